This is an optimization exercise on Yosys and OpenROAD, whose aim is small area, not a production implementation. At most, simulation tests tie the RTL to the original design; equivalence was not proved. The runs stand in the order in which they began. Some may have run side by side, so a run need not build on the results above it, and the first need not be the original design. Not every run is shown, and edits may drop behaviour that the tests do not exercise. Only the layout flow was run in runs 2 to 6; the RTL was not checked for function there. Power figures rest on the tool's default switching activity, not on a simulated workload. No driver is modelled on the clock port, so clocking that relies on it looks cheaper here than on a real chip.

--- design/flow/constraint.sdc ---
create_clock -name core_clock -period 4.0 [get_ports {clk}]
set_input_delay 0.8000 -clock core_clock [delete_from_list [all_inputs] [get_ports {clk}]]
set_output_delay 0.8000 -clock core_clock [all_outputs]
set_load 0.01 [all_outputs]
--- design/flow/run.sh ---
#!/bin/bash
# synth_recipe.tcl (not shown) runs the flow's synth.tcl, then flattens the netlist and writes it again
# the make line also repeats each setting of config.mk as NAME=value (left out here)
make -C /OpenROAD-flow-scripts/flow DESIGN_CONFIG=/design/flow/config.mk WORK_HOME=/design/flow/orfs CLKGATE_MAP_FILE= SYNTH_SCRIPT=/design/flow/synth_recipe.tcl finish
--- design/flow/design.v ---
`timescale 1ns / 1ps
package deq_pkg;
    localparam int DEPTH   = 32;
    localparam int IDX_W   = $clog2(DEPTH);
    localparam int DATA_W  = 32;
    localparam int REQ_W   = 3;
    localparam int STAT_W  = 2;
    localparam logic [REQ_W-1:0] REQ_PUSH_FRONT = 3'd0;
    localparam logic [REQ_W-1:0] REQ_PUSH_BACK  = 3'd1;
    localparam logic [REQ_W-1:0] REQ_POP_FRONT  = 3'd2;
    localparam logic [REQ_W-1:0] REQ_POP_BACK   = 3'd3;
    localparam logic [REQ_W-1:0] REQ_READ_ALL   = 3'd4;
endpackage
`timescale 1ns / 1ps
module deq_ram #(
    parameter int DATA_W = 32,
    parameter int WORDS  = 32,
    parameter int ADDR_W = $clog2(WORDS)
) (
    input  logic              clk,
    input  logic              we,
    input  logic [ADDR_W-1:0] waddr,
    input  logic [DATA_W-1:0] wdata,
    input  logic              re,
    input  logic [ADDR_W-1:0] raddr,
    input  logic              xsel,
    input  logic [DATA_W-1:0] xdata,
    output logic [DATA_W-1:0] rdata
);
    logic [DATA_W-1:0] mem [WORDS];
    logic [WORDS-1:0]  wsel;
    logic [WORDS-1:0]  rsel;
    always_comb
    begin
        for (int k = 0; k < WORDS; k++)
        begin
            wsel[k] = we && (waddr == ADDR_W'(k));
            rsel[k] = re && (raddr == ADDR_W'(k));
        end
    end
    for (genvar k = 0; k < WORDS; k++)
    begin : g_word
        always_ff @(posedge clk)
        begin
            if (wsel[k])
            begin
                mem[k] <= wdata;
            end
        end
    end
    always_comb
    begin
        rdata = {DATA_W{xsel}} & xdata;
        for (int k = 0; k < WORDS; k++)
        begin
            rdata = rdata | ({DATA_W{rsel[k]}} & mem[k]);
        end
    end
endmodule
`timescale 1ns / 1ps
module double_ended_queue (
    input  logic                                 clk,
    input  logic                                 rst_n,
    input  logic                                 start,
    output logic                                 busy,
    input  logic        [deq_pkg::REQ_W-1:0]     req_type,
    input  logic signed [deq_pkg::DATA_W-1:0]    push_value,
    output logic                                 done,
    output logic signed [deq_pkg::DATA_W-1:0]    out_value,
    output logic        [deq_pkg::STAT_W-1:0]    status,
    output logic                                 is_last
);
    localparam int IW = deq_pkg::IDX_W;
    logic          busy_reg, busy_next;
    logic          done_reg, done_next;
    logic          nonempty_reg, nonempty_next;
    logic [IW-1:0] front_reg, front_next;
    logic [IW-1:0] back_reg, back_next;
    logic [IW-1:0] raddr_reg, raddr_next;
    logic          res_mem_reg, res_mem_next;
    logic          res_push_reg, res_push_next;
    logic          res_full_reg, res_full_next;
    logic [deq_pkg::DATA_W-1:0] push_reg;
    logic          one;
    logic          full;
    logic          mem_we;
    logic [IW-1:0] mem_waddr;
    logic [deq_pkg::DATA_W-1:0] mem_rdata;
    assign one  = (front_reg == back_reg);
    assign full = nonempty_reg && (back_reg + IW'(1) == front_reg);
    always_comb
    begin
        busy_next     = busy_reg;
        done_next     = 1'b0;
        nonempty_next = nonempty_reg;
        front_next    = front_reg;
        back_next     = back_reg;
        raddr_next    = (req_type == deq_pkg::REQ_POP_BACK) ? back_reg : front_reg;
        res_mem_next  = 1'b0;
        res_push_next = 1'b0;
        res_full_next = full;
        mem_we        = 1'b0;
        mem_waddr     = req_type[0] ? back_reg + IW'(1) : front_reg - IW'(1);
        if (busy_reg)
        begin
            done_next    = 1'b1;
            res_mem_next = 1'b1;
            raddr_next   = raddr_reg + IW'(1);
            busy_next    = (raddr_next != back_reg);
        end
        else if (start)
        begin
            unique case (req_type)
                deq_pkg::REQ_PUSH_FRONT, deq_pkg::REQ_PUSH_BACK:
                begin
                    done_next     = 1'b1;
                    res_push_next = 1'b1;
                    if (!full)
                    begin
                        mem_we        = 1'b1;
                        nonempty_next = 1'b1;
                        if (req_type[0])
                        begin
                            back_next = mem_waddr;
                        end
                        else
                        begin
                            front_next = mem_waddr;
                        end
                    end
                end
                deq_pkg::REQ_POP_FRONT, deq_pkg::REQ_POP_BACK:
                begin
                    done_next = 1'b1;
                    if (nonempty_reg)
                    begin
                        res_mem_next  = 1'b1;
                        nonempty_next = !one;
                        if (req_type[0])
                        begin
                            back_next = back_reg - IW'(1);
                        end
                        else
                        begin
                            front_next = front_reg + IW'(1);
                        end
                    end
                end
                deq_pkg::REQ_READ_ALL:
                begin
                    done_next = 1'b1;
                    if (nonempty_reg)
                    begin
                        res_mem_next = 1'b1;
                        busy_next    = !one;
                    end
                end
                default:
                begin
                end
            endcase
        end
    end
    always_ff @(posedge clk or negedge rst_n)
    begin
        if (!rst_n)
        begin
            busy_reg     <= 1'b0;
            done_reg     <= 1'b0;
            nonempty_reg <= 1'b0;
            front_reg    <= '0;
            back_reg     <= '1;
        end
        else
        begin
            busy_reg     <= busy_next;
            done_reg     <= done_next;
            nonempty_reg <= nonempty_next;
            front_reg    <= front_next;
            back_reg     <= back_next;
        end
    end
    always_ff @(posedge clk)
    begin
        raddr_reg    <= raddr_next;
        res_mem_reg  <= res_mem_next;
        res_push_reg <= res_push_next;
        res_full_reg <= res_full_next;
        push_reg     <= push_value;
    end
    deq_ram #(
        .DATA_W (deq_pkg::DATA_W),
        .WORDS  (deq_pkg::DEPTH)
    ) u_ram (
        .clk   (clk),
        .we    (mem_we),
        .waddr (mem_waddr),
        .wdata (push_value),
        .re    (res_mem_reg),
        .raddr (raddr_reg),
        .xsel  (res_push_reg),
        .xdata (push_reg),
        .rdata (mem_rdata)
    );
    assign busy      = busy_reg;
    assign done      = done_reg;
    assign out_value = $signed(mem_rdata);
    assign status    = {res_push_reg && res_full_reg, !res_mem_reg && !res_push_reg};
    assign is_last   = !busy_reg;
endmodule
--- design/flow/config.mk ---
export PLATFORM = sky130hd
export DESIGN_NAME = double_ended_queue
export DESIGN_NICKNAME = double_ended_queue
export VERILOG_FILES = /design/flow/design.v
export SDC_FILE = /design/flow/constraint.sdc
export NUM_CORES = 4
export LEC_CHECK = 0
export CAP_MARGIN = 20
export CORE_MARGIN = 2
export CORE_UTILIZATION = 40
export SLEW_MARGIN = 20
==> results of run 1 <==
==> final timing paths <==
check / start / endpoint / cells after the start
worst max-delay path: raddr_reg[0] / out_value[27] / 10
worst min-delay path: rst_n / done_reg / 1
worst max register to register: back_reg[0] / u_ram.mem[1][16] / 7
worst min register to register: back_reg[4] / back_reg[4] / 2
max in group asynchronous: rst_n / nonempty_reg / 1
min in group core_clock: push_value[24] / push_reg[24] / 1
==> worst reg2reg max path: cells and delay by family (launching register included) <==
kind / cells / cell delay [ns]
AND/OR/NAND/NOR: 2 / 1.06
AO/OA/AOI/OAI: 2 / 0.85
flip-flops: 1 / 0.67
buffers and inverters: 1 / 0.33
adder cells (fa/ha/maj): 1 / 0.27
XOR/XNOR: 1 / 0.16
==> power breakdown <==
group	switching (mW)	total (mW)	internal, mW
combinational	4.50	7.97	3.47
clock	4.22	9.93	5.71
sequential	0.282	12.9	12.6
==> routing by layer <==
metal	up-vias	part of all wire, %	track usage (%)
li1	10046	-	-
met1	13065	37	37.1
met2	2006	47	43.8
met3	351	12	5.24
met4	0	4.5	10.6
met5	-	0	0
==> logic make-up (layout without fill, tap and decap cells) <==
kind of cell,count (synthesis),count (layout),share of synthesized area (%)
AND/OR/NAND/NOR,471,473,6.83
flip-flops,1077,1077,79.6
buffers and inverters,164,562,2.00
AO/OA/AOI/OAI,508,508,10.5
XOR/XNOR,22,22,0.481
multiplexers,11,11,0.291
adder cells (fa/ha/maj),10,10,0.313
other,0,4,0
==> cells in the mapped netlist, types with 17 or more instances <==
master	count
edfxtp_1	1024
nand2_1	34
buf_6	17
a2111oi_0	32
a22oi_1	320
clkbuf_1	90
dfxtp_1	40
nand3_1	87
and2_1	25
nor2_1	49
a222oi_1	56
and3_1	149
a21boi_0	28
nand4_1	55
or4_1	32
buf_2	42
==> area by class of cell <==
type / instances / share of cell area [%]
sequential: 1077 / 64.2
multi-input combinational: 1024 / 17.6
timing repair buffer: 352 / 7.84
clock buffer: 147 / 5.98
tap: 1298 / 3.27
clock inverter: 52 / 1.01
inverter: 11 / 0.0831
antenna: 4 / 0.0201
==> timing repair <==
item,in CTS,in global routing
setup buffers,38,11
hold buffers,0,0
gates cloned,10,3
endpoints found under the setup margin,32,32
resized for setup,398,75
pin swaps,107,70
==> results.ini, run 1 <==
[place]
place_hpwl_mm = 77.4
port_buffers = 74
place_area_mm2 = 0.0444
place_inst = 3703
pre_cts_ws_ns = -0.334
gp_congestion = 0.876

[outcome]
so.violations = negative setup slack
status = finished with violations

[worst_setup_path]
crit_slowest_cell = or4_4
critPathMaxStageDelay_ns = 0.54
cp_num_buf_inv = 3
cp-start-kind = register
worstPathArrival_ns = 3.34
cp_max_fo = 7
r2r_setup_slack_ns = 0.32
crit_path_cell_trace = ha_4 -> and3_4 -> ha_4 -> and2_4 -> buf_4 -> clkbuf_16 -> a222oi_1 -> nand4_1 -> or4_4 -> buf_6
required_ns = 3.20
crit_family = simple AND/OR/NAND/NOR gates
crit_type = reg -> out
crit_path_end_kind = primary output
critPathMostFrequentCell = ha_4

[cells_and_area]
largest_register_ffs = 1024
layout.cells.non_filler = 3965
fillCellCount = 8016
drive_gt1_share_pct = 28.9
seqCellArea_mm2 = 0.0319
final_common_cell = edfxtp_1
multi_input_comb_area_mm2 = 0.00877
final_core_util_pct = 49.9
area_delta_synth_final_pct = 24.2
mostFrequentLayoutCells = 1024 x edfxtp_1, 286 x a22oi_1, 177 x buf_4
final_area_mm2 = 0.0497
fin_nets = 2620

[yosys]
yosys-top-cells-area = edfxtp_1 77%, a22oi_1 6.0%, and3_1 2.3%
syn-cell-area_mm2 = 0.0400
synth_area_leader_cell = edfxtp_1
postSynth.asyncResetShare_pct = 1.21
yosysUniqueCellTypes = 59
synth_seq_cells = 1077
ys.flop_type = edfxtp_1
avgSynthCellArea_um2 = 17.7
synth-seq-area-share_pct = 79.6
synth_edf_count = 1024
synth_top_area_share_pct = 76.8
netlist_instances = 2263
syn-num-nets = 2311
yosysWarnings = 3

[route]
drc_errors = 0
drt_iter0_drc = 4092
wire_per_inst_um = 36.1
drt-vias-per-instance = 6.42
vias = 25468
first_pass_iters = 7
antenna_left = 0
wl_mm = 143

[global_route]
antenna_found_initial = 4
grt_pass1_vias = 24603
grt_first_pass_wirelength_mm = 195
grt-ovfl-total = 0
grt_max_degree = 34
grt_usage_pct = 27.4

[cts]
clkLatencyLatePin_ns = 0.69
cts_root_buf = clkbuf_16
cts_htree_levels = 3
cts_tree = built
clk_path_buf_depth = 3
clock-sinks = 1077
path_clk_slew_ns = 0.06
cts_buffers = 106

[power]
vdd_drop_max_uv = 408
fin_total_pwr_mw = 30.8
p_leak_nw = 16.7
p_per_area_mw_per_mm2 = 619

[timing]
fin_skew_ns = 0.0269
rsz0062_at_grt = true
setup_violations = 26
fin_crit_ns = 4.14
setup_ws_ns = -0.139
timing.slew.headroom_pct = 28.8
hold_ws_ns = 0.522
max_freq_ghz = 0.242
final_hold_viol_count = 0
timing.setup.tns_ns = -1.51
maxSlewViolCount = 0
max_slew.worst_pin.slew_ns = 1.06
fin_crit_sh_pct = 103

[floorplanning]
coreArea_mm2 = 0.0997
die_y_um = 320
chipWidth_um = 320
ios = 75
die_area_mm2 = 0.103
initial_core_util_pct = 40.1
num_rows = 116

[hold_path]
hp-class = in -> async

[run]
drv_cap = 0

==> run 2: changes to the inputs <==
--- a/design/flow/design.v
+++ b/design/flow/design.v
@@ -77,45 +77,48 @@
     logic [IW-1:0] front_reg, front_next;
     logic [IW-1:0] back_reg, back_next;
     logic [IW-1:0] raddr_reg, raddr_next;
-    logic          res_mem_reg, res_mem_next;
-    logic          res_push_reg, res_push_next;
-    logic          res_full_reg, res_full_next;
-    logic [deq_pkg::DATA_W-1:0] push_reg;
+    logic [deq_pkg::DATA_W-1:0] res_value_reg, res_value_next;
+    logic [deq_pkg::STAT_W-1:0] res_status_reg, res_status_next;
     logic          one;
     logic          full;
     logic          mem_we;
     logic [IW-1:0] mem_waddr;
-    logic [deq_pkg::DATA_W-1:0] mem_rdata;
+    logic          mem_re;
+    logic          res_push;
     assign one  = (front_reg == back_reg);
     assign full = nonempty_reg && (back_reg + IW'(1) == front_reg);
     always_comb
     begin
-        busy_next     = busy_reg;
-        done_next     = 1'b0;
-        nonempty_next = nonempty_reg;
-        front_next    = front_reg;
-        back_next     = back_reg;
-        raddr_next    = (req_type == deq_pkg::REQ_POP_BACK) ? back_reg : front_reg;
-        res_mem_next  = 1'b0;
-        res_push_next = 1'b0;
-        res_full_next = full;
-        mem_we        = 1'b0;
-        mem_waddr     = req_type[0] ? back_reg + IW'(1) : front_reg - IW'(1);
+        busy_next       = busy_reg;
+        done_next       = 1'b0;
+        nonempty_next   = nonempty_reg;
+        front_next      = front_reg;
+        back_next       = back_reg;
+        raddr_next      = (req_type == deq_pkg::REQ_POP_BACK) ? back_reg : front_reg;
+        mem_re          = 1'b0;
+        res_push        = 1'b0;
+        res_status_next = 2'd0;
+        mem_we          = 1'b0;
+        mem_waddr       = req_type[0] ? back_reg + IW'(1) : front_reg - IW'(1);
         if (busy_reg)
         begin
-            done_next    = 1'b1;
-            res_mem_next = 1'b1;
-            raddr_next   = raddr_reg + IW'(1);
-            busy_next    = (raddr_next != back_reg);
+            done_next  = 1'b1;
+            mem_re     = 1'b1;
+            raddr_next = raddr_reg + IW'(1);
+            busy_next  = (raddr_next != back_reg);
         end
         else if (start)
         begin
             unique case (req_type)
                 deq_pkg::REQ_PUSH_FRONT, deq_pkg::REQ_PUSH_BACK:
                 begin
-                    done_next     = 1'b1;
-                    res_push_next = 1'b1;
-                    if (!full)
+                    done_next = 1'b1;
+                    res_push  = 1'b1;
+                    if (full)
+                    begin
+                        res_status_next = 2'd2;
+                    end
+                    else
                     begin
                         mem_we        = 1'b1;
                         nonempty_next = 1'b1;
@@ -134,7 +137,7 @@
                     done_next = 1'b1;
                     if (nonempty_reg)
                     begin
-                        res_mem_next  = 1'b1;
+                        mem_re        = 1'b1;
                         nonempty_next = !one;
                         if (req_type[0])
                         begin
@@ -145,14 +148,22 @@
                             front_next = front_reg + IW'(1);
                         end
                     end
+                    else
+                    begin
+                        res_status_next = 2'd1;
+                    end
                 end
                 deq_pkg::REQ_READ_ALL:
                 begin
                     done_next = 1'b1;
                     if (nonempty_reg)
                     begin
-                        res_mem_next = 1'b1;
-                        busy_next    = !one;
+                        mem_re    = 1'b1;
+                        busy_next = !one;
+                    end
+                    else
+                    begin
+                        res_status_next = 2'd1;
                     end
                 end
                 default:
@@ -182,11 +193,9 @@
     end
     always_ff @(posedge clk)
     begin
-        raddr_reg    <= raddr_next;
-        res_mem_reg  <= res_mem_next;
-        res_push_reg <= res_push_next;
-        res_full_reg <= res_full_next;
-        push_reg     <= push_value;
+        raddr_reg      <= raddr_next;
+        res_value_reg  <= res_value_next;
+        res_status_reg <= res_status_next;
     end
     deq_ram #(
         .DATA_W (deq_pkg::DATA_W),
@@ -196,15 +205,15 @@
         .we    (mem_we),
         .waddr (mem_waddr),
         .wdata (push_value),
-        .re    (res_mem_reg),
-        .raddr (raddr_reg),
-        .xsel  (res_push_reg),
-        .xdata (push_reg),
-        .rdata (mem_rdata)
+        .re    (mem_re),
+        .raddr (raddr_next),
+        .xsel  (res_push),
+        .xdata (push_value),
+        .rdata (res_value_next)
     );
     assign busy      = busy_reg;
     assign done      = done_reg;
-    assign out_value = $signed(mem_rdata);
-    assign status    = {res_push_reg && res_full_reg, !res_mem_reg && !res_push_reg};
+    assign out_value = $signed(res_value_reg);
+    assign status    = res_status_reg;
     assign is_last   = !busy_reg;
 endmodule
==> run 2 against run 1 <==
Net effect:
- the run now finishes clean
- cell count grew 4.8%
- core utilization decreased by 0.36 points
- critical path type is now reg -> reg
- critical path depth up 2
- worst hold slack lost 0.040 ns
- largest cell class unchanged
- setup slack improved by 0.27 ns
- clock skew increased by 0.0032 ns
- area after synthesis rose by 0.94%
- total power is 16% higher
- sequential share of layout area grew 0.12 points
- sequential cell count down 1
- via count grew 4.0%
- combinational power up 54%
==> results.ini, run 2 <==
[cts]
clk_path_buf_depth = 3
cts_buffers = 105
cts_tree = built
clock-sinks = 1076
cts_root_buf = clkbuf_16
cts_htree_levels = 3
path_clk_slew_ns = 0.06
cts-resized-gates = 0
cts_setup_buffers = 0
cts_hold_buf = 0
clkLatencyLatePin_ns = 0.69

[power]
p_leak_nw = 16.2
p_per_area_mw_per_mm2 = 719
vdd_drop_max_uv = 578

[timing]
fin_crit_ns = 3.87
hold_ws_ns = 0.482
maxSlewViolCount = 0
setup_violations = 0
timing.slew.headroom_pct = 26.2
final_hold_viol_count = 0
max_freq_ghz = 0.259
rsz0062_at_grt = false
max_slew.worst_pin.slew_ns = 1.10
fin_crit_sh_pct = 96.7
fin_skew_ns = 0.0300

[cells_and_area]
final_area_mm2 = 0.0496
area_delta_synth_final_pct = 22.6
fin_nets = 2813
largest_register_ffs = 1024
final_common_cell = edfxtp_1
mostFrequentLayoutCells = 1024 x edfxtp_1, 284 x a22oi_1, 243 x buf_4
drive_gt1_share_pct = 20.4

[worst_setup_path]
crit_type = reg -> reg
rr_worst_depth = 12
cp-start-kind = register
required_ns = 4.58
cp_max_fo = 10
crit_path_end_kind = register
worstPathArrival_ns = 4.44

[yosys]
synth_most_common_cell = edfxtp_1
yosysWarnings = 3
syn-cell-area_mm2 = 0.0404
synth_xor_area_share_pct = 0.610
yosys-top-cells-area = edfxtp_1 76%, a22oi_1 5.3%, dfxtp_1 1.9%
yosysUniqueCellTypes = 87
synth-seq-area-share_pct = 78.8
synth_common_cells = 1024 x edfxtp_1, 284 x a22oi_1, 160 x nand2_1
synth_fa_ha_area_share_pct = 0.155
syn-num-nets = 2437
postSynth.asyncResetShare_pct = 1.21
synth_simple_gate_area_share_pct = 5.73
synthMuxAreaShare_pct = 0.663
synth_area_leader_cell = edfxtp_1
synth_top_area_share_pct = 76.1
synth_edf_count = 1024
synth_compound_area_share_pct = 12.3
synth_comb_area_leader = compound AO/OA/AOI/OAI gates
netlist_instances = 2394
synth_seq_cells = 1076
ys.flop_type = edfxtp_1
avgSynthCellArea_um2 = 16.9

[route]
wire_per_inst_um = 35.2
wl_mm = 146
drt_iter0_drc = 4733
first_pass_iters = 8
drc_errors = 0
drt-vias-per-instance = 6.37
vias = 26476
antenna_left = 0

[floorplanning]
chipWidth_um = 322
die_y_um = 322
coreArea_mm2 = 0.100
die_area_mm2 = 0.104
ios = 75
num_rows = 116
initial_core_util_pct = 40.4

[place]
port_buffers = 74
gp_congestion = 0.885
place_hpwl_mm = 85.5
place_area_mm2 = 0.0460

[global_route]
grt_max_degree = 39
grt_usage_pct = 27.9
grt_pass1_vias = 25320
grt-ovfl-total = 0
grt_first_pass_wirelength_mm = 201
antenna_found_initial = 4

[run]
drv_cap = 0

[hold_path]
hp-class = reg -> reg
hold_depth = 2

[outcome]
status = finished clean

## run 2: changes by cell type after synthesis, sizes merged, moves of 55 or more
cell and delta:
nor3 +55, and3 -151, nand2 +127, a22o +57, a221oi +66, a21oi +73
## run 2: cells by family (layout without fill, tap and decap cells)
group / count (synthesis) / count (layout)
fa+ha+maj: 5 / 5
mux: 26 / 26
simple gates: 459 / 459
compound gates: 659 / 659
other cells: 0 / 2
flops: 1076 / 1076
buf+inv: 144 / 607
xor+xnor: 25 / 25
## run 2: layout make-up
class                           count  area, um2
Timing Repair Buffer              400       4200
Antenna cell                        2       5.00
Inverter                           13       50.0
Sequential cell                  1076      31900
Clock inverter                     52        619
Fill cell                        8186      50600
Tap cell                         1298       1620
Multi-Input combinational cell   1174       8290
Clock buffer                      142       2910
## run 2: worst max-delay path: stages, from the launching register on
cell and delay [ns]:
dfxtp_1 0.49, ha_1 0.40, and3_1 0.29, mux2_2 0.43
nor2_4 0.16, clkinv_2 0.15, buf_4 0.24, nand2_2 0.14
nor2_2 0.12, buf_12 0.19, a221oi_1 0.53, nand3_1 0.26
or3_1 0.35
## run 2: routing by layer
metal	wire length, um	GRT usage, %
met1	54800	38.2
met2	66100	43.0
met3	18300	6.14
met4	6970	12.0
met5	85	0
## run 2: report_power, final
group          leakage, nW  switching (mW)  total [mW]  internal [mW]
logic                 4.83            7.66        12.3           4.59
registers             9.67           0.442        13.2           12.8
clock network         1.72            4.28        10.2           5.88
## run 2: per-stage QoR
step	power [mW]	utilization, %	instances	TNS (ns)	setup WS [ns]
CTS	35.4	49.5	4155	0	0.168
detailed placement	25.4	46.0	3961	-3.10	-0.410
finish	35.6	49.5	4157	0	0.133
global route	36.6	49.5	4155	0	0.0510
global placement	25.3	45.9	3957	-6.59	-0.426
floorplan	18.9	-	2394	-4.98	-0.00972
## run 2: worst paths after layout
kind / startpoint / endpoint / slack [ns]
setup / recovery: raddr_reg[0] / res_value_reg[24] / 0.13
hold / removal: u_ram.mem[19][17] / res_value_reg[17] / 0.48
setup reg to reg: raddr_reg[0] / res_value_reg[24] / 0.13
hold reg to reg: u_ram.mem[19][17] / res_value_reg[17] / 0.48
max in group asynchronous: rst_n / done_reg / 3.07
min in group asynchronous: rst_n / front_reg[4] / 0.52
==> run 3: changes to the inputs <==
==> design/flow/flow/run.sh (new file) <==
#!/bin/bash
# Standard layout with smaller port buffers and a clock tree without dummy loads.
export BUFFER_PORTS_ARGS="-buffer_cell sky130_fd_sc_hd__buf_4"
export CTS_ARGS="-sink_clustering_enable -repair_clock_nets -dont_use_dummy_load -buf_list sky130_fd_sc_hd__clkbuf_8"
bash standard.sh > flow.log 2>&1
==> design/flow/standard.sh (new file) <==
#!/bin/bash
# synth_recipe.tcl (not shown) runs the flow's synth.tcl, then flattens the netlist and writes it again
# the make line also repeats each setting of config.mk as NAME=value (left out here)
make -C /OpenROAD-flow-scripts/flow DESIGN_CONFIG=/design/flow/config.mk WORK_HOME=/design/flow/orfs CLKGATE_MAP_FILE= SYNTH_SCRIPT=/design/flow/synth_recipe.tcl "${@:-finish}"
--- a/design/flow/config.mk
+++ b/design/flow/config.mk
@@ -7,5 +7,6 @@
 export LEC_CHECK = 0
 export CAP_MARGIN = 20
 export CORE_MARGIN = 2
-export CORE_UTILIZATION = 40
+export CORE_UTILIZATION = 60
+export GPL_TIMING_DRIVEN = 0
 export SLEW_MARGIN = 20
removed: design/flow/run.sh
==> run 3 against run 2 <==
Net effect:
- area after synthesis unchanged
- critical endpoint is now res_value_reg[20]
- largest cell class unchanged
- fmax shrank 5.1%
- now fails the layout checks on negative setup slack
- total power fell by 8.8%
==> results.ini, run 3 <==
[floorplanning]
ios = 75
die_y_um = 264
coreArea_mm2 = 0.0669
initial_core_util_pct = 60.4
die_area_mm2 = 0.0694
chipWidth_um = 264
num_rows = 95

[timing]
setup_ws_ns = -0.0761
max_freq_ghz = 0.245
maxSlewViolCount = 0
setup_violations = 1
rsz0062_at_grt = true
timing.slew.headroom_pct = 21.3
fin_crit_ns = 4.08
fin_skew_ns = 0.0624
max_slew.worst_pin.slew_ns = 1.18
fin_crit_sh_pct = 102
final_hold_viol_count = 0

[cells_and_area]
area_delta_synth_final_pct = 16.6
seqCellArea_mm2 = 0.0319
final_core_util_pct = 70.4
fin_nets = 2802
final_area_mm2 = 0.0471
largest_register_ffs = 1024
final_common_cell = edfxtp_1
mostFrequentLayoutCells = 1024 x edfxtp_1, 284 x a22oi_1, 167 x clkbuf_8
layout.cells.non_filler = 3632
multi_input_comb_area_mm2 = 0.00832
fillCellCount = 4337
drive_gt1_share_pct = 20.9

[place]
place_hpwl_mm = 97.2
gp_congestion = 0.881
port_buffers = 74
place_inst = 3414
place_area_mm2 = 0.0441
pre_cts_ws_ns = -1.04

[yosys]
synth-seq-area-share_pct = 78.8
syn-num-nets = 2437
avgSynthCellArea_um2 = 16.9
synth_edf_count = 1024
syn-cell-area_mm2 = 0.0404
synth_top_area_share_pct = 76.1
postSynth.asyncResetShare_pct = 1.21
synth_fa_ha_area_share_pct = 0.155
synth_area_leader_cell = edfxtp_1
synth_common_cells = 1024 x edfxtp_1, 284 x a22oi_1, 160 x nand2_1
yosysWarnings = 3
synth_compound_area_share_pct = 12.3
synth_comb_area_leader = compound AO/OA/AOI/OAI gates
synthMuxAreaShare_pct = 0.663
synth_seq_cells = 1076
synth_simple_gate_area_share_pct = 5.73
ys.flop_type = edfxtp_1
synth_xor_area_share_pct = 0.610
synth_most_common_cell = edfxtp_1
yosys-top-cells-area = edfxtp_1 76%, a22oi_1 5.3%, dfxtp_1 1.9%
yosysUniqueCellTypes = 87
netlist_instances = 2394

[hold_path]
hp-class = in -> reg
hp-start = start
worstHoldEndpoint = done_reg
hold_depth = 3

[global_route]
antenna_found_initial = 2
grt_first_pass_wirelength_mm = 204
grt-ovfl-total = 0
grt_pass1_vias = 25610
grt_max_degree = 34
grt_usage_pct = 43.8

[route]
wl_mm = 151
drc_errors = 0
drt_iter0_drc = 5598
vias = 27176
wire_per_inst_um = 41.7
antenna_left = 0
drt-vias-per-instance = 7.48
first_pass_iters = 8

[power]
fin_total_pwr_mw = 32.5
p_per_area_mw_per_mm2 = 690
p_leak_nw = 15.4
vdd_drop_max_uv = 528

[cts]
clkLatencyLatePin_ns = 0.84
clk_path_buf_depth = 3
cts_tree = built
cts_root_buf = clkbuf_8
path_clk_slew_ns = 0.05
cts_htree_levels = 4
cts_buffers = 166
clock-sinks = 1076

[worst_setup_path]
worstPathArrival_ns = 4.84
rr_worst_depth = 10
cp-start-kind = register
r2r_setup_slack_ns = -0.08
r2r_start = busy_reg
crit_path_end_kind = register
required_ns = 4.76
crit_type = reg -> reg
reg2reg_to = res_value_reg[20]
cp_max_fo = 10

[run]
drv_cap = 0

[outcome]
so.violations = negative setup slack
status = finished with violations

## run 3: cell count changes in the layout (fill, tap and decap cells not counted), moves of 42 or more
cell             previous run  this run
clkbuf_16                 107         0
clkbuf_8                   10       167
buf_2                       0        42
buf_12                     79        36
buf_4                     243       135
clkdlybuf4s50_1            74         0
## run 3: power by group
part | switching (mW) | internal (mW) | leakage [nW]
combinational | 8.63 | 3.41 | 4.54
sequential | 0.181 | 12.8 | 9.67
clock | 3.85 | 3.65 | 1.19
total | 12.7 | 19.8 | 15.4
## run 3: worst max path at each step
| stage | startpoint | to | slack [ns] |
|---|---|---|---|
| 2_1_floorplan | busy_reg | u_ram.mem[16][0] | -0.01 |
| 3_3_place_gp | busy_reg | u_ram.mem[30][0] | -4.53 |
| 3_5_place_dp | req_type[1] | res_value_reg[29] | -1.04 |
| 4_1_cts | raddr_reg[0] | res_value_reg[0] | -0.005 |
| 5_1_grt | raddr_reg[0] | res_value_reg[20] | -0.02 |
| 6_report | busy_reg | res_value_reg[20] | -0.08 |
## run 3: cell families (layout without fill, tap and decap cells)
logic type	after synthesis	after routing
buffers and inverters	144	507
flip-flops	1076	1076
multiplexers	26	26
XOR/XNOR	25	25
AO/OA/AOI/OAI	659	659
AND/OR/NAND/NOR	459	459
other	0	2
adder cells (fa/ha/maj)	5	5
## run 3: what timing repair did
action                      CTS  global route
hold endpoints to repair      8             0
setup buffers                38            13
gates resized for setup      56            45
pin swaps                    24             9
setup endpoints to repair  1053           216
hold buffers                  1             0
## run 3: per-layer routing
layer	up-vias	share of wire, %	global-route usage [%]
met5	-	0	0
met4	0	5.5	20.7
met3	500	16	15.4
met2	2641	43	63.2
met1	13578	35	60.1
li1	10457	-	-
## run 3: cell type report
type | count | area share [%]
Sequential cell | 1076 | 67.6
Multi-Input combinational cell | 1174 | 17.7
Timing Repair Buffer | 199 | 5.86
Clock buffer | 166 | 4.85
Tap cell | 873 | 2.32
Buffer | 129 | 1.60
Inverter | 13 | 0.104
Antenna cell | 2 | 0.0106
## run 3: per-stage QoR
| stage | setup TNS, ns | hold slack, ns |
|---|---|---|
| 3_3_place_gp | -4242.81 | 0.475 |
| 4_1_cts | -0.00544 | 0.208 |
| 5_1_grt | -0.0235 | 0.257 |
| 3_5_place_dp | -444.68 | 0.465 |
| 6_report | -0.0761 | 0.239 |
| 2_1_floorplan | -4.98 | 0.440 |
## run 3: worst max-delay path, cell delays in order, from the launching register on
cell and delay [ns]:
dfrtp_1 0.52, buf_4 0.23, clkbuf_1 0.42, o22a_1 0.51
buf_2 0.40, buf_2 0.40, nand3_1 0.38, a21oi_1 0.42
a221oi_1 0.10, nand4_1 0.43, or3_1 0.20
==> run 4: changes to the inputs <==
==> design/flow/run.sh (new file) <==
#!/bin/bash
# synth_recipe.tcl (not shown) runs the flow's synth.tcl, then flattens the netlist and writes it again
# the make line also repeats each setting of config.mk as NAME=value (left out here)
make -C /OpenROAD-flow-scripts/flow DESIGN_CONFIG=/design/flow/config.mk WORK_HOME=/design/flow/orfs CLKGATE_MAP_FILE= SYNTH_SCRIPT=/design/flow/synth_recipe.tcl finish
removed: design/flow/flow/run.sh
removed: design/flow/standard.sh
==> run 4 against run 3 <==
Net effect:
- still fails the layout checks on negative setup slack
- combinational power up 3%
- synthesized cell count unchanged
- first-iteration DRC count is 2.5% higher
- largest cell class unchanged
==> results.ini, run 4 <==
[outcome]
status = finished with violations
so.violations = negative setup slack

[yosys]
synth_common_cells = 1024 x edfxtp_1, 284 x a22oi_1, 160 x nand2_1
synth-seq-area-share_pct = 78.8
yosys-top-cells-area = edfxtp_1 76%, a22oi_1 5.3%, dfxtp_1 1.9%
synth_area_leader_cell = edfxtp_1
postSynth.asyncResetShare_pct = 1.21
avgSynthCellArea_um2 = 16.9
syn-num-nets = 2437
synth_edf_count = 1024
syn-cell-area_mm2 = 0.0404
yosysUniqueCellTypes = 87
synth_seq_cells = 1076
yosysWarnings = 3
netlist_instances = 2394
synth_top_area_share_pct = 76.1
ys.flop_type = edfxtp_1
synth_most_common_cell = edfxtp_1

[timing]
fin_crit_ns = 4.04
setup_ws_ns = -0.0447
timing.slew.headroom_pct = 20.0
timing.setup.tns_ns = -0.0447
hold_ws_ns = 0.499
maxSlewViolCount = 0
final_hold_viol_count = 0
fin_skew_ns = 0.0192
max_freq_ghz = 0.247
max_slew.worst_pin.slew_ns = 1.20
rsz0062_at_grt = false
fin_crit_sh_pct = 101
setup_violations = 1

[route]
drt-vias-per-instance = 7.43
wl_mm = 151
vias = 27162
first_pass_iters = 10
drc_errors = 0
drt_iter0_drc = 5736
antenna_left = 0
wire_per_inst_um = 41.3

[cts]
clk_path_buf_depth = 3
cts_htree_levels = 3
cts_hold_buf = 0
clkLatencyLatePin_ns = 0.68
cts_buffers = 103
cts_tree = built
path_clk_slew_ns = 0.06
clock-sinks = 1076
cts_root_buf = clkbuf_16

[power]
p_switching_mw = 13.1
p_per_area_mw_per_mm2 = 718
switching_share_pct = 37.9
clkPwrFrac_pct = 26.8
vdd_drop_max_uv = 504
p_leak_nw = 15.8
internal_power_mw = 21.5
combPwrFrac_pct = 35.8
seqPwrFrac_pct = 37.4

[worst_setup_path]
crit_family = simple AND/OR/NAND/NOR gates
crit_type = in -> reg
required_ns = 4.61
cp_max_fo = 10
reg2reg_to = res_value_reg[20]
r2r_setup_slack_ns = 0.07
crit_path_end_kind = register
worstPathArrival_ns = 4.65
critPathMaxStageDelay_ns = 0.62
rr_worst_depth = 12
cp_num_buf_inv = 2
cp-start-kind = input port
r2r_start = raddr_reg[0]
crit_path_cell_trace = clkdlybuf4s50_1 -> nand2b_1 -> o221a_2 -> nor4_4 -> nand2_2 -> nor2_4 -> buf_4 -> a22oi_1 -> nand4_1 -> or3_1
crit_slowest_cell = nor4_4

[global_route]
grt_first_pass_wirelength_mm = 205
antenna_found_initial = 5
grt_pass1_vias = 25362
grt-ovfl-total = 0
grt_max_degree = 34
grt_usage_pct = 43.6

[cells_and_area]
final_common_cell = edfxtp_1
area_delta_synth_final_pct = 19.5
final_core_util_pct = 72.2
largest_register_ffs = 1024
fin_nets = 2741
mostFrequentLayoutCells = 1024 x edfxtp_1, 284 x a22oi_1, 156 x nand2_1
drive_gt1_share_pct = 18.4
layout.cells.non_filler = 3658

[floorplanning]
die_area_mm2 = 0.0694
coreArea_mm2 = 0.0669
chipWidth_um = 264
num_rows = 95
die_y_um = 264
ios = 75
initial_core_util_pct = 60.4

[place]
place_inst = 3419
gp_congestion = 0.894
place_hpwl_mm = 96.8
pre_cts_ws_ns = -1.48
port_buffers = 74

[hold_path]
hp-start = u_ram.mem[27][6]
hp-class = reg -> reg
hold_depth = 2
worstHoldEndpoint = res_value_reg[6]

[run]
drv_cap = 0

## run 4: logic make-up after synthesis
group           after synthesis  share of synthesized area (%)
compound gates              659                           12.3
xor+xnor                     25                          0.610
fa+ha+maj                     5                          0.155
buf+inv                     144                           1.72
flops                      1076                           78.8
mux                          26                          0.663
simple gates                459                           5.73
## run 4: worst register-to-register path: cells and delay by family (launching register included)
kind	cells	cell delay, ns
simple gates	5	1.49
buf+inv	4	0.98
mux	1	0.42
flops	1	0.39
compound gates	1	0.35
fa+ha+maj	1	0.15
## run 4: metrics by stage
step	total power [mW]	area, um2
after global routing	35.3	48300
after global placement	24.0	42200
final	34.7	48300
after detailed placement	24.4	44400
after CTS	33.9	48200
after floorplan	18.9	40400
## run 4: power groups by stage
stage	clock network [mW]	registers, mW	logic [mW]
6_report	9.28	13.0	12.4
5_1_grt	9.67	13.0	12.6
4_1_cts	9.25	13.0	11.7
3_5_place_dp	0	13.2	11.2
3_3_place_gp	0	13.2	10.8
2_1_floorplan	0	13.2	5.71
## run 4: repair_timing
action | in CTS | in global routing
hold endpoints to repair | 0 | 0
endpoints found under the setup margin | 1051 | 333
pin swaps | 28 | 5
gates resized for setup | 88 | 40
setup buffers | 44 | 6
## run 4: worst max path at each step
| stage | end | startpoint | slack (ns) | depth (start not counted) |
|---|---|---|---|---|
| after floorplan | u_ram.mem[16][0] | busy_reg | -0.01 | 10 |
| after global placement | u_ram.mem[11][9] | start | -5.00 | 9 |
| after detailed placement | res_value_reg[29] | req_type[1] | -1.48 | 12 |
| after CTS | res_value_reg[25] | req_type[1] | -0.0003 | 12 |
| after global routing | res_value_reg[13] | req_type[1] | 0.002 | 11 |
| final | res_value_reg[3] | req_type[1] | -0.04 | 10 |
## run 4: area by class of cell
type / count / area [um2]
antenna: 2 / 5.00
buffer: 127 / 781
clock buffer: 147 / 2790
clock inverter: 43 / 340
fill: 4221 / 18600
inverter: 13 / 48.8
multi-input combinational: 1174 / 8380
sequential: 1076 / 31900
tap: 873 / 1090
timing repair buffer: 203 / 2990
## run 4: per-layer routing
metal | global-route usage (%) | part of all wire (%) | up-vias
met2 | 63.1 | 43 | 2708
met3 | 14.9 | 17 | 526
met4 | 19.8 | 5.8 | 2
met5 | 0 | 0.0086 | -
met1 | 60.4 | 34 | 13468
li1 | - | - | 10458
==> run 5: changes to the inputs <==
--- a/design/flow/design.v
+++ b/design/flow/design.v
@@ -77,48 +77,48 @@
     logic [IW-1:0] front_reg, front_next;
     logic [IW-1:0] back_reg, back_next;
     logic [IW-1:0] raddr_reg, raddr_next;
-    logic [deq_pkg::DATA_W-1:0] res_value_reg, res_value_next;
-    logic [deq_pkg::STAT_W-1:0] res_status_reg, res_status_next;
+    logic [IW-1:0] rnext_reg, rnext_next;
+    logic          res_mem_reg, res_mem_next;
+    logic          res_push_reg, res_push_next;
+    logic          res_full_reg, res_full_next;
+    logic [deq_pkg::DATA_W-1:0] push_reg;
     logic          one;
     logic          full;
     logic          mem_we;
     logic [IW-1:0] mem_waddr;
-    logic          mem_re;
-    logic          res_push;
+    logic [deq_pkg::DATA_W-1:0] mem_rdata;
     assign one  = (front_reg == back_reg);
     assign full = nonempty_reg && (back_reg + IW'(1) == front_reg);
     always_comb
     begin
-        busy_next       = busy_reg;
-        done_next       = 1'b0;
-        nonempty_next   = nonempty_reg;
-        front_next      = front_reg;
-        back_next       = back_reg;
-        raddr_next      = (req_type == deq_pkg::REQ_POP_BACK) ? back_reg : front_reg;
-        mem_re          = 1'b0;
-        res_push        = 1'b0;
-        res_status_next = 2'd0;
-        mem_we          = 1'b0;
-        mem_waddr       = req_type[0] ? back_reg + IW'(1) : front_reg - IW'(1);
+        busy_next     = busy_reg;
+        done_next     = 1'b0;
+        nonempty_next = nonempty_reg;
+        front_next    = front_reg;
+        back_next     = back_reg;
+        raddr_next    = req_type[0] ? back_reg : front_reg;
+        rnext_next    = front_reg + IW'(1);
+        res_mem_next  = 1'b0;
+        res_push_next = 1'b0;
+        res_full_next = full;
+        mem_we        = 1'b0;
+        mem_waddr     = req_type[0] ? back_reg + IW'(1) : front_reg - IW'(1);
         if (busy_reg)
         begin
-            done_next  = 1'b1;
-            mem_re     = 1'b1;
-            raddr_next = raddr_reg + IW'(1);
-            busy_next  = (raddr_next != back_reg);
+            done_next    = 1'b1;
+            res_mem_next = 1'b1;
+            raddr_next   = rnext_reg;
+            rnext_next   = rnext_reg + IW'(1);
+            busy_next    = (rnext_reg != back_reg);
         end
         else if (start)
         begin
             unique case (req_type)
                 deq_pkg::REQ_PUSH_FRONT, deq_pkg::REQ_PUSH_BACK:
                 begin
-                    done_next = 1'b1;
-                    res_push  = 1'b1;
-                    if (full)
-                    begin
-                        res_status_next = 2'd2;
-                    end
-                    else
+                    done_next     = 1'b1;
+                    res_push_next = 1'b1;
+                    if (!full)
                     begin
                         mem_we        = 1'b1;
                         nonempty_next = 1'b1;
@@ -137,7 +137,7 @@
                     done_next = 1'b1;
                     if (nonempty_reg)
                     begin
-                        mem_re        = 1'b1;
+                        res_mem_next  = 1'b1;
                         nonempty_next = !one;
                         if (req_type[0])
                         begin
@@ -147,10 +147,6 @@
                         begin
                             front_next = front_reg + IW'(1);
                         end
-                    end
-                    else
-                    begin
-                        res_status_next = 2'd1;
                     end
                 end
                 deq_pkg::REQ_READ_ALL:
@@ -158,12 +154,8 @@
                     done_next = 1'b1;
                     if (nonempty_reg)
                     begin
-                        mem_re    = 1'b1;
-                        busy_next = !one;
-                    end
-                    else
-                    begin
-                        res_status_next = 2'd1;
+                        res_mem_next = 1'b1;
+                        busy_next    = !one;
                     end
                 end
                 default:
@@ -193,9 +185,12 @@
     end
     always_ff @(posedge clk)
     begin
-        raddr_reg      <= raddr_next;
-        res_value_reg  <= res_value_next;
-        res_status_reg <= res_status_next;
+        raddr_reg    <= raddr_next;
+        rnext_reg    <= rnext_next;
+        res_mem_reg  <= res_mem_next;
+        res_push_reg <= res_push_next;
+        res_full_reg <= res_full_next;
+        push_reg     <= push_value;
     end
     deq_ram #(
         .DATA_W (deq_pkg::DATA_W),
@@ -205,15 +200,15 @@
         .we    (mem_we),
         .waddr (mem_waddr),
         .wdata (push_value),
-        .re    (mem_re),
-        .raddr (raddr_next),
-        .xsel  (res_push),
-        .xdata (push_value),
-        .rdata (res_value_next)
+        .re    (res_mem_reg),
+        .raddr (raddr_reg),
+        .xsel  (res_push_reg),
+        .xdata (push_reg),
+        .rdata (mem_rdata)
     );
     assign busy      = busy_reg;
     assign done      = done_reg;
-    assign out_value = $signed(res_value_reg);
-    assign status    = res_status_reg;
+    assign out_value = $signed(mem_rdata);
+    assign status    = {res_push_reg && res_full_reg, !res_mem_reg && !res_push_reg};
     assign is_last   = !busy_reg;
 endmodule
==> design/flow/flow/run.sh (new file) <==
#!/bin/bash
# Standard layout with buf_4 port buffers and a clock tree of larger sink
# clusters without dummy loads.
export BUFFER_PORTS_ARGS="-buffer_cell sky130_fd_sc_hd__buf_4"
export CTS_ARGS="-sink_clustering_enable -repair_clock_nets -dont_use_dummy_load -buf_list {sky130_fd_sc_hd__clkbuf_8 sky130_fd_sc_hd__clkbuf_16} -root_buf sky130_fd_sc_hd__clkbuf_16 -sink_clustering_size 30 -sink_clustering_max_diameter 100"
bash standard.sh > flow.log 2>&1
==> design/flow/standard.sh (new file) <==
#!/bin/bash
# synth_recipe.tcl (not shown) runs the flow's synth.tcl, then flattens the netlist and writes it again
# the make line also repeats each setting of config.mk as NAME=value (left out here)
make -C /OpenROAD-flow-scripts/flow DESIGN_CONFIG=/design/flow/config.mk WORK_HOME=/design/flow/orfs CLKGATE_MAP_FILE= SYNTH_SCRIPT=/design/flow/synth_recipe.tcl "${@:-finish}"
--- a/design/flow/config.mk
+++ b/design/flow/config.mk
@@ -9,4 +9,5 @@
 export CORE_MARGIN = 2
 export CORE_UTILIZATION = 60
 export GPL_TIMING_DRIVEN = 0
+export SETUP_SLACK_MARGIN = 0.15
 export SLEW_MARGIN = 20
removed: design/flow/run.sh
==> run 5 against run 4 <==
Net effect:
- still fails the layout checks on negative setup slack
- sequential cell count is 6 higher
- sequential power hardly changed
- worst hold slack worse by 0.48 ns
- clock skew is 0.030 ns higher
- total power is 20% lower
- critical endpoint is now out_value[7]
==> results.ini, run 5 <==
[outcome]
status = finished with violations
so.violations = negative setup slack

[route]
antenna_left = 0
wl_mm = 172
drc_errors = 0
wire_per_inst_um = 46.5
vias = 29166
first_pass_iters = 6
drt-vias-per-instance = 7.87
drt_iter0_drc = 6463

[worst_setup_path]
reg2reg_to = u_ram.mem[9][15]
cp-start-kind = register
crit_path_end_kind = primary output
crit_type = reg -> out
r2r_setup_slack_ns = 0.23
worstPathArrival_ns = 3.71
required_ns = 3.20
r2r_start = back_reg[1]
cp_max_fo = 10
rr_worst_depth = 12

[yosys]
syn-num-nets = 2459
avgSynthCellArea_um2 = 16.9
ys.flop_type = edfxtp_1
postSynth.asyncResetShare_pct = 1.20
synth_most_common_cell = edfxtp_1
synth_seq_cells = 1082
yosys-top-cells-area = edfxtp_1 75%, a22oi_1 5.6%, and3_1 2.8%
synth-seq-area-share_pct = 78.3
synth_edf_count = 1024
yosysUniqueCellTypes = 66
yosysWarnings = 3
synth_area_leader_cell = edfxtp_1
synth_top_area_share_pct = 75.3
synth_common_cells = 1024 x edfxtp_1, 303 x a22oi_1, 182 x and3_1
netlist_instances = 2416
syn-cell-area_mm2 = 0.0409

[cts]
clock-sinks = 1082
clkLatencyLatePin_ns = 0.67
cts_htree_levels = 2
cts_root_buf = clkbuf_16
cts_tree = built
path_clk_slew_ns = 0.10
cts_buffers = 42
cts_hold_buf = 0
clk_path_buf_depth = 3

[timing]
final_hold_viol_count = 0
fin_skew_ns = 0.0493
timing.setup.tns_ns = -6.14
max_slew.worst_pin.slew_ns = 0.969
setup_ws_ns = -0.510
max_freq_ghz = 0.222
fin_crit_ns = 4.51
timing.slew.headroom_pct = 33.5
maxSlewViolCount = 0
rsz0062_at_grt = true
fin_crit_sh_pct = 113
setup_violations = 30

[global_route]
grt_pass1_vias = 26787
grt_usage_pct = 48.6
grt_first_pass_wirelength_mm = 226
grt-ovfl-total = 0
antenna_found_initial = 13
grt_max_degree = 34

[cells_and_area]
final_common_cell = edfxtp_1
final_core_util_pct = 75.8
drive_gt1_share_pct = 29.9
final_area_mm2 = 0.0510
fin_nets = 2868
area_delta_synth_final_pct = 24.8
fillCellCount = 3888
mostFrequentLayoutCells = 1024 x edfxtp_1, 232 x a22oi_1, 187 x buf_4
largest_register_ffs = 1024

[place]
port_buffers = 73
place_hpwl_mm = 106
gp_congestion = 0.950
place_area_mm2 = 0.0448

[floorplanning]
initial_core_util_pct = 60.7
coreArea_mm2 = 0.0673
die_area_mm2 = 0.0702
die_y_um = 265
ios = 75
chipWidth_um = 265
num_rows = 95

[power]
p_per_area_mw_per_mm2 = 542
fin_total_pwr_mw = 27.6
p_leak_nw = 17.4
vdd_drop_max_uv = 518

[run]
drv_cap = 0

[hold_path]
hp-class = in -> async

==> run 5: power by group <==
| part | leakage [nW] | internal (mW) | total, mW | switching (mW) |
|---|---|---|---|---|
| Combinational | 7.15 | 3.81 | 9.53 | 5.72 |
| Sequential | 9.73 | 12.7 | 12.9 | 0.204 |
| Clock | 0.518 | 1.91 | 5.23 | 3.33 |
==> run 5: worst max path at each step <==
| stage | start | to | slack, ns |
|---|---|---|---|
| 2_1_floorplan | back_reg[0] | u_ram.mem[16][0] | 0.08 |
| 3_3_place_gp | back_reg[0] | u_ram.mem[16][23] | -3.39 |
| 3_5_place_dp | back_reg[0] | u_ram.mem[13][29] | -0.64 |
| 6_report | raddr_reg[4] | out_value[7] | -0.51 |
| 5_1_grt | raddr_reg[1] | out_value[7] | -0.39 |
| 4_1_cts | raddr_reg[3] | out_value[7] | -0.33 |
==> run 5: per-stage QoR <==
| stage | cells | worst slack, ns | hold WS [ns] |
|---|---|---|---|
| floorplan | 2416 | 0.0820 | 0.487 |
| global placement | 3362 | -3.39 | 0.538 |
| detailed placement | 3445 | -0.637 | 0.540 |
| CTS | 3656 | -0.329 | 0.0132 |
| global route | 3697 | -0.390 | 0.0231 |
| finish | 3706 | -0.510 | 0.0224 |
==> run 5: worst max-delay path: stages, from the launching register on <==
cell and delay (ns):
dfxtp_2 0.41, nor2b_1 0.17, buf_2 0.21, buf_8 0.20
clkbuf_8 0.22, a222oi_1 0.80, nand3_1 0.32, or4_4 0.57
buf_6 0.14
==> run 5: layout make-up <==
class	instances	area [um2]	area share (%)
clock buffer	42	1050	2.06
antenna	10	25.0	0.0491
sequential	1082	32000	62.8
multi-input combinational	1154	9660	18.9
buffer	166	2200	4.32
tap	873	1090	2.14
timing repair buffer	366	4890	9.60
inverter	13	48.8	0.0957
==> run 5: timing repair <==
action / 4_1_cts / 5_1_grt
setup buffers: 162 / 39
pin swaps: 132 / 60
cloned: 8 / 1
setup endpoints to repair: 1056 / 113
gates resized for setup: 601 / 100
==> run 5: layer usage <==
metal  up-vias  share of wire, %  GRT usage [%]
met3       804                18           19.4
met5         -              0.10              0
met2      3188                42           68.7
met1     14524                32           63.1
met4        14               8.7           31.0
li1      10636                 -              -
==> run 5: cell families (layout without fill, tap and decap cells) <==
family / Yosys count / after routing / synth area share (%)
fa+ha+maj: 5 / 5 / 0.153
other cells: 0 / 10 / 0
xor+xnor: 28 / 28 / 0.600
mux: 45 / 45 / 1.15
simple gates: 626 / 626 / 8.72
buf+inv: 180 / 587 / 2.20
compound gates: 450 / 450 / 8.90
flops: 1082 / 1082 / 78.3
==> run 6: changes to the inputs <==
--- a/design/flow/design.v
+++ b/design/flow/design.v
@@ -76,49 +76,52 @@
     logic          nonempty_reg, nonempty_next;
     logic [IW-1:0] front_reg, front_next;
     logic [IW-1:0] back_reg, back_next;
-    logic [IW-1:0] raddr_reg, raddr_next;
     logic [IW-1:0] rnext_reg, rnext_next;
-    logic          res_mem_reg, res_mem_next;
-    logic          res_push_reg, res_push_next;
-    logic          res_full_reg, res_full_next;
-    logic [deq_pkg::DATA_W-1:0] push_reg;
+    logic [IW-1:0] raddr;
+    logic [deq_pkg::DATA_W-1:0] res_value_reg, res_value_next;
+    logic [deq_pkg::STAT_W-1:0] res_status_reg, res_status_next;
     logic          one;
     logic          full;
     logic          mem_we;
     logic [IW-1:0] mem_waddr;
-    logic [deq_pkg::DATA_W-1:0] mem_rdata;
+    logic          mem_re;
+    logic          res_push;
     assign one  = (front_reg == back_reg);
     assign full = nonempty_reg && (back_reg + IW'(1) == front_reg);
     always_comb
     begin
-        busy_next     = busy_reg;
-        done_next     = 1'b0;
-        nonempty_next = nonempty_reg;
-        front_next    = front_reg;
-        back_next     = back_reg;
-        raddr_next    = req_type[0] ? back_reg : front_reg;
-        rnext_next    = front_reg + IW'(1);
-        res_mem_next  = 1'b0;
-        res_push_next = 1'b0;
-        res_full_next = full;
-        mem_we        = 1'b0;
-        mem_waddr     = req_type[0] ? back_reg + IW'(1) : front_reg - IW'(1);
+        busy_next       = busy_reg;
+        done_next       = 1'b0;
+        nonempty_next   = nonempty_reg;
+        front_next      = front_reg;
+        back_next       = back_reg;
+        raddr           = req_type[0] ? back_reg : front_reg;
+        rnext_next      = front_reg + IW'(1);
+        mem_re          = 1'b0;
+        res_push        = 1'b0;
+        res_status_next = 2'd0;
+        mem_we          = 1'b0;
+        mem_waddr       = req_type[0] ? back_reg + IW'(1) : front_reg - IW'(1);
         if (busy_reg)
         begin
-            done_next    = 1'b1;
-            res_mem_next = 1'b1;
-            raddr_next   = rnext_reg;
-            rnext_next   = rnext_reg + IW'(1);
-            busy_next    = (rnext_reg != back_reg);
+            done_next  = 1'b1;
+            mem_re     = 1'b1;
+            raddr      = rnext_reg;
+            rnext_next = rnext_reg + IW'(1);
+            busy_next  = (rnext_reg != back_reg);
         end
         else if (start)
         begin
             unique case (req_type)
                 deq_pkg::REQ_PUSH_FRONT, deq_pkg::REQ_PUSH_BACK:
                 begin
-                    done_next     = 1'b1;
-                    res_push_next = 1'b1;
-                    if (!full)
+                    done_next = 1'b1;
+                    res_push  = 1'b1;
+                    if (full)
+                    begin
+                        res_status_next = 2'd2;
+                    end
+                    else
                     begin
                         mem_we        = 1'b1;
                         nonempty_next = 1'b1;
@@ -137,7 +140,7 @@
                     done_next = 1'b1;
                     if (nonempty_reg)
                     begin
-                        res_mem_next  = 1'b1;
+                        mem_re        = 1'b1;
                         nonempty_next = !one;
                         if (req_type[0])
                         begin
@@ -148,14 +151,22 @@
                             front_next = front_reg + IW'(1);
                         end
                     end
+                    else
+                    begin
+                        res_status_next = 2'd1;
+                    end
                 end
                 deq_pkg::REQ_READ_ALL:
                 begin
                     done_next = 1'b1;
                     if (nonempty_reg)
                     begin
-                        res_mem_next = 1'b1;
-                        busy_next    = !one;
+                        mem_re    = 1'b1;
+                        busy_next = !one;
+                    end
+                    else
+                    begin
+                        res_status_next = 2'd1;
                     end
                 end
                 default:
@@ -185,12 +196,9 @@
     end
     always_ff @(posedge clk)
     begin
-        raddr_reg    <= raddr_next;
-        rnext_reg    <= rnext_next;
-        res_mem_reg  <= res_mem_next;
-        res_push_reg <= res_push_next;
-        res_full_reg <= res_full_next;
-        push_reg     <= push_value;
+        rnext_reg      <= rnext_next;
+        res_value_reg  <= res_value_next;
+        res_status_reg <= res_status_next;
     end
     deq_ram #(
         .DATA_W (deq_pkg::DATA_W),
@@ -200,15 +208,15 @@
         .we    (mem_we),
         .waddr (mem_waddr),
         .wdata (push_value),
-        .re    (res_mem_reg),
-        .raddr (raddr_reg),
-        .xsel  (res_push_reg),
-        .xdata (push_reg),
-        .rdata (mem_rdata)
+        .re    (mem_re),
+        .raddr (raddr),
+        .xsel  (res_push),
+        .xdata (push_value),
+        .rdata (res_value_next)
     );
     assign busy      = busy_reg;
     assign done      = done_reg;
-    assign out_value = $signed(mem_rdata);
-    assign status    = {res_push_reg && res_full_reg, !res_mem_reg && !res_push_reg};
+    assign out_value = $signed(res_value_reg);
+    assign status    = res_status_reg;
     assign is_last   = !busy_reg;
 endmodule
==> run 6 against run 5 <==
Net effect:
- still fails the layout checks on negative setup slack
- final area fell by 7.6%
- fmax rose by 9.5%
- area after synthesis decreased by 0.70%
- register-to-register slack got worse by 0.35 ns
- via count fell by 4.8%
- non-clock buffer count shrank 143
- worst hold slack better by 0.39 ns
- cell count down 3.1%
- setup slack better by 0.39 ns
- critical path type is now reg -> reg
- critical endpoint is now res_value_reg[9]
- largest power group unchanged
==> results.ini, run 6 <==
[power]
p_per_area_mw_per_mm2 = 619
p_leak_nw = 15.6
vdd_drop_max_uv = 529

[place]
gp_congestion = 0.994
pre_cts_ws_ns = -1.60
place_hpwl_mm = 106
port_buffers = 72

[route]
wl_mm = 162
vias = 27770
drc_errors = 0
antenna_left = 0
first_pass_iters = 8
drt-vias-per-instance = 7.74
drt_iter0_drc = 5687
wire_per_inst_um = 45.1

[cts]
clk_path_buf_depth = 3
clkLatencyLatePin_ns = 0.66
path_clk_slew_ns = 0.11
cts_buffers = 43
clock-sinks = 1076
cts_tree = built
cts_root_buf = clkbuf_16
cts_htree_levels = 2

[yosys]
synth_seq_cells = 1076
synth-seq-area-share_pct = 78.5
netlist_instances = 2417
synth_top_area_share_pct = 75.8
yosys-top-cells-area = edfxtp_1 76%, a22oi_1 4.2%, dfxtp_1 1.9%
yosysUniqueCellTypes = 75
ys.flop_type = edfxtp_1
syn-num-nets = 2460
yosysWarnings = 3
synth_area_leader_cell = edfxtp_1
synth_most_common_cell = edfxtp_1
syn-cell-area_mm2 = 0.0406
synth_edf_count = 1024
avgSynthCellArea_um2 = 16.8
synth_common_cells = 1024 x edfxtp_1, 227 x a22oi_1, 123 x and3_1
postSynth.asyncResetShare_pct = 1.21

[cells_and_area]
fillCellCount = 4336
area_delta_synth_final_pct = 16.2
final_common_cell = edfxtp_1
fin_nets = 2755
drive_gt1_share_pct = 19.5
largest_register_ffs = 1024
mostFrequentLayoutCells = 1024 x edfxtp_1, 227 x a22oi_1, 153 x buf_4
multi_input_comb_area_mm2 = 0.00882
seqCellArea_mm2 = 0.0319

[timing]
setup_ws_ns = -0.118
max_slew.worst_pin.slew_ns = 1.21
fin_crit_ns = 4.12
rsz0062_at_grt = true
max_freq_ghz = 0.243
timing.slew.headroom_pct = 19.3
maxSlewViolCount = 0
fin_crit_sh_pct = 103
final_hold_viol_count = 0
setup_violations = 5
timing.setup.tns_ns = -0.208
fin_skew_ns = 0.0634

[global_route]
grt_pass1_vias = 25660
grt_usage_pct = 46.3
grt-ovfl-total = 0
grt_first_pass_wirelength_mm = 214
grt_max_degree = 34
antenna_found_initial = 10

[outcome]
status = finished with violations
so.violations = negative setup slack

[floorplanning]
ios = 75
chipWidth_um = 264
die_area_mm2 = 0.0697
initial_core_util_pct = 60.5
num_rows = 95
coreArea_mm2 = 0.0670
die_y_um = 264

[run]
drv_cap = 0

[worst_setup_path]
crit_path_end_kind = register
cp-start-kind = register
crit_type = reg -> reg
cp_max_fo = 10
required_ns = 4.58
worstPathArrival_ns = 4.70

[hold_path]
hp-class = in -> reg

run 6: timing repair:
| item | in CTS | in global routing |
|---|---|---|
| setup endpoints to repair | 1056 | 242 |
| gates resized for setup | 92 | 53 |
| setup buffers | 45 | 32 |
| hold buffers | 1 | 0 |
| cloned | 0 | 0 |
| pin swaps | 21 | 8 |
| endpoints found under the hold margin | 3 | 0 |
run 6: cell type report:
| cell class | count | share of cell area (%) |
|---|---|---|
| flip-flops and latches | 1076 | 67.6 |
| well taps | 873 | 2.32 |
| multi-input cells | 1196 | 18.7 |
| clock buffers | 43 | 2.28 |
| inverters | 6 | 0.0478 |
| diodes | 7 | 0.0372 |
| repair buffers | 251 | 7.38 |
| plain buffers | 138 | 1.60 |
run 6: stage by stage:
| step | utilization, % | std cells | hold WS [ns] | cell area [um2] | power (mW) |
|---|---|---|---|---|---|
| floorplan | - | 2417 | 0.421 | 40600 | 17.7 |
| global placement | 63.0 | 3362 | 0.439 | 42300 | 22.4 |
| detailed placement | 66.8 | 3463 | 0.440 | 44800 | 23.0 |
| CTS | 69.6 | 3551 | 0.405 | 46600 | 28.2 |
| global route | 70.3 | 3583 | 0.431 | 47100 | 29.4 |
| finish | 70.3 | 3590 | 0.412 | 47100 | 29.2 |
run 6: critical path: stages (launching register included):
cell and delay [ns]:
dfstp_2 0.53, buf_2 0.24, mux2i_1 0.16, o21a_1 0.23, buf_2 0.24, nor2_2 0.60, clkbuf_1 0.80, nand3_2 0.57
o2bb2ai_1 0.30, a211o_1 0.23, or4_1 0.18
run 6: path summary, 6_finish.rpt:
check,startpoint,end,slack (ns),depth (start not counted)
hold reg to reg,u_ram.mem[16][17],res_value_reg[17],0.48,2
min in group asynchronous,rst_n,front_reg[0],0.55,2
max in group asynchronous,rst_n,back_reg[0],3.15,2
setup / recovery,back_reg[0],res_value_reg[9],-0.12,10
setup reg to reg,back_reg[0],res_value_reg[9],-0.12,10
hold / removal,start,done_reg,0.41,3
run 6: routing by layer:
layer	global-route usage (%)	up-vias	routed length, um
li1	-	10474	-
met1	58.5	13878	52200
met2	64.9	2749	67900
met3	18.7	667	27400
met4	33.5	2	14300
met5	0	-	68
run 6: kinds of logic (layout without fill, tap and decap cells):
family | count (synthesis) | count (layout) | synth area share [%]
XOR/XNOR | 28 | 28 | 0.638
adder cells (fa/ha/maj) | 5 | 5 | 0.154
flip-flops | 1076 | 1076 | 78.5
buffers and inverters | 145 | 438 | 1.54
AO/OA/AOI/OAI | 481 | 481 | 9.18
AND/OR/NAND/NOR | 607 | 607 | 8.07
multiplexers | 75 | 75 | 1.87
other | 0 | 7 | 0
run 6: where the power goes:
part	leakage (nW)	switching, mW	internal (mW)	total, mW
registers	9.67	0.161	12.7	12.9
clock network	0.530	3.27	1.95	5.22
logic	5.44	8.09	2.98	11.1
total	15.6	11.5	17.7	29.2
==> run 7: changes to the inputs <==
--- a/design/flow/design.v
+++ b/design/flow/design.v
@@ -12,6 +12,17 @@
     localparam logic [REQ_W-1:0] REQ_READ_ALL   = 3'd4;
 endpackage
 `timescale 1ns / 1ps
+module deq_aoi3 (
+    input  logic a0,
+    input  logic b0,
+    input  logic a1,
+    input  logic b1,
+    input  logic a2,
+    input  logic b2,
+    output logic y
+);
+    assign y = !((a0 && b0) || (a1 && b1) || (a2 && b2));
+endmodule
 module deq_ram #(
     parameter int DATA_W = 32,
     parameter int WORDS  = 32,
@@ -27,15 +38,35 @@
     input  logic [DATA_W-1:0] xdata,
     output logic [DATA_W-1:0] rdata
 );
+    localparam int INS    = WORDS + 1;
+    localparam int GROUPS = (INS + 2) / 3;
     logic [DATA_W-1:0] mem [WORDS];
     logic [WORDS-1:0]  wsel;
-    logic [WORDS-1:0]  rsel;
+    logic [3*GROUPS-1:0] rsel;
+    logic [DATA_W-1:0] rin [3*GROUPS];
     always_comb
     begin
+        rsel = '0;
         for (int k = 0; k < WORDS; k++)
         begin
             wsel[k] = we && (waddr == ADDR_W'(k));
             rsel[k] = re && (raddr == ADDR_W'(k));
+        end
+        rsel[WORDS] = xsel;
+        for (int k = 0; k < 3 * GROUPS; k++)
+        begin
+            if (k < WORDS)
+            begin
+                rin[k] = mem[k];
+            end
+            else if (k == WORDS)
+            begin
+                rin[k] = xdata;
+            end
+            else
+            begin
+                rin[k] = '0;
+            end
         end
     end
     for (genvar k = 0; k < WORDS; k++)
@@ -48,13 +79,22 @@
             end
         end
     end
-    always_comb
-    begin
-        rdata = {DATA_W{xsel}} & xdata;
-        for (int k = 0; k < WORDS; k++)
-        begin
-            rdata = rdata | ({DATA_W{rsel[k]}} & mem[k]);
-        end
+    for (genvar b = 0; b < DATA_W; b++)
+    begin : g_bit
+        logic [GROUPS-1:0] grp_n;
+        for (genvar g = 0; g < GROUPS; g++)
+        begin : g_grp
+            deq_aoi3 u_aoi (
+                .a0 (rsel[3*g]),
+                .b0 (rin[3*g][b]),
+                .a1 (rsel[3*g+1]),
+                .b1 (rin[3*g+1][b]),
+                .a2 (rsel[3*g+2]),
+                .b2 (rin[3*g+2][b]),
+                .y  (grp_n[g])
+            );
+        end
+        assign rdata[b] = !(&grp_n);
     end
 endmodule
 `timescale 1ns / 1ps
--- a/design/flow/config.mk
+++ b/design/flow/config.mk
@@ -11,3 +11,4 @@
 export GPL_TIMING_DRIVEN = 0
 export SETUP_SLACK_MARGIN = 0.15
 export SLEW_MARGIN = 20
+export SYNTH_HIERARCHICAL = 1
==> run 7 against run 6 <==
Net effect:
- the run now finishes clean
- sequential share of layout area grew 6.1 points
- setup slack gained 0.25 ns
- clock power shrank 4%
- combinational power shrank 43%
- die area shrank 7.0%
- core utilization shrank 0.49 points
==> results.ini, run 7 <==
[outcome]
status = finished clean

[cells_and_area]
final_area_mm2 = 0.0432
area_delta_synth_final_pct = 14.8
mostFrequentLayoutCells = 1024 x edfxtp_1, 352 x a222oi_1, 97 x buf_4
final_core_util_pct = 69.8
final_common_cell = edfxtp_1
fin_nets = 2089
fillCellCount = 3897
drive_gt1_share_pct = 16.5
largest_register_ffs = 1024
layout.cells.non_filler = 2882

[worst_setup_path]
crit_path_end_kind = register
cp_max_fo = 21
required_ns = 4.48
worstPathArrival_ns = 4.34
cp-start-kind = register
crit_type = reg -> reg

[power]
p_leak_nw = 13.3
p_per_area_mw_per_mm2 = 559
vdd_drop_max_uv = 491

[timing]
timing.slew.headroom_pct = 28.1
fin_skew_ns = 0.0796
max_freq_ghz = 0.259
fin_crit_sh_pct = 96.7
max_slew.worst_pin.slew_ns = 1.08
rsz0062_at_grt = true
setup_ws_ns = 0.132
setup_violations = 0
hold_ws_ns = 0.00746
final_hold_viol_count = 0
fin_crit_ns = 3.87
maxSlewViolCount = 0

[floorplanning]
die_y_um = 255
coreArea_mm2 = 0.0619
initial_core_util_pct = 60.8
num_rows = 91
chipWidth_um = 255
die_area_mm2 = 0.0648
ios = 75

[cts]
clkLatencyLatePin_ns = 0.62
path_clk_slew_ns = 0.12
cts_htree_levels = 2
clock-sinks = 1076
cts_tree = built
cts_root_buf = clkbuf_16
clk_path_buf_depth = 3
cts_buffers = 42
cts_hold_buf = 0

[route]
wl_met3_mm = 11.1
first_pass_iters = 7
drt-vias-per-instance = 7.42
drt_iter0_drc = 3788
wl_mm = 104
wire_per_inst_um = 36.0
antenna_left = 0
highest_layer = met4
route.met2.wl_mm = 50.6
drc_errors = 0
vias = 21374
wl_met1_mm = 38.6

[place]
pre_cts_ws_ns = -0.836
port_buffers = 74
gp_congestion = 0.859
place_inst = 2795
place_area_mm2 = 0.0415
place_hpwl_mm = 64.0

[yosys]
netlist_instances = 1806
avgSynthCellArea_um2 = 20.9
synth_seq_cells = 1076
synth_most_common_cell = edfxtp_1
yosysWarnings = 12
syn-cell-area_mm2 = 0.0377
synth_edf_count = 1024
synth_top_area_share_pct = 81.6
yosys-top-cells-area = edfxtp_1 82%, a222oi_1 9.4%, dfxtp_1 2.1%
synth_area_leader_cell = edfxtp_1
ys.flop_type = edfxtp_1
postSynth.asyncResetShare_pct = 1.21
yosysUniqueCellTypes = 47
synth-seq-area-share_pct = 84.6
syn-num-nets = 1849
synth_common_cells = 1024 x edfxtp_1, 352 x a222oi_1, 76 x nor2_1

[global_route]
grt_max_degree = 34
grt-ovfl-total = 0
grt_pass1_vias = 20771
grt_first_pass_wirelength_mm = 145
antenna_found_initial = 0
grt_usage_pct = 31.9

[run]
drv_cap = 0

[hold_path]
hp-class = in -> async

==> run 7: cell types whose count changed in the layout (fill, tap and decap cells not counted), moves of 28 or more <==
cell / delta
nand3_1: -54
buf_2: -49
mux2i_1: -59
and3_1: -123
clkbuf_2: -32
or3_1: +29
a2111oi_0: -28
buf_12: +29
nor3_1: -43
nand2_1: -77
buf_4: -56
a21oi_1: -40
a22oi_1: -227
a222oi_1: +330
==> run 7: layer usage <==
| layer | track usage (%) | up-vias |
|---|---|---|
| met5 | 0 | - |
| met4 | 9.97 | 0 |
| met3 | 5.65 | 212 |
| met2 | 52.7 | 1464 |
| met1 | 44.1 | 11026 |
| li1 | - | 8672 |
==> run 7: what timing repair did <==
| action | 4_1_cts | 5_1_grt |
|---|---|---|
| gates resized for setup | 6 | 18 |
| setup buffers | 31 | 13 |
| setup endpoints to repair | 348 | 292 |
| pin swaps | 18 | 6 |
==> run 7: path summary, 6_finish.rpt <==
check | startpoint | end | slack (ns) | depth (start not counted)
setup / recovery | back_reg[1] | res_value_reg[29] | 0.13 | 10
hold / removal | rst_n | done_reg | 0.007 | 1
setup reg to reg | back_reg[1] | res_value_reg[29] | 0.13 | 10
hold reg to reg | u_ram.mem[19][23] | res_value_reg[23] | 0.57 | 3
max in group asynchronous | rst_n | back_reg[0] | 3.73 | 1
min in group core_clock | start | done_reg | 0.43 | 3
==> run 7: kinds of logic (layout without fill, tap and decap cells) <==
family / after synthesis / count (layout) / share of synthesized area [%]
flops: 1076 / 1076 / 84.6
other cells: 0 / 1 / 0
fa+ha+maj: 5 / 5 / 0.166
compound gates: 384 / 384 / 9.92
buf+inv: 30 / 268 / 0.375
xor+xnor: 29 / 29 / 0.714
mux: 15 / 15 / 0.418
simple gates: 267 / 267 / 3.84
==> run 7: critical path, cell delays in order (launching register included) <==
cell	delay, ns
dfstp_2	0.54
clkbuf_1	0.32
mux2i_1	0.15
o21ai_1	0.41
nand2b_1	0.22
buf_2	0.41
nor2_4	0.24
buf_12	0.23
a222oi_1	0.36
nand4_1	0.28
or3_1	0.53
==> run 7: Yosys stat by module, one instance, submodules excluded, excerpt <==
module	flip-flops and latches	cell area (um2)	cells	copies in the design
double_ended_queue	52	2180	208	1
deq_aoi3	0	10.0	1	352
==> run 7: cell type report <==
type                            count  area [um2]  share of cell area (%)
Clock buffer                       42        1050                    2.43
Sequential cell                  1076       31900                    73.7
Tap cell                          837        1050                    2.42
Timing Repair Buffer              196        2930                    6.77
Multi-Input combinational cell    700        6200                    14.3
Antenna cell                        1        2.50                 0.00579
Inverter                            8        30.0                  0.0695
Buffer                             22         119                   0.275
==> run 7: through the flow <==
step                       TNS, ns  total power, mW
after detailed placement    -78.25             19.1
after floorplan             -11.52             16.2
final                            0             24.2
after global routing             0             24.9
after global placement    -2478.70             18.4
after CTS                        0             24.0
==> run 7: report_power, final <==
part	switching, mW	internal, mW
registers	0.162	12.7
clock network	3.12	1.90
logic	4.00	2.28
==> run 8: changes to the inputs <==
==> design/flow/flow/run.sh (replaced) <==
#!/bin/bash
# Standard layout with buf_4 port buffers, a clock tree of larger sink clusters
# without dummy loads, and repair buffers limited to buf_2..buf_6.
here=$(pwd)
export BUFFER_PORTS_ARGS="-buffer_cell sky130_fd_sc_hd__buf_4"
export CTS_ARGS="-sink_clustering_enable -repair_clock_nets -dont_use_dummy_load -buf_list {sky130_fd_sc_hd__clkbuf_8 sky130_fd_sc_hd__clkbuf_16} -root_buf sky130_fd_sc_hd__clkbuf_16 -sink_clustering_size 24 -sink_clustering_max_diameter 100"
for s in GLOBAL_PLACE RESIZE DETAIL_PLACE CTS GLOBAL_ROUTE REPAIR_TIMING_POST_PLACE DETAIL_ROUTE; do
  export PRE_${s}_TCL=$here/flow/dont_use.tcl
done
bash standard.sh > flow.log 2>&1
==> design/flow/flow/dont_use.tcl (new file) <==
# Keep the resizer to small and mid-size buffers.
set_dont_use {sky130_fd_sc_hd__buf_8 sky130_fd_sc_hd__buf_12 sky130_fd_sc_hd__buf_16}
==> run 8 against run 7 <==
Net effect:
- critical path depth fell by 1
- fmax rose by 0.18%
- sequential cell count did not move
- largest power group unchanged
- via count rose by 4.8%
- global-route usage fell by 0.069 points
- still clean on timing, DRC and antenna
==> results.ini, run 8 <==
[outcome]
status = finished clean

[cells_and_area]
final_common_cell = edfxtp_1
fin_nets = 2347
drive_gt1_share_pct = 25.6
final_core_util_pct = 70.0
mostFrequentLayoutCells = 1024 x edfxtp_1, 352 x a222oi_1, 300 x buf_2
seqCellArea_mm2 = 0.0319
diodes = 0
largest_register_ffs = 1024
area_delta_synth_final_pct = 15.1
multi_input_comb_area_mm2 = 0.00617
fillCellCount = 3977

[run]
drv_cap = 0

[global_route]
grt_max_degree = 34
grt_pass1_vias = 20977
antenna_found_initial = 1
grt_usage_pct = 31.9
grt_first_pass_wirelength_mm = 145
grt-ovfl-total = 0

[worst_setup_path]
cp_max_fo = 13
required_ns = 4.47
cp-start-kind = register
crit_type = reg -> reg
worstPathArrival_ns = 4.33
crit_path_end_kind = register

[cts]
cts_buffers = 50
cts_tree = built
clkLatencyLatePin_ns = 0.65
clk_path_buf_depth = 3
clock-sinks = 1076
path_clk_slew_ns = 0.10
cts_hold_buf = 0
cts_htree_levels = 2
cts_root_buf = clkbuf_16

[yosys]
synth-seq-area-share_pct = 84.6
postSynth.asyncResetShare_pct = 1.21
netlist_instances = 1806
yosysUniqueCellTypes = 47
synth_area_leader_cell = edfxtp_1
syn-num-nets = 1849
synth_top_area_share_pct = 81.6
syn-cell-area_mm2 = 0.0377
yosys-top-cells-area = edfxtp_1 82%, a222oi_1 9.4%, dfxtp_1 2.1%
synth_common_cells = 1024 x edfxtp_1, 352 x a222oi_1, 76 x nor2_1
ys.flop_type = edfxtp_1
synth_seq_cells = 1076
avgSynthCellArea_um2 = 20.9
synth_edf_count = 1024
yosysWarnings = 12
synth_most_common_cell = edfxtp_1

[floorplanning]
initial_core_util_pct = 60.8
ios = 75
die_y_um = 255
die_area_mm2 = 0.0648
coreArea_mm2 = 0.0619
chipWidth_um = 255
num_rows = 91

[timing]
timing.slew.headroom_pct = 29.7
final_hold_viol_count = 0
setup_ws_ns = 0.139
maxSlewViolCount = 0
fin_crit_ns = 3.86
max_slew.worst_pin.slew_ns = 1.05
setup_violations = 0
max_freq_ghz = 0.259
hold_ws_ns = 0.0165
rsz0062_at_grt = false
fin_skew_ns = 0.0464
fin_crit_sh_pct = 96.5

[route]
vias = 22396
wl_mm = 104
first_pass_iters = 8
drt_iter0_drc = 4477
drt-vias-per-instance = 7.13
drc_errors = 0
wire_per_inst_um = 33.3
antenna_left = 0

[place]
place_hpwl_mm = 63.3
gp_congestion = 0.859
pre_cts_ws_ns = -0.857
port_buffers = 74

[power]
switching_share_pct = 29.8
combPwrFrac_pct = 25.7
p_per_area_mw_per_mm2 = 567
p_leak_nw = 14.5
seqPwrFrac_pct = 52.3
vdd_drop_max_uv = 417
internal_power_mw = 17.3
clkPwrFrac_pct = 22.0
p_switching_mw = 7.33

[hold_path]
hp-class = in -> async

[run 8: metrics by stage]
| step | total power [mW] | setup TNS [ns] | cell area (um2) | cells |
|---|---|---|---|---|
| final | 24.6 | 0 | 43400 | 3139 |
| after global routing | 25.4 | 0 | 43400 | 3139 |
| after global placement | 18.4 | -2478.70 | 39400 | 2717 |
| after detailed placement | 18.9 | -111.01 | 40600 | 2791 |
| after floorplan | 16.2 | -11.52 | 37800 | 1806 |
| after CTS | 24.2 | 0 | 42300 | 2929 |
[run 8: Yosys stat by module, one instance, submodules excluded, excerpt]
module / flip-flops and latches / area (um2)
deq_aoi3: 0 / 10.0
double_ended_queue: 52 / 2180
[run 8: cell families after synthesis]
logic type               Yosys count  synth area share, %
flip-flops                      1076                 84.6
buffers and inverters             30                0.375
AND/OR/NAND/NOR                  267                 3.84
multiplexers                      15                0.418
adder cells (fa/ha/maj)            5                0.166
XOR/XNOR                          29                0.714
AO/OA/AOI/OAI                    384                 9.92
[run 8: layout make-up]
class	count	area share, %
well taps	837	2.41
flip-flops and latches	1076	73.5
plain buffers	22	0.271
clock buffers	50	2.89
inverters	8	0.0692
repair buffers	446	6.65
multi-input cells	700	14.2
[run 8: critical path, stage by stage (launching register included)]
cell and delay, ns:
dfstp_2 0.54, buf_6 0.14, mux2i_1 0.08, o21ai_0 0.79
nand4bb_1 0.56, nor2_4 0.22, buf_2 0.22, a222oi_1 0.35
nand4_1 0.28, or3_1 0.53
[run 8: timing repair]
action / CTS / global route
cloned: 0 / 0
setup buffers: 88 / 210
gates resized for setup: 7 / 11
endpoints found under the setup margin: 438 / 302
endpoints found under the hold margin: 0 / 0
pin swaps: 27 / 27
[run 8: path summary, 6_finish.rpt]
kind	from	to	slack, ns	cells after the start
min in group core_clock	start	done_reg	0.42	3
hold / removal	rst_n	nonempty_reg	0.02	1
setup / recovery	back_reg[4]	res_value_reg[29]	0.14	9
hold reg to reg	u_ram.mem[19][23]	res_value_reg[23]	0.56	3
max in group asynchronous	rst_n	back_reg[2]	3.72	1
setup reg to reg	back_reg[4]	res_value_reg[29]	0.14	9
[run 8: power by group through the flow]
stage / logic (mW) / clock network [mW] / registers, mW
6_report: 6.32 / 5.41 / 12.9
3_5_place_dp: 5.81 / 0 / 13.1
5_1_grt: 6.65 / 5.80 / 12.9
4_1_cts: 5.88 / 5.46 / 12.9
3_3_place_gp: 5.30 / 0 / 13.1
2_1_floorplan: 3.01 / 0 / 13.2
[run 8: per-layer routing]
metal | vias up | share of wire, % | track usage [%]
met4 | 2 | 2.9 | 9.04
li1 | 9178 | - | -
met5 | - | 0.012 | 0
met1 | 11652 | 38 | 44.5
met2 | 1371 | 49 | 52.5
met3 | 193 | 10 | 5.57
==> run 9: changes to the inputs <==
==> design/flow/flow/run.sh (replaced) <==
#!/bin/bash
# Standard layout with buf_4 port buffers, a clock tree of larger sink clusters
# without dummy loads, and one buffer placed at the middle of each high-fanout
# net's loads right after global placement (before the resizer repairs slew and
# capacitance).
here=$(pwd)
export BUFFER_PORTS_ARGS="-buffer_cell sky130_fd_sc_hd__buf_4"
export CTS_ARGS="-sink_clustering_enable -repair_clock_nets -dont_use_dummy_load -buf_list {sky130_fd_sc_hd__clkbuf_8 sky130_fd_sc_hd__clkbuf_16} -root_buf sky130_fd_sc_hd__clkbuf_16 -sink_clustering_size 24 -sink_clustering_max_diameter 100"
export POST_GLOBAL_PLACE_TCL=$here/flow/fanout_buffers.tcl
bash standard.sh > flow.log 2>&1
==> design/flow/flow/fanout_buffers.tcl (new file) <==
# Give each signal net with many loads one buffer at the centre of its loads,
# unless a buffer (such as a port buffer) already drives it.
set block [ord::get_db_block]
set dbu [$block getDefUnits]
set min_loads 16
set count 0
foreach net [$block getNets] {
  if {[$net getSigType] ne "SIGNAL"} { continue }
  if {[$net getName] eq "clk"} { continue }
  set loads {}
  set driver ""
  foreach it [$net getITerms] {
    if {[$it isOutputSignal]} { set driver $it } elseif {[$it isInputSignal]} { lappend loads $it }
  }
  if {$driver eq "" || [llength $loads] < $min_loads} { continue }
  set dm [[$driver getInst] getMaster]
  if {[string match "*__buf_*" [$dm getName]] || [string match "*__clkbuf_*" [$dm getName]]} { continue }
  set sx 0; set sy 0
  foreach it $loads {
    set xy [$it getAvgXY]
    if {[lindex $xy 0] == 0} { set box [[$it getInst] getBBox]; set x [$box xCenter]; set y [$box yCenter] } else { set x [lindex $xy 1]; set y [lindex $xy 2] }
    set sx [expr {$sx + $x}]; set sy [expr {$sy + $y}]
  }
  set n [llength $loads]
  set cx [expr {double($sx) / $n / $dbu}]
  set cy [expr {double($sy) / $n / $dbu}]
  insert_buffer -buffer_cell sky130_fd_sc_hd__buf_6 -net [get_nets [$net getName]] -location [list $cx $cy] -buffer_name fanbuf_$count
  incr count
}
puts "fanout_buffers: inserted $count buffers"
--- a/design/flow/config.mk
+++ b/design/flow/config.mk
@@ -7,7 +7,7 @@
 export LEC_CHECK = 0
 export CAP_MARGIN = 20
 export CORE_MARGIN = 2
-export CORE_UTILIZATION = 60
+export CORE_UTILIZATION = 70
 export GPL_TIMING_DRIVEN = 0
 export SETUP_SLACK_MARGIN = 0.15
 export SLEW_MARGIN = 20
removed: design/flow/flow/dont_use.tcl
==> run 9 against run 8 <==
Net effect:
- largest power group unchanged
- critical endpoint is now u_ram.mem[29][3]
- sequential cell count unchanged
- die area fell by 14%
- clock power is essentially flat
- clock skew is 0.011 ns higher
- wire length is 3.9% higher
- fmax is 0.78% higher
- setup slack better by 0.030 ns
- count of clock-buffer cells in the layout unchanged
==> results.ini, run 9 <==
[outcome]
status = finished clean

[yosys]
synth_area_leader_cell = edfxtp_1
syn-num-nets = 1849
synth_seq_cells = 1076
synth_edf_count = 1024
syn-cell-area_mm2 = 0.0377
yosys-top-cells-area = edfxtp_1 82%, a222oi_1 9.4%, dfxtp_1 2.1%
avgSynthCellArea_um2 = 20.9
yosysWarnings = 12
yosysUniqueCellTypes = 47
synth-seq-area-share_pct = 84.6
netlist_instances = 1806
synth_top_area_share_pct = 81.6
synth_most_common_cell = edfxtp_1
ys.flop_type = edfxtp_1
postSynth.asyncResetShare_pct = 1.21
synth_common_cells = 1024 x edfxtp_1, 352 x a222oi_1, 76 x nor2_1

[power]
p_switching_mw = 7.02
combPwrFrac_pct = 23.8
switching_share_pct = 29.3
p_leak_nw = 12.8
seqPwrFrac_pct = 53.7
vdd_drop_max_uv = 507
p_per_area_mw_per_mm2 = 582
internal_power_mw = 17.0
clkPwrFrac_pct = 22.4

[worst_setup_path]
crit_type = reg -> reg
reg2reg_to = u_ram.mem[29][3]
r2r_start = back_reg[0]
required_ns = 4.24
cp-start-kind = register
rr_worst_depth = 10
worstPathArrival_ns = 4.07
crit_path_end_kind = register
r2r_setup_slack_ns = 0.17
cp_max_fo = 32

[timing]
fin_crit_sh_pct = 95.8
setup_violations = 0
max_slew.worst_pin.slew_ns = 0.820
timing.setup.tns_ns = 0
fin_crit_ns = 3.83
rsz0062_at_grt = true
maxSlewViolCount = 0
timing.slew.headroom_pct = 45.1
fin_skew_ns = 0.0575
max_freq_ghz = 0.261
final_hold_viol_count = 0

[place]
place_hpwl_mm = 54.4
port_buffers = 74
place_inst = 2641

[global_route]
grt_pass1_vias = 21001
grt_max_degree = 34
grt_usage_pct = 39.1
grt-ovfl-total = 0
antenna_found_initial = 2
grt_first_pass_wirelength_mm = 150

[cts]
cts_hold_buf = 0
cts_htree_levels = 2
clkLatencyLatePin_ns = 0.64
cts_buffers = 50
clock-sinks = 1076
cts_tree = built
cts_root_buf = clkbuf_16
clk_path_buf_depth = 3
path_clk_slew_ns = 0.09

[floorplanning]
chipWidth_um = 236
die_y_um = 236
initial_core_util_pct = 70.4
die_area_mm2 = 0.0557
ios = 75
num_rows = 85
coreArea_mm2 = 0.0535

[cells_and_area]
layout.cells.non_filler = 2691
largest_register_ffs = 1024
area_delta_synth_final_pct = 9.39
final_common_cell = edfxtp_1
mostFrequentLayoutCells = 1024 x edfxtp_1, 352 x a222oi_1, 77 x buf_4
fin_nets = 2040
final_core_util_pct = 77.0
diodes = 0
drive_gt1_share_pct = 12.6

[run]
drv_cap = 0

[route]
drt-vias-per-instance = 8.16
wire_per_inst_um = 40.3
drt_iter0_drc = 5156
antenna_left = 0
wl_mm = 108
first_pass_iters = 12
vias = 21952
drc_errors = 0

[hold_path]
hp-class = in -> async

==> run 9: logic make-up after synthesis <==
| family | synth area share, % |
|---|---|
| buffers and inverters | 0.375 |
| flip-flops | 84.6 |
| multiplexers | 0.418 |
| XOR/XNOR | 0.714 |
| AND/OR/NAND/NOR | 3.84 |
| AO/OA/AOI/OAI | 9.92 |
| adder cells (fa/ha/maj) | 0.166 |
==> run 9: repair_timing <==
action / CTS / global route
setup buffers: 0 / 0
setup endpoints to repair: 2 / 292
resized for setup: 1 / 20
==> run 9: stage by stage <==
stage / setup WS [ns] / total power, mW / hold slack (ns) / area (um2)
floorplan: -0.0948 / 16.2 / 0.436 / 37800
detailed placement: -0.513 / 18.6 / 0.471 / 39900
finish: 0.169 / 24.0 / 0.0407 / 41200
global placement: -2.61 / 18.3 / 0.476 / 39200
CTS: 0.230 / 23.8 / 0.0256 / 41200
global route: 0.112 / 24.6 / 0.0483 / 41200
==> run 9: final cells by class <==
class,instances,area [um2]
Sequential cell,1076,31900
Fill cell,2934,12300
Multi-Input combinational cell,700,5780
Timing Repair Buffer,139,1310
Clock buffer,50,1250
Tap cell,696,871
Buffer,22,114
Inverter,8,30.0
==> run 9: worst max-delay path by stage <==
stage                  from           endpoint  slack, ns  cells past startpoint
2_1_floorplan   req_type[2]    u_ram.mem[1][0]      -0.09                      5
3_3_place_gp    req_type[1]  res_value_reg[23]      -2.61                     10
3_5_place_dp    req_type[1]   res_value_reg[2]      -0.51                     11
4_1_cts        front_reg[0]   u_ram.mem[29][3]       0.23                      9
5_1_grt         back_reg[0]   u_ram.mem[28][7]       0.11                     10
6_report        back_reg[0]   u_ram.mem[29][3]       0.17                     10
==> run 9: routing by layer <==
layer | wire length [um] | global-route usage, % | vias to the layer above | share of wire [%]
li1 | - | - | 8569 | -
met3 | 17200 | 13.0 | 437 | 16
met5 | 113 | 1.39 | - | 0.10
met4 | 7070 | 22.6 | 8 | 6.5
met1 | 34700 | 50.3 | 10888 | 32
met2 | 49400 | 59.1 | 2050 | 46
==> run 9: per-module statistics from Yosys (local to each module, per instance), a selection <==
module              times used  area (um2)
deq_aoi3                   352        10.0
double_ended_queue           1        2180
==> run 9: worst max-delay path, stage by stage (launching register included) <==
cell,delay [ns]
dfstp_2,0.54
clkbuf_1,0.33
inv_1,0.14
ha_1,0.39
xor2_1,0.16
nor2_1,0.09
nand3_1,0.11
o21a_1,0.31
nand4_1,0.32
nor2_2,0.52
buf_6,0.54
==> run 9: power by group through the flow <==
stage          Sequential, mW  Clock, mW  Combinational [mW]
4_1_cts                  12.9       5.39                5.51
3_3_place_gp             13.1          0                5.17
3_5_place_dp             13.1          0                5.47
5_1_grt                  12.9       5.76                5.93
6_report                 12.9       5.38                5.72
2_1_floorplan            13.2          0                3.01
==> run 10: changes to the inputs <==
==> design/flow/flow/run.sh (replaced) <==
#!/bin/bash
# Standard layout with buf_4 input and buf_2 output port buffers, a clock tree
# of larger sink clusters without dummy loads, and one buffer placed at the
# middle of each high-fanout net's loads right after global placement (before
# the resizer repairs slew and capacitance).
here=$(pwd)
export BUFFER_PORTS_ARGS="-inputs -buffer_cell sky130_fd_sc_hd__buf_4"
export CTS_ARGS="-sink_clustering_enable -repair_clock_nets -dont_use_dummy_load -buf_list {sky130_fd_sc_hd__clkbuf_8 sky130_fd_sc_hd__clkbuf_16} -root_buf sky130_fd_sc_hd__clkbuf_16 -sink_clustering_size 24 -sink_clustering_max_diameter 100"
cat $here/flow/outbuf.tcl $here/flow/fanout_buffers.tcl > $here/post_gpl.tcl
export POST_GLOBAL_PLACE_TCL=$here/post_gpl.tcl
bash standard.sh > flow.log 2>&1
--- a/design/flow/flow/fanout_buffers.tcl
+++ b/design/flow/flow/fanout_buffers.tcl
@@ -24,7 +24,7 @@
   set n [llength $loads]
   set cx [expr {double($sx) / $n / $dbu}]
   set cy [expr {double($sy) / $n / $dbu}]
-  insert_buffer -buffer_cell sky130_fd_sc_hd__buf_6 -net [get_nets [$net getName]] -location [list $cx $cy] -buffer_name fanbuf_$count
+  insert_buffer -buffer_cell sky130_fd_sc_hd__buf_4 -net [get_nets [$net getName]] -location [list $cx $cy] -buffer_name fanbuf_$count
   incr count
 }
 puts "fanout_buffers: inserted $count buffers"
==> design/flow/flow/outbuf.tcl (new file) <==
# Buffer the outputs with small buffers (they drive only the output load).
buffer_ports -outputs -buffer_cell sky130_fd_sc_hd__buf_2
==> run 10 against run 9 <==
Net effect:
- still clean on timing, DRC and antenna
- fmax decreased by 0.85%
- worst hold slack got worse by 0.018 ns
- register-to-register slack lost 0.03 ns
- critical endpoint is now u_ram.mem[3][21]
- largest cell class unchanged
- highest routed layer unchanged
==> results.ini, run 10 <==
[route]
drt_iter0_drc = 5343
drc_errors = 0
vias = 21615
first_pass_iters = 9
wire_per_inst_um = 39.4
wl_mm = 106
drt-vias-per-instance = 8.03
antenna_left = 0

[floorplanning]
die_area_mm2 = 0.0557
ios = 75
die_y_um = 236
num_rows = 85
coreArea_mm2 = 0.0535
initial_core_util_pct = 70.4
chipWidth_um = 236

[yosys]
synth-seq-area-share_pct = 84.6
synth_top_area_share_pct = 81.6
synth_most_common_cell = edfxtp_1
avgSynthCellArea_um2 = 20.9
ys.flop_type = edfxtp_1
netlist_instances = 1806
synth_edf_count = 1024
synth_seq_cells = 1076
yosysWarnings = 12
syn-num-nets = 1849
synth_area_leader_cell = edfxtp_1
syn-cell-area_mm2 = 0.0377
yosys-top-cells-area = edfxtp_1 82%, a222oi_1 9.4%, dfxtp_1 2.1%
postSynth.asyncResetShare_pct = 1.21
synth_common_cells = 1024 x edfxtp_1, 352 x a222oi_1, 76 x nor2_1
yosysUniqueCellTypes = 47

[place]
place_area_mm2 = 0.0396
port_buffers = 74
place_inst = 2642
place_hpwl_mm = 53.5

[worst_setup_path]
crit_path_cell_trace = or3b_1 -> nor2_2 -> buf_6 -> o21a_1 -> or4b_1 -> nor2_2 -> buf_8
r2r_setup_slack_ns = 0.14
critPathMostFrequentCell = nor2_2
crit_path_end_kind = register
critPathMaxStageDelay_ns = 0.61
reg2reg_to = u_ram.mem[3][21]
r2r_start = busy_reg
cp_max_fo = 33
cp-start-kind = register
crit_family = simple AND/OR/NAND/NOR gates
cp_num_buf_inv = 2
rr_worst_depth = 7
crit_type = reg -> reg
crit_path_start = busy_reg
crit_path_end = u_ram.mem[3][21]
worstPathArrival_ns = 4.15
cp_num_cells = 7
required_ns = 4.28
crit_slowest_cell = or4b_1

[global_route]
grt_usage_pct = 38.6
grt_max_degree = 34
grt-ovfl-total = 0
grt_first_pass_wirelength_mm = 149
grt_pass1_vias = 20470
antenna_found_initial = 3

[cells_and_area]
drive_gt1_share_pct = 12.9
area_delta_synth_final_pct = 8.76
fin_nets = 2041
mostFrequentLayoutCells = 1024 x edfxtp_1, 352 x a222oi_1, 86 x buf_4
final_core_util_pct = 76.6
seqCellArea_mm2 = 0.0319
fillCellCount = 2882
multi_input_comb_area_mm2 = 0.00578
final_area_mm2 = 0.0410
largest_register_ffs = 1024
layout.cells.non_filler = 2693
final_common_cell = edfxtp_1

[timing]
final_hold_viol_count = 0
maxSlewViolCount = 0
max_slew.worst_pin.slew_ns = 0.766
fin_skew_ns = 0.0265
rsz0062_at_grt = true
max_freq_ghz = 0.259
setup_violations = 0
timing.setup.tns_ns = 0
fin_crit_ns = 3.86
timing.slew.headroom_pct = 48.9
hold_ws_ns = 0.0231
fin_crit_sh_pct = 96.6

[cts]
clock-sinks = 1076
path_clk_slew_ns = 0.09
cts_tree = built
cts_setup_buffers = 0
cts_root_buf = clkbuf_16
clkLatencyLatePin_ns = 0.63
cts_htree_levels = 2
cts_buffers = 50
clk_path_buf_depth = 3

[power]
vdd_drop_max_uv = 515
p_per_area_mw_per_mm2 = 582
p_leak_nw = 12.7

[outcome]
status = finished clean

[hold_path]
hp-class = in -> async

[run]
drv_cap = 0

run 10: cell types whose count changed in the layout (fill, tap and decap cells not counted), moves of 2 or more:
cell / previous run / this run
buf_6: 63 / 17
o21ai_1: 5 / 3
clkbuf_1: 12 / 8
clkbuf_2: 2 / 6
buf_2: 2 / 40
o21ai_0: 7 / 9
buf_4: 77 / 86
nor2_2: 36 / 38
buf_12: 1 / 3
run 10: worst reg2reg max path, stage by stage, from the launching register on:
cell and delay, ns:
dfrtp_1 0.40, or3b_1 0.49, nor2_2 0.32, buf_6 0.48, o21a_1 0.41, or4b_1 0.61
nor2_2 0.41, buf_8 0.41
run 10: how the worst min path moves through the flow:
stage                              endpoint  slack [ns]  depth (start not counted)
after CTS                      front_reg[4]       0.008                          1
after global placement    res_status_reg[0]        0.50                          1
after global routing           front_reg[4]        0.01                          1
final                          front_reg[4]        0.02                          1
after detailed placement  res_status_reg[0]        0.50                          1
after floorplan           res_status_reg[0]        0.44                          1
run 10: cells by family (layout without fill, tap and decap cells):
kind of cell / Yosys count / in the layout / synth area share (%)
mux: 15 / 15 / 0.418
other cells: 0 / 1 / 0
compound gates: 384 / 384 / 9.92
buf+inv: 30 / 220 / 0.375
xor+xnor: 29 / 29 / 0.714
simple gates: 267 / 267 / 3.84
fa+ha+maj: 5 / 5 / 0.166
flops: 1076 / 1076 / 84.6
run 10: what timing repair did:
item                                    CTS  global route
endpoints found under the setup margin  230           813
hold endpoints to repair                  0             0
hold buffers                              0             0
gates resized for setup                   6            45
run 10: metal layers:
layer,vias up,GRT usage (%),part of all wire [%]
li1,8567,-,-
met1,10696,52.0,33
met2,2008,57.5,45
met3,336,12.7,16
met4,8,19.7,5.4
met5,-,1.82,0.097
run 10: metrics by stage:
stage | setup slack, ns | power, mW
floorplan | -0.0948 | 16.2
global placement | -2.69 | 18.2
detailed placement | -0.639 | 18.5
CTS | 0.155 | 23.7
global route | 0.0395 | 24.5
finish | 0.136 | 23.9
run 10: final cells by class:
class	count	area share, %
diodes	1	0.00611
plain buffers	22	0.290
clock buffers	50	3.05
inverters	8	0.0733
multi-input cells	700	14.1
flip-flops and latches	1076	77.8
well taps	696	2.13
repair buffers	140	2.58
run 10: modules after synthesis, one instance, submodules excluded, excerpt:
module	area [um2]	copies in the design	cells
deq_aoi3	10.0	352	1
double_ended_queue	2180	1	208
run 10: power by group:
part	total, mW	leakage, nW	internal [mW]	switching, mW
Combinational	5.64	2.46	1.91	3.73
Sequential	12.9	9.67	12.7	0.140
Clock	5.35	0.616	2.23	3.12
Total	23.9	12.7	16.9	6.99
==> run 11: changes to the inputs <==
==> design/flow/flow/run.sh (replaced) <==
#!/bin/bash
# Standard layout with buf_4 input and buf_2 output port buffers, a clock tree
# of clkbuf_8 leaf buffers without dummy loads, and one buffer placed at the
# middle of each high-fanout net's loads right after global placement (before
# the resizer repairs slew and capacitance).
here=$(pwd)
export BUFFER_PORTS_ARGS="-inputs -buffer_cell sky130_fd_sc_hd__buf_4"
export CTS_ARGS="-sink_clustering_enable -repair_clock_nets -dont_use_dummy_load -buf_list {sky130_fd_sc_hd__clkbuf_8} -root_buf sky130_fd_sc_hd__clkbuf_16 -sink_clustering_size 16 -sink_clustering_max_diameter 60"
cat $here/flow/outbuf.tcl $here/flow/fanout_buffers.tcl > $here/post_gpl.tcl
export POST_GLOBAL_PLACE_TCL=$here/post_gpl.tcl
bash standard.sh > flow.log 2>&1
==> run 11 against run 10 <==
Net effect:
- area after synthesis stayed put
- cell count grew 0.97%
- non-clock buffer count stayed put
- clock power decreased by 4.3%
- via count up 1.0%
- sequential share of layout area is 0.20 points higher
- register-to-register slack gained 0.02 ns
- critical path type unchanged
- critical endpoint is now u_ram.mem[3][9]
- highest routed layer unchanged
==> results.ini, run 11 <==
[timing]
fin_skew_ns = 0.0590
timing.setup.tns_ns = 0
rsz0062_at_grt = true
setup_ws_ns = 0.152
max_slew.worst_pin.slew_ns = 0.792
maxSlewViolCount = 0
final_hold_viol_count = 0
timing.slew.headroom_pct = 47.2
setup_violations = 0
fin_crit_ns = 3.85
hold_ws_ns = 0.0492
max_freq_ghz = 0.260
fin_crit_sh_pct = 96.2

[route]
antenna_left = 0
vias = 21838
first_pass_iters = 10
drt-vias-per-instance = 8.03
drc_errors = 0
drt_iter0_drc = 4987
wl_mm = 107
wire_per_inst_um = 39.4

[cells_and_area]
diodes = 0
largest_register_ffs = 1024
layout.cells.non_filler = 2719
fin_nets = 2068
mostFrequentLayoutCells = 1024 x edfxtp_1, 352 x a222oi_1, 89 x buf_4
area_delta_synth_final_pct = 8.48
drive_gt1_share_pct = 13.9
final_core_util_pct = 76.4
final_area_mm2 = 0.0409
final_common_cell = edfxtp_1

[cts]
clkLatencyLatePin_ns = 0.62
clock-sinks = 1076
cts_root_buf = clkbuf_16
clk_path_buf_depth = 3
path_clk_slew_ns = 0.10
cts_buffers = 77
cts_htree_levels = 3
cts_tree = built
cts_setup_buffers = 0

[yosys]
avgSynthCellArea_um2 = 20.9
ys.flop_type = edfxtp_1
synth_seq_cells = 1076
postSynth.asyncResetShare_pct = 1.21
yosysUniqueCellTypes = 47
synth_common_cells = 1024 x edfxtp_1, 352 x a222oi_1, 76 x nor2_1
syn-cell-area_mm2 = 0.0377
synth-seq-area-share_pct = 84.6
yosysWarnings = 12
synth_edf_count = 1024
synth_most_common_cell = edfxtp_1
syn-num-nets = 1849
yosys-top-cells-area = edfxtp_1 82%, a222oi_1 9.4%, dfxtp_1 2.1%
synth_top_area_share_pct = 81.6
netlist_instances = 1806
synth_area_leader_cell = edfxtp_1

[worst_setup_path]
cp_num_cells = 7
required_ns = 4.25
critPathMaxStageDelay_ns = 0.61
worstPathArrival_ns = 4.09
crit_type = reg -> reg
cp_max_fo = 33
cp-start-kind = register
crit_family = simple AND/OR/NAND/NOR gates
crit_path_cell_trace = or3b_1 -> nor2_2 -> buf_8 -> o21a_1 -> or4b_1 -> nor2_2 -> buf_8
crit_slowest_cell = or4b_1
crit_path_end_kind = register
rr_worst_depth = 7
cp_num_buf_inv = 2

[global_route]
grt_pass1_vias = 20786
antenna_found_initial = 3
grt_first_pass_wirelength_mm = 149
grt_usage_pct = 38.8
grt-ovfl-total = 0
grt_max_degree = 34

[place]
pre_cts_ws_ns = -0.639
place_area_mm2 = 0.0396
place_hpwl_mm = 53.5
place_inst = 2642
port_buffers = 74

[floorplanning]
ios = 75
die_area_mm2 = 0.0557
initial_core_util_pct = 70.4
num_rows = 85
chipWidth_um = 236
coreArea_mm2 = 0.0535
die_y_um = 236

[power]
p_leak_nw = 12.7
switching_share_pct = 29.9
p_per_area_mw_per_mm2 = 578
internal_power_mw = 16.6
vdd_drop_max_uv = 441
seqPwrFrac_pct = 54.4
combPwrFrac_pct = 23.9
fin_total_pwr_mw = 23.6
clkPwrFrac_pct = 21.7
p_switching_mw = 7.05

[run]
drv_cap = 0

[outcome]
status = finished clean

[hold_path]
hp-class = in -> async

## run 11: cell counts after synthesis
No cell type changed its count.
## run 11: worst paths after layout
check | from | end | slack, ns
max | busy_reg | u_ram.mem[3][9] | 0.15
min reg2reg | nonempty_reg | res_status_reg[0] | 0.54
max reg2reg | busy_reg | u_ram.mem[3][9] | 0.15
min in group core_clock | start | done_reg | 0.43
min | rst_n | nonempty_reg | 0.05
max in group asynchronous | rst_n | back_reg[4] | 3.68
## run 11: cells by family (layout without fill, tap and decap cells)
logic type               after synthesis  in the layout  synth area share [%]
AO/OA/AOI/OAI                        384            384                  9.92
XOR/XNOR                              29             29                 0.714
adder cells (fa/ha/maj)                5              5                 0.166
buffers and inverters                 30            247                 0.375
flip-flops                          1076           1076                  84.6
multiplexers                          15             15                 0.418
AND/OR/NAND/NOR                      267            267                  3.84
## run 11: cell type report
class	count	area, um2
buffer	22	116
inverter	8	30.0
multi-input combinational	700	5780
sequential	1076	31900
timing repair buffer	140	1050
clock buffer	77	1160
fill	2882	12600
tap	696	871
## run 11: worst register-to-register path, delay by kind of cell (launching register included)
| family | cells | cell delay (ns) |
|---|---|---|
| simple gates | 4 | 1.86 |
| buf+inv | 2 | 0.84 |
| flops | 1 | 0.40 |
| compound gates | 1 | 0.40 |
## run 11: routing by layer
layer / vias to the layer above / global-route usage, % / share of wire, %
li1: 8595 / - / -
met1: 10795 / 52.6 / 33
met2: 2042 / 56.7 / 44
met3: 400 / 12.2 / 16
met4: 6 / 22.4 / 6.3
met5: - / 0.606 / 0.036
## run 11: per-module statistics from Yosys, one instance, submodules excluded, a selection
module | flops+latches | copies in the design | area [um2] | cells inside
deq_aoi3 | 0 | 352 | 10.0 | 1
double_ended_queue | 52 | 1 | 2180 | 208
## run 11: power by group through the flow
stage                     Clock (mW)  Sequential, mW  Combinational [mW]
final                           5.12            12.9                5.64
after global routing            5.56            12.9                5.88
after CTS                       5.13            12.9                5.47
after detailed placement           0            13.1                5.42
after global placement             0            13.2                4.96
after floorplan                    0            13.2                3.01
## run 11: what timing repair did
action | CTS | global route
hold buffers | 0 | 0
resized for setup | 7 | 38
gates cloned | 0 | 0
setup endpoints to repair | 236 | 704
==> run 12: changes to the inputs <==
--- a/design/flow/flow/fanout_buffers.tcl
+++ b/design/flow/flow/fanout_buffers.tcl
@@ -24,7 +24,7 @@
   set n [llength $loads]
   set cx [expr {double($sx) / $n / $dbu}]
   set cy [expr {double($sy) / $n / $dbu}]
-  insert_buffer -buffer_cell sky130_fd_sc_hd__buf_4 -net [get_nets [$net getName]] -location [list $cx $cy] -buffer_name fanbuf_$count
+  insert_buffer -buffer_cell sky130_fd_sc_hd__buf_2 -net [get_nets [$net getName]] -location [list $cx $cy] -buffer_name fanbuf_$count
   incr count
 }
 puts "fanout_buffers: inserted $count buffers"
==> run 12 against run 11 <==
Net effect:
- first-iteration DRC count is 4.4% lower
- cell count hardly changed
- worst hold slack better by 0.0089 ns
- final area about the same
- critical path depth did not move
- setup slack worse by 0.025 ns
- fmax shrank 0.65%
- area after synthesis stayed put
- global-route usage up 0.27 points
- sequential power about the same
- die area unchanged
- largest power group unchanged
==> results.ini, run 12 <==
[outcome]
status = finished clean

[yosys]
synth_seq_cells = 1076
netlist_instances = 1806
synth_most_common_cell = edfxtp_1
syn-num-nets = 1849
synth_edf_count = 1024
yosysWarnings = 12
synth-seq-area-share_pct = 84.6
postSynth.asyncResetShare_pct = 1.21
synth_area_leader_cell = edfxtp_1
ys.flop_type = edfxtp_1
synth_top_area_share_pct = 81.6
yosysUniqueCellTypes = 47
yosys-top-cells-area = edfxtp_1 82%, a222oi_1 9.4%, dfxtp_1 2.1%
avgSynthCellArea_um2 = 20.9
syn-cell-area_mm2 = 0.0377
synth_common_cells = 1024 x edfxtp_1, 352 x a222oi_1, 76 x nor2_1

[worst_setup_path]
required_ns = 4.26
cp_max_fo = 33
crit_type = reg -> reg
r2r_setup_slack_ns = 0.13
cp-start-kind = register
rr_worst_depth = 7
crit_path_end_kind = register
worstPathArrival_ns = 4.13

[cells_and_area]
largest_register_ffs = 1024
layout.cells.non_filler = 2721
mostFrequentLayoutCells = 1024 x edfxtp_1, 352 x a222oi_1, 87 x buf_4
fillCellCount = 2863
final_core_util_pct = 76.4
final_common_cell = edfxtp_1
drive_gt1_share_pct = 14.0
area_delta_synth_final_pct = 8.49
fin_nets = 2069
multi_input_comb_area_mm2 = 0.00578
final_area_mm2 = 0.0409
seqCellArea_mm2 = 0.0319

[cts]
clock-sinks = 1076
cts_htree_levels = 3
cts_root_buf = clkbuf_16
clk_path_buf_depth = 3
path_clk_slew_ns = 0.09
cts_setup_buffers = 0
cts_tree = built
clkLatencyLatePin_ns = 0.58
cts_buffers = 78

[place]
place_inst = 2642
place_hpwl_mm = 53.5
port_buffers = 74
place_area_mm2 = 0.0395
pre_cts_ws_ns = -1.32

[timing]
final_hold_viol_count = 0
fin_crit_sh_pct = 96.8
setup_ws_ns = 0.127
hold_ws_ns = 0.0582
max_slew.worst_pin.slew_ns = 1.20
max_freq_ghz = 0.258
rsz0062_at_grt = true
fin_crit_ns = 3.87
timing.setup.tns_ns = 0
fin_skew_ns = 0.0535
timing.slew.headroom_pct = 20.0
setup_violations = 0
maxSlewViolCount = 0

[global_route]
grt-ovfl-total = 0
grt_usage_pct = 39.1
grt_max_degree = 34
antenna_found_initial = 2
grt_first_pass_wirelength_mm = 150
grt_pass1_vias = 20831

[floorplanning]
num_rows = 85
coreArea_mm2 = 0.0535
ios = 75
chipWidth_um = 236
die_area_mm2 = 0.0557
die_y_um = 236
initial_core_util_pct = 70.4

[power]
vdd_drop_max_uv = 432
fin_total_pwr_mw = 23.6
p_leak_nw = 12.7
p_per_area_mw_per_mm2 = 578

[route]
drt-vias-per-instance = 8.02
drc_errors = 0
vias = 21829
wl_mm = 107
first_pass_iters = 10
wire_per_inst_um = 39.5
antenna_left = 0
drt_iter0_drc = 4767

[hold_path]
hp-class = in -> async

[run]
drv_cap = 0

[run 12: power by group]
group | total [mW] | switching [mW] | internal [mW] | leakage (nW)
registers | 12.9 | 0.139 | 12.7 | 9.67
logic | 5.64 | 3.74 | 1.90 | 2.45
clock network | 5.13 | 3.16 | 1.96 | 0.607
total | 23.6 | 7.04 | 16.6 | 12.7
[run 12: routing by layer]
layer  global-route usage (%)  vias up  wire length, um
li1                         -     8605                -
met1                     52.2    10744            35500
met2                     58.0     2065            47900
met3                     12.8      409            17300
met4                     21.3        6             6660
met5                     1.73        -               98
[run 12: per-module statistics from Yosys (local to each module, per instance), excerpt]
module	area, um2	flops+latches	cells inside	times used
deq_aoi3	10.0	0	1	352
double_ended_queue	2180	52	208	1
[run 12: final cells by class]
| class | instances | area share (%) |
|---|---|---|
| flip-flops and latches | 1076 | 78.0 |
| diodes | 1 | 0.00612 |
| clock buffers | 78 | 2.87 |
| well taps | 696 | 2.13 |
| multi-input cells | 700 | 14.1 |
| plain buffers | 22 | 0.288 |
| inverters | 8 | 0.0735 |
| repair buffers | 140 | 2.53 |
[run 12: logic make-up after synthesis]
kind of cell,after synthesis,share of synthesized area [%]
buf+inv,30,0.375
flops,1076,84.6
simple gates,267,3.84
xor+xnor,29,0.714
mux,15,0.418
compound gates,384,9.92
fa+ha+maj,5,0.166
[run 12: critical path, cell delays in order, from the launching register on]
cell     delay [ns]
dfrtp_1        0.41
or3b_1         0.48
nor2_2         0.33
buf_6          0.50
o21a_1         0.39
or4b_1         0.63
nor2_2         0.41
buf_12         0.31
[run 12: worst paths after layout]
| path | to | startpoint |
|---|---|---|
| worst max-delay path | u_ram.mem[0][9] | busy_reg |
| worst min-delay path | nonempty_reg | rst_n |
| worst max register to register | u_ram.mem[0][9] | busy_reg |
| worst min register to register | res_status_reg[0] | nonempty_reg |
| max in group asynchronous | back_reg[4] | rst_n |
| min in group core_clock | done_reg | start |
[run 12: timing repair]
item | 4_1_cts | 5_1_grt
resized for setup | 53 | 42
pin swaps | 0 | 1
cloned | 0 | 0
setup endpoints to repair | 1056 | 743
hold buffers | 0 | 0
endpoints found under the hold margin | 0 | 0
==> run 13: changes to the inputs <==
--- a/design/flow/design.v
+++ b/design/flow/design.v
@@ -10,6 +10,12 @@
     localparam logic [REQ_W-1:0] REQ_POP_FRONT  = 3'd2;
     localparam logic [REQ_W-1:0] REQ_POP_BACK   = 3'd3;
     localparam logic [REQ_W-1:0] REQ_READ_ALL   = 3'd4;
+    function automatic logic [IDX_W-1:0] ring_next(input logic [IDX_W-1:0] x);
+        ring_next = {x[3:0], x[4] ^ x[2] ^ (x[3:0] == 4'd0)};
+    endfunction
+    function automatic logic [IDX_W-1:0] ring_prev(input logic [IDX_W-1:0] y);
+        ring_prev = {y[0] ^ y[3] ^ (y[4:1] == 4'd0), y[4:1]};
+    endfunction
 endpackage
 `timescale 1ns / 1ps
 module deq_aoi3 (
@@ -127,7 +133,7 @@
     logic          mem_re;
     logic          res_push;
     assign one  = (front_reg == back_reg);
-    assign full = nonempty_reg && (back_reg + IW'(1) == front_reg);
+    assign full = nonempty_reg && (deq_pkg::ring_next(back_reg) == front_reg);
     always_comb
     begin
         busy_next       = busy_reg;
@@ -136,18 +142,18 @@
         front_next      = front_reg;
         back_next       = back_reg;
         raddr           = req_type[0] ? back_reg : front_reg;
-        rnext_next      = front_reg + IW'(1);
+        rnext_next      = deq_pkg::ring_next(front_reg);
         mem_re          = 1'b0;
         res_push        = 1'b0;
         res_status_next = 2'd0;
         mem_we          = 1'b0;
-        mem_waddr       = req_type[0] ? back_reg + IW'(1) : front_reg - IW'(1);
+        mem_waddr       = req_type[0] ? deq_pkg::ring_next(back_reg) : deq_pkg::ring_prev(front_reg);
         if (busy_reg)
         begin
             done_next  = 1'b1;
             mem_re     = 1'b1;
             raddr      = rnext_reg;
-            rnext_next = rnext_reg + IW'(1);
+            rnext_next = deq_pkg::ring_next(rnext_reg);
             busy_next  = (rnext_reg != back_reg);
         end
         else if (start)
@@ -184,11 +190,11 @@
                         nonempty_next = !one;
                         if (req_type[0])
                         begin
-                            back_next = back_reg - IW'(1);
+                            back_next = deq_pkg::ring_prev(back_reg);
                         end
                         else
                         begin
-                            front_next = front_reg + IW'(1);
+                            front_next = deq_pkg::ring_next(front_reg);
                         end
                     end
                     else
@@ -223,7 +229,7 @@
             done_reg     <= 1'b0;
             nonempty_reg <= 1'b0;
             front_reg    <= '0;
-            back_reg     <= '1;
+            back_reg     <= deq_pkg::ring_prev('0);
         end
         else
         begin
--- a/design/flow/flow/fanout_buffers.tcl
+++ b/design/flow/flow/fanout_buffers.tcl
@@ -24,7 +24,7 @@
   set n [llength $loads]
   set cx [expr {double($sx) / $n / $dbu}]
   set cy [expr {double($sy) / $n / $dbu}]
-  insert_buffer -buffer_cell sky130_fd_sc_hd__buf_2 -net [get_nets [$net getName]] -location [list $cx $cy] -buffer_name fanbuf_$count
+  insert_buffer -buffer_cell sky130_fd_sc_hd__buf_4 -net [get_nets [$net getName]] -location [list $cx $cy] -buffer_name fanbuf_$count
   incr count
 }
 puts "fanout_buffers: inserted $count buffers"
==> run 13 against run 12 <==
Net effect:
- cell count down 1.1%
- sequential cell count is the same
- count of clock-buffer cells in the layout decreased by 1
- fmax is essentially flat
- global-route usage rose by 0.19 points
- critical path depth is 2 higher
- first-iteration DRC count is 9.1% higher
- register-to-register slack about the same
- final area down 0.32%
- wire length rose by 0.59%
- total power down 6.6%
- combinational power shrank 27%
- largest power group unchanged
==> results.ini, run 13 <==
[timing]
fin_skew_ns = 0.0592
setup_violations = 0
max_freq_ghz = 0.258
max_slew.worst_pin.slew_ns = 0.800
fin_crit_sh_pct = 96.8
maxSlewViolCount = 0
final_hold_viol_count = 0
timing.slew.headroom_pct = 46.7
rsz0062_at_grt = false
fin_crit_ns = 3.87

[yosys]
synth_simple_gate_area_share_pct = 3.76
synth_seq_cells = 1076
syn-num-nets = 1826
synth-seq-area-share_pct = 84.9
yosysUniqueCellTypes = 40
synth_top_area_share_pct = 82.0
postSynth.asyncResetShare_pct = 1.21
netlist_instances = 1788
synth_common_cells = 1024 x edfxtp_1, 352 x a222oi_1, 72 x nor2_1
synthMuxAreaShare_pct = 0.497
synth_comb_area_leader = compound AO/OA/AOI/OAI gates
synth_area_leader_cell = edfxtp_1
synth_compound_area_share_pct = 10.1
yosysWarnings = 12
synth_xor_area_share_pct = 0.420
synth_fa_ha_area_share_pct = 0
avgSynthCellArea_um2 = 21.0
yosys-top-cells-area = edfxtp_1 82%, a222oi_1 9.4%, dfxtp_1 2.1%
synth_most_common_cell = edfxtp_1
syn-cell-area_mm2 = 0.0375
synth_edf_count = 1024
ys.flop_type = edfxtp_1

[cells_and_area]
largest_register_ffs = 1024
area_delta_synth_final_pct = 8.60
fin_nets = 2041
mostFrequentLayoutCells = 1024 x edfxtp_1, 352 x a222oi_1, 84 x buf_4
final_core_util_pct = 77.2
fillCellCount = 2822
drive_gt1_share_pct = 15.1
final_common_cell = edfxtp_1
layout.cells.non_filler = 2691

[global_route]
grt_pass1_vias = 20925
grt-ovfl-total = 0
grt_usage_pct = 39.3
grt_max_degree = 34
antenna_found_initial = 2
grt_first_pass_wirelength_mm = 150

[place]
place_hpwl_mm = 53.7
place_inst = 2613
port_buffers = 72

[cts]
path_clk_slew_ns = 0.09
clk_path_buf_depth = 3
cts_tree = built
cts_buffers = 77
clock-sinks = 1076
cts_root_buf = clkbuf_16
cts_hold_buf = 0
clkLatencyLatePin_ns = 0.62
cts_htree_levels = 3

[worst_setup_path]
crit_path_end_kind = register
r2r_start = busy_reg
crit_path_start = busy_reg
cp_max_fo = 33
worstPathArrival_ns = 4.13
crit_type = reg -> reg
cp-start-kind = register
required_ns = 4.25

[run]
drv_cap = 0

[route]
drt_iter0_drc = 5200
drt-vias-per-instance = 8.08
vias = 21743
first_pass_iters = 10
drc_errors = 0
wl_mm = 108
antenna_left = 0
wire_per_inst_um = 40.2

[floorplanning]
coreArea_mm2 = 0.0528
chipWidth_um = 236
initial_core_util_pct = 71.1
die_area_mm2 = 0.0555
num_rows = 84
die_y_um = 236
ios = 75

[power]
p_leak_nw = 12.7
p_per_area_mw_per_mm2 = 542
vdd_drop_max_uv = 427

[hold_path]
hp-class = in -> async

[outcome]
status = finished clean

[run 13: changes by cell type in the layout (fill, tap and decap cells not counted), moves of 5 or more]
cell	delta
nor2_1	-32
nor2_2	+29
nand2_1	+8
nand3_1	-6
xnor2_1	-6
ha_1	-5
[run 13: cell type report]
cell class	count	area (um2)	share of cell area, %
Antenna cell	2	5.00	0.0123
Buffer	19	88.8	0.218
Clock buffer	77	1160	2.85
Inverter	9	33.8	0.0829
Multi-Input combinational cell	683	5710	14.0
Sequential cell	1076	31900	78.2
Tap cell	688	861	2.11
Timing Repair Buffer	137	1030	2.52
[run 13: worst paths after layout]
| path | to | cells past startpoint | slack (ns) |
|---|---|---|---|
| worst max-delay path | u_ram.mem[3][20] | 9 | 0.13 |
| worst min-delay path | nonempty_reg | 1 | 0.05 |
| worst max register to register | u_ram.mem[3][20] | 9 | 0.13 |
| worst min register to register | rnext_reg[3] | 2 | 0.53 |
| max in group asynchronous | back_reg[4] | 1 | 3.71 |
| min in group core_clock | done_reg | 3 | 0.44 |
[run 13: cells by family after synthesis]
group | count (synthesis)
AOI/OAI and AO/OA | 387
xor gates and xnor gates | 18
buffers and inverters | 29
DFF | 1076
muxes | 16
and+or+nand+nor | 262
[run 13: per-layer routing]
| metal | track usage (%) | vias up | routed length (um) | share of wire (%) |
|---|---|---|---|---|
| met5 | 0.0866 | - | 11 | 0.010 |
| met4 | 22.6 | 2 | 7050 | 6.5 |
| met3 | 12.6 | 405 | 18300 | 17 |
| met2 | 57.3 | 2099 | 48100 | 44 |
| met1 | 53.3 | 10712 | 34700 | 32 |
| li1 | - | 8525 | - | - |
[run 13: critical path: stages (launching register included)]
cell and delay (ns):
dfrtp_1 0.40, clkbuf_1 0.22, nor2_1 0.15, nand2_1 0.14
nor2_2 0.31, buf_6 0.46, o21a_1 0.36, or4b_1 0.61
nor2_2 0.43, buf_8 0.43
[run 13: repair_timing]
item / 4_1_cts / 5_1_grt
resized for setup: 14 / 24
setup endpoints to repair: 169 / 748
setup buffers: 0 / 0
[run 13: report_power, final]
part	switching [mW]	internal (mW)	total, mW
registers	0.148	12.7	12.8
logic	2.73	1.39	4.12
clock network	3.20	1.94	5.14
[run 13: metrics by stage]
step                      hold slack [ns]  power, mW  area, um2  setup WS [ns]  setup TNS (ns)
after floorplan                     0.474       15.3      37700          0.101               0
after global placement              0.506       16.7      38800          -2.09        -1921.56
after detailed placement            0.511       17.0      39500         -0.871          -72.83
after CTS                          0.0297       22.0      40700          0.147               0
after global routing               0.0451       22.7      40700          0.159               0
final                              0.0457       22.1      40700          0.126               0
[run 13: modules after synthesis (local to each module, per instance), excerpt]
module              cells inside  times used  flops+latches
double_ended_queue           190           1             52
deq_aoi3                       1         352              0
==> run 14: changes to the inputs <==
==> design/flow/flow/run.sh (replaced) <==
#!/bin/bash
# Standard layout with buf_4 input and buf_2 output port buffers, a clock tree
# of clkbuf_8 leaf buffers without dummy loads, and one buffer placed at the
# middle of each high-fanout net's loads right after global placement (before
# the resizer repairs slew and capacitance).
here=$(pwd)
export BUFFER_PORTS_ARGS="-inputs -buffer_cell sky130_fd_sc_hd__buf_4"
export CTS_ARGS="-sink_clustering_enable -repair_clock_nets -dont_use_dummy_load -buf_list {sky130_fd_sc_hd__clkbuf_8} -root_buf sky130_fd_sc_hd__clkbuf_16 -sink_clustering_size 18 -sink_clustering_max_diameter 60"
cat $here/flow/outbuf.tcl $here/flow/fanout_buffers.tcl > $here/post_gpl.tcl
export POST_GLOBAL_PLACE_TCL=$here/post_gpl.tcl
bash standard.sh > flow.log 2>&1
==> run 14 against run 13 <==
Net effect:
- still clean
- critical path depth is the same
- setup slack lost 0.019 ns
- register-to-register slack lost 0.02 ns
- first-iteration DRC count shrank 0.40%
- area after synthesis is the same
- via count shrank 0.18%
- total power shrank 0.93%
- core utilization shrank 0.21 points
- fmax shrank 0.50%
- clock power shrank 4.1%
- cell count shrank 0.30%
- global-route usage shrank 0.11 points
- largest power group unchanged
==> results.ini, run 14 <==
[outcome]
status = finished clean

[global_route]
grt_max_degree = 34
grt_pass1_vias = 20806
antenna_found_initial = 1
grt_first_pass_wirelength_mm = 150
grt_usage_pct = 39.2
grt-ovfl-total = 0

[yosys]
synth_common_cells = 1024 x edfxtp_1, 352 x a222oi_1, 72 x nor2_1
synth_seq_cells = 1076
avgSynthCellArea_um2 = 21.0
synth_edf_count = 1024
yosys-top-cells-area = edfxtp_1 82%, a222oi_1 9.4%, dfxtp_1 2.1%
yosysWarnings = 12
ys.flop_type = edfxtp_1
synth_area_leader_cell = edfxtp_1
yosysUniqueCellTypes = 40
syn-num-nets = 1826
postSynth.asyncResetShare_pct = 1.21
netlist_instances = 1788
syn-cell-area_mm2 = 0.0375
synth-seq-area-share_pct = 84.9
synth_top_area_share_pct = 82.0
synth_most_common_cell = edfxtp_1

[place]
place_inst = 2613
place_hpwl_mm = 53.7
port_buffers = 72
pre_cts_ws_ns = -0.871

[floorplanning]
chipWidth_um = 236
num_rows = 84
ios = 75
die_area_mm2 = 0.0555
coreArea_mm2 = 0.0528
initial_core_util_pct = 71.1
die_y_um = 236

[hold_path]
hp-class = in -> async

[timing]
final_hold_viol_count = 0
setup_ws_ns = 0.107
hold_ws_ns = 0.0498
maxSlewViolCount = 0
fin_crit_ns = 3.89
timing.slew.headroom_pct = 46.1
max_slew.worst_pin.slew_ns = 0.808
rsz0062_at_grt = false
max_freq_ghz = 0.257
fin_skew_ns = 0.0734
fin_crit_sh_pct = 97.3
setup_violations = 0

[power]
internal_power_mw = 15.8
clkPwrFrac_pct = 22.6
combPwrFrac_pct = 18.9
p_per_area_mw_per_mm2 = 538
seqPwrFrac_pct = 58.6
p_leak_nw = 12.7
p_switching_mw = 6.02
switching_share_pct = 27.6
vdd_drop_max_uv = 522

[route]
wire_per_inst_um = 40.2
drc_errors = 0
drt-vias-per-instance = 8.09
drt_iter0_drc = 5179
vias = 21703
first_pass_iters = 10
antenna_left = 0
wl_mm = 108

[cts]
cts_tree = built
cts_htree_levels = 3
path_clk_slew_ns = 0.10
clk_path_buf_depth = 3
cts_root_buf = clkbuf_16
cts_buffers = 70
clock-sinks = 1076
clkLatencyLatePin_ns = 0.62

[cells_and_area]
multi_input_comb_area_mm2 = 0.00571
area_delta_synth_final_pct = 8.30
seqCellArea_mm2 = 0.0319
fin_nets = 2034
largest_register_ffs = 1024
layout.cells.non_filler = 2683
drive_gt1_share_pct = 14.8
final_common_cell = edfxtp_1
mostFrequentLayoutCells = 1024 x edfxtp_1, 352 x a222oi_1, 87 x buf_4
fillCellCount = 2826

[worst_setup_path]
crit_family = simple AND/OR/NAND/NOR gates
worstPathArrival_ns = 4.14
rr_worst_depth = 9
crit_path_cell_trace = clkbuf_1 -> nor2_1 -> nand2_1 -> nor2_2 -> buf_6 -> o21a_1 -> or4b_1 -> nor2_2 -> buf_8
cp_num_buf_inv = 3
cp-start-kind = register
reg2reg_to = u_ram.mem[2][13]
r2r_start = busy_reg
crit_type = reg -> reg
crit_path_end_kind = register
critPathMaxStageDelay_ns = 0.61
r2r_setup_slack_ns = 0.11
crit_slowest_cell = or4b_1
critPathMostFrequentCell = nor2_2
required_ns = 4.24
cp_max_fo = 33

[run]
drv_cap = 0

-- run 14: cell families after synthesis --
logic type	Yosys count	synth area share [%]
mux	16	0.497
compound gates	387	10.1
flops	1076	84.9
buf+inv	29	0.323
xor+xnor	18	0.420
simple gates	262	3.76
-- run 14: final cells by class --
type,count,area share [%]
flip-flops and latches,1076,78.4
multi-input cells,683,14.1
clock buffers,70,2.62
repair buffers,137,2.49
well taps,688,2.12
plain buffers,19,0.222
inverters,9,0.0831
diodes,1,0.00616
-- run 14: how the worst max path moves through the flow --
| stage | start | end | slack [ns] | cells after the start |
|---|---|---|---|---|
| 2_1_floorplan | req_type[1] | u_ram.mem[1][0] | 0.10 | 5 |
| 3_3_place_gp | req_type[2] | u_ram.mem[1][11] | -2.09 | 7 |
| 3_5_place_dp | req_type[1] | res_value_reg[17] | -0.87 | 12 |
| 4_1_cts | req_type[1] | res_value_reg[17] | 0.14 | 12 |
| 5_1_grt | busy_reg | res_value_reg[24] | 0.14 | 11 |
| 6_report | busy_reg | u_ram.mem[2][13] | 0.11 | 9 |
-- run 14: timing repair --
item | CTS | global route
endpoints found under the setup margin | 168 | 593
pin swaps | 0 | 0
resized for setup | 14 | 23
hold buffers | 0 | 0
setup buffers | 0 | 0
-- run 14: per-module statistics from Yosys (local to each module, per instance), excerpt --
module	cells	cell area (um2)	times used
deq_aoi3	1	10.0	352
double_ended_queue	190	2020	1
-- run 14: power by group through the flow --
stage               clock, mW  combinational [mW]  sequential [mW]
detailed placement          0                3.98             13.0
global placement            0                3.57             13.1
floorplan                   0                2.23             13.1
CTS                      4.94                4.03             12.8
finish                   4.93                4.12             12.8
global route             5.32                4.30             12.8
-- run 14: stage by stage --
| stage | util [%] | area, um2 | power (mW) | setup TNS (ns) |
|---|---|---|---|---|
| floorplan | - | 37700 | 15.3 | 0 |
| global placement | 73.5 | 38800 | 16.7 | -1921.56 |
| detailed placement | 74.8 | 39500 | 17.0 | -72.83 |
| CTS | 76.9 | 40600 | 21.8 | 0 |
| global route | 77.0 | 40600 | 22.5 | 0 |
| finish | 77.0 | 40600 | 21.9 | 0 |
-- run 14: per-layer routing --
layer	vias up	GRT usage [%]	part of all wire (%)
met1	10705	53.3	32
met4	2	22.7	6.5
li1	8507	-	-
met5	-	0.260	0.0093
met3	401	12.5	17
met2	2088	56.9	44
-- run 14: worst register-to-register path, delay by kind of cell, from the launching register on --
family / cells / cell delay, ns
buffers and inverters: 3 / 1.10
AO/OA/AOI/OAI: 1 / 0.40
AND/OR/NAND/NOR: 5 / 1.64
flip-flops: 1 / 0.41
==> run 15: changes to the inputs <==
--- a/design/flow/config.mk
+++ b/design/flow/config.mk
@@ -7,7 +7,7 @@
 export LEC_CHECK = 0
 export CAP_MARGIN = 20
 export CORE_MARGIN = 2
-export CORE_UTILIZATION = 70
+export CORE_UTILIZATION = 80
 export GPL_TIMING_DRIVEN = 0
 export SETUP_SLACK_MARGIN = 0.15
 export SLEW_MARGIN = 20
==> run 15 against run 14 <==
Net effect:
- still clean
- non-clock buffer count did not move
- first-iteration DRC count rose by 4.9%
- core utilization rose by 10 points
- critical path type is now in -> reg
==> results.ini, run 15 <==
[outcome]
status = finished clean

[cells_and_area]
final_core_util_pct = 87.3
largest_register_ffs = 1024
final_area_mm2 = 0.0405
area_delta_synth_final_pct = 8.06
seqCellArea_mm2 = 0.0319
fillCellCount = 1837
mostFrequentLayoutCells = 1024 x edfxtp_1, 352 x a222oi_1, 85 x buf_4
final_common_cell = edfxtp_1
multi_input_comb_area_mm2 = 0.00572
layout.cells.non_filler = 2602
drive_gt1_share_pct = 14.8
fin_nets = 2034

[worst_setup_path]
crit_path_start = req_type[0]
reg2reg_to = u_ram.mem[1][4]
r2r_start = busy_reg
crit_type = in -> reg
rr_worst_depth = 9
worstPathArrival_ns = 4.24
required_ns = 4.48
crit_path_end_kind = register
cp-start-kind = input port
cp_max_fo = 32
r2r_setup_slack_ns = 0.24

[yosys]
netlist_instances = 1788
yosys-top-cells-area = edfxtp_1 82%, a222oi_1 9.4%, dfxtp_1 2.1%
synthMuxAreaShare_pct = 0.497
synth_most_common_cell = edfxtp_1
synth_comb_area_leader = compound AO/OA/AOI/OAI gates
synth_common_cells = 1024 x edfxtp_1, 352 x a222oi_1, 72 x nor2_1
yosysWarnings = 12
syn-cell-area_mm2 = 0.0375
synth_seq_cells = 1076
avgSynthCellArea_um2 = 21.0
synth_fa_ha_area_share_pct = 0
synth_xor_area_share_pct = 0.420
synth_compound_area_share_pct = 10.1
synth_simple_gate_area_share_pct = 3.76
postSynth.asyncResetShare_pct = 1.21
synth_edf_count = 1024
synth_top_area_share_pct = 82.0
synth-seq-area-share_pct = 84.9
syn-num-nets = 1826
synth_area_leader_cell = edfxtp_1
ys.flop_type = edfxtp_1
yosysUniqueCellTypes = 40

[global_route]
grt_pass1_vias = 21733
grt-ovfl-total = 0
grt_first_pass_wirelength_mm = 150
grt_usage_pct = 45.6
grt_busiest_layer = met2
met1_usage_pct = 56.5
globalRouteMet3Util_pct = 18.5
antenna_found_initial = 1
met2_usage_pct = 68.1
grt_max_degree = 34

[floorplanning]
die_y_um = 221
initial_core_util_pct = 80.8
coreArea_mm2 = 0.0465
num_rows = 79
die_area_mm2 = 0.0486
chipWidth_um = 221
ios = 75

[power]
combPwrFrac_pct = 18.9
fin_total_pwr_mw = 21.8
switching_share_pct = 27.5
vdd_drop_max_uv = 480
p_per_area_mw_per_mm2 = 539
clkPwrFrac_pct = 22.4
seqPwrFrac_pct = 58.7
p_switching_mw = 6.00
internal_power_mw = 15.8
p_leak_nw = 12.7

[place]
pre_cts_ws_ns = -0.707
port_buffers = 72
place_hpwl_mm = 52.3
place_area_mm2 = 0.0394
place_inst = 2532

[cts]
cts_root_buf = clkbuf_16
cts_setup_buffers = 0
clk_path_buf_depth = 3
clkLatencyLatePin_ns = 0.62
cts_buffers = 70
cts_htree_levels = 3
clock-sinks = 1076
cts_tree = built
path_clk_slew_ns = 0.10

[route]
first_pass_iters = 10
vias = 22318
wl_mm = 106
drt-vias-per-instance = 8.58
drc_errors = 0
wire_per_inst_um = 40.9
drt_iter0_drc = 5434
antenna_left = 0

[timing]
timing.slew.headroom_pct = 41.7
timing.setup.tns_ns = 0
max_freq_ghz = 0.266
maxSlewViolCount = 0
hold_ws_ns = 0.0428
fin_skew_ns = 0.0542
fin_crit_ns = 3.76
setup_violations = 0
setup_ws_ns = 0.235
max_slew.worst_pin.slew_ns = 0.874
rsz0062_at_grt = false
fin_crit_sh_pct = 94.1
final_hold_viol_count = 0

[run]
drv_cap = 0

[hold_path]
hp-class = in -> async

-- run 15: changes by cell type in the layout (fill, tap and decap cells not counted) --
cell | before | now
nor2_2 | 65 | 63
buf_4 | 87 | 85
buf_6 | 9 | 13
clkbuf_1 | 11 | 12
buf_8 | 6 | 4
nor2_4 | 0 | 2
clkbuf_2 | 5 | 4
-- run 15: worst max path at each step --
stage | endpoint | cells after the start | slack [ns]
2_1_floorplan | u_ram.mem[1][0] | 5 | 0.10
3_3_place_gp | u_ram.mem[13][16] | 7 | -2.30
3_5_place_dp | res_value_reg[24] | 12 | -0.71
4_1_cts | res_value_reg[24] | 12 | 0.17
5_1_grt | res_value_reg[24] | 10 | 0.19
6_report | res_value_reg[30] | 10 | 0.24
-- run 15: final cells by class --
type                    count  area share, %
repair buffers            137           2.49
diodes                      1        0.00617
inverters                   9         0.0833
multi-input cells         683           14.1
well taps                 607           1.87
plain buffers              19          0.219
flip-flops and latches   1076           78.6
clock buffers              70           2.63
-- run 15: layer usage --
metal | up-vias | wire length, um
met5 | - | 34
met4 | 4 | 7520
met3 | 529 | 18200
met2 | 2514 | 49300
met1 | 10755 | 31300
li1 | 8516 | -
-- run 15: worst max-delay path, cell delays in order --
cell and delay [ns]:
clkbuf_1 0.29, clkbuf_1 0.42, a21oi_1 0.12, o21ai_1 0.46, nand4_1 0.40, nor2_2 0.42, buf_4 0.63, a222oi_1 0.24
nand3_1 0.16, or3_1 0.28
-- run 15: modules after synthesis (local to each module, per instance), excerpt --
module / cell area (um2) / cells
deq_aoi3: 10.0 / 1
double_ended_queue: 2020 / 190
-- run 15: power groups by stage --
stage,combinational [mW],sequential (mW),clock (mW)
floorplan,2.23,13.1,0
global placement,3.49,13.1,0
detailed placement,3.89,13.0,0
CTS,3.96,12.8,4.87
global route,4.29,12.8,5.23
finish,4.13,12.8,4.90
-- run 15: repair_timing --
item                       4_1_cts  5_1_grt
hold buffers                     0        0
resized for setup                6       32
setup endpoints to repair      160      482
-- run 15: kinds of logic (layout without fill, tap and decap cells) --
group                     after synthesis  in the layout
AOI/OAI and AO/OA                     387            387
xor gates and xnor gates               18             18
buffers and inverters                  29            235
DFF                                  1076           1076
muxes                                  16             16
other                                   0              1
and+or+nand+nor                       262            262

separate check: timing with driven ports:
The results above use ideal ports. As a check the final layouts listed here were re-extracted and re-timed, cells and wires unchanged.
Step 1 assumes that a clkbuf_16 drives the clock port and a buf_2 every other input.
Step 2 moves the port delays by t, midway between the first and last clock arrival at a register: inputs arrive t later, outputs are due t later. That takes back most of the time a late clock gives input paths.
Slacks: no drivers / after step 1 / after step 2; pairs: no drivers / after step 1.
run	t, ns	slack for setup (ns)	hold slack, ns	latest minus earliest clock arrival (ns)	worst slew at a driven data input, ns
run 1	0.748	-0.139 / -0.211 / 0.259	0.522 / 0.476 / 0.652	0.035 / 0.035	0.17
run 2	0.747	0.133 / 0.133 / -0.471	0.482 / 0.480 / 0.482	0.033 / 0.034	0.04
run 3	0.873	-0.076 / -0.076 / -0.769	0.239 / 0.207 / 0.473	0.067 / 0.067	0.05
run 4	0.737	-0.045 / -0.001 / -0.738	0.499 / 0.487 / 0.499	0.023 / 0.022	0.05
run 5	0.702	-0.510 / -0.576 / 0.034	0.022 / -0.015 / 0.562	0.064 / 0.064	0.05
run 6	0.690	-0.118 / -0.118 / -0.657	0.412 / 0.385 / 0.482	0.070 / 0.070	0.05
run 7	0.645	0.132 / 0.132 / -0.493	0.007 / -0.026 / 0.566	0.095 / 0.094	0.10
run 8	0.688	0.139 / 0.139 / -0.496	0.016 / -0.022 / 0.559	0.048 / 0.047	0.09
run 9	0.677	0.169 / 0.169 / -0.398	0.041 / 0.004 / 0.503	0.059 / 0.059	0.15
run 10	0.684	0.136 / 0.136 / -0.396	0.023 / -0.019 / 0.536	0.032 / 0.033	0.13
run 11	0.659	0.152 / 0.152 / -0.388	0.049 / 0.009 / 0.544	0.060 / 0.060	0.13
run 12	0.632	0.127 / 0.127 / -0.452	0.058 / 0.018 / 0.527	0.079 / 0.080	0.14
run 13	0.653	0.126 / 0.126 / -0.350	0.046 / 0.008 / 0.530	0.059 / 0.059	0.14
run 14	0.647	0.107 / 0.107 / -0.274	0.050 / 0.014 / 0.528	0.073 / 0.073	0.14
run 15	0.657	0.235 / 0.239 / -0.382	0.043 / 0.007 / 0.538	0.055 / 0.056	0.13
With both steps, setup timing fails in 10 of these runs, where it was met with ideal ports.
